This is an optimization exercise on Yosys and OpenROAD, whose aim is small area, not a production implementation.
Only simulation tests tie the RTL to the original design; equivalence was not proved.
The runs stand in the order in which they began. Some may have run side by side, so a run need not build on the results above it, and the first need not be the original design.
Not every run is shown, and edits may drop behaviour that the tests do not exercise.
No activity file was given, so power comes from the tool's default toggle rates.

==> config.mk <==
export PLATFORM = sky130hd
export DESIGN_NAME = ram
export DESIGN_NICKNAME = ram
export VERILOG_FILES = /design/flow/design.v
export SDC_FILE = /design/flow/constraint.sdc
export NUM_CORES = 4
export LEC_CHECK = 0
export CAP_MARGIN = 20
export CORE_MARGIN = 2
export CORE_UTILIZATION = 35
export PLACE_DENSITY = 0.45
export SLEW_MARGIN = 20
==> constraint.sdc <==
create_clock -name core_clock -period 10.0 [get_ports {clk}]
set_input_delay 2.0000 -clock core_clock [delete_from_list [all_inputs] [get_ports {clk}]]
set_output_delay 2.0000 -clock core_clock [all_outputs]
set_load 0.01 [all_outputs]
==> design.v <==
package ram_pkg;
	localparam int ADDR_W     = 10;                    
	localparam int LANES      = 4;                     
	localparam int BYTE_W     = 8;                     
	localparam int WORD_W     = 32;                    
	localparam int LANE_SEL_W = 2;                     
	localparam int ROW_W      = ADDR_W - LANE_SEL_W;   
	localparam int ROWS       = 1 << ROW_W;            
	typedef logic [BYTE_W-1:0] byte_t;
	typedef logic [ADDR_W-1:0] addr_t;
	typedef logic [ROW_W-1:0] row_t;
	typedef union packed
	{
		byte_t [LANES-1:0] bytes;    
		byte_t [1:0][1:0]  halves;   
	} data_word_u;
endpackage
`timescale 1ns/1ps
module lane_write_decode
(
	input  logic                  cs,
	input  logic                  write_w,
	input  logic                  write_h,
	input  logic                  write_b,
	input  logic [ram_pkg::LANE_SEL_W-1:0] lane_sel,
	input  ram_pkg::data_word_u            in,
	output logic [ram_pkg::LANES-1:0] lane_we,
	output ram_pkg::byte_t [ram_pkg::LANES-1:0] lane_din
);
	logic do_word;    
	logic do_half;    
	logic do_byte;    
	logic half_ok;    
	assign do_word = cs & write_w;
	assign do_half = cs & write_h & ~write_w;
	assign do_byte = cs & write_b & ~write_w & ~write_h;
	assign half_ok = ~lane_sel[0];
	always_comb
	begin
		lane_we = '0;
		for (int i = 0; i < ram_pkg::LANES; i++)
		begin
			lane_din[i] = '0;
		end
		if (do_word)
		begin
			lane_we = '1;
			for (int i = 0; i < ram_pkg::LANES; i++)
			begin
				lane_din[i] = in.bytes[i];   
			end
		end
		else if (do_half)
		begin
			if (half_ok)
			begin
				case (lane_sel[1])
					1'b0:
					begin
						lane_we[0]  = 1'b1;
						lane_we[1]  = 1'b1;
						lane_din[0] = in.halves[0][0];
						lane_din[1] = in.halves[0][1];
					end
					1'b1:
					begin
						lane_we[2]  = 1'b1;
						lane_we[3]  = 1'b1;
						lane_din[2] = in.halves[0][0];
						lane_din[3] = in.halves[0][1];
					end
				endcase
			end
		end
		else if (do_byte)
		begin
			case (lane_sel)
				2'd0:
				begin
					lane_we[0]  = 1'b1;
					lane_din[0] = in.bytes[0];
				end
				2'd1:
				begin
					lane_we[1]  = 1'b1;
					lane_din[1] = in.bytes[0];
				end
				2'd2:
				begin
					lane_we[2]  = 1'b1;
					lane_din[2] = in.bytes[0];
				end
				2'd3:
				begin
					lane_we[3]  = 1'b1;
					lane_din[3] = in.bytes[0];
				end
			endcase
		end
	end
endmodule
`timescale 1ns/1ps
module byte_lane_mem
(
	input  logic  clk,
	input  ram_pkg::row_t  row,
	input  logic  we,
	input  ram_pkg::byte_t din,
	output ram_pkg::byte_t dout
);
	ram_pkg::byte_t mem [ram_pkg::ROWS];   
	always @(posedge clk)
	begin
		dout <= mem[row];       
		if (we)
		begin
			mem[row] <= din;    
		end
	end
endmodule
`timescale 1ns/1ps
module read_gather
(
	input  logic       clk,
	input  logic       rst,
	input  logic       cs,
	input  ram_pkg::byte_t [ram_pkg::LANES-1:0] lane_dout,
	output ram_pkg::data_word_u out,
	output logic       data_rdy
);
	ram_pkg::data_word_u joined;   
	always_ff @(posedge clk)
	begin
		if (rst)
		begin
			data_rdy <= 1'b0;
		end
		else
		begin
			data_rdy <= cs;
		end
	end
	always_comb
	begin
		for (int i = 0; i < ram_pkg::LANES; i++)
		begin
			joined.bytes[i] = lane_dout[i];
		end
	end
	always_comb
	begin
		out = {ram_pkg::WORD_W{1'b0}};
		if (data_rdy)
		begin
			out = joined;
		end
	end
endmodule
`timescale 1ns/1ps
module ram
(
	input  logic       clk,
	input  logic       rst,
	input  ram_pkg::addr_t      addr,
	input  logic       cs,
	input  ram_pkg::data_word_u in,
	input  logic       write_w,
	input  logic       write_h,
	input  logic       write_b,
	output ram_pkg::data_word_u out,
	output logic       data_rdy
);
	ram_pkg::row_t                  row;                 
	logic [ram_pkg::LANE_SEL_W-1:0] lane_sel;            
	logic [ram_pkg::LANES-1:0]      lane_we;             
	ram_pkg::byte_t [ram_pkg::LANES-1:0]     lane_din;            
	ram_pkg::byte_t [ram_pkg::LANES-1:0]     lane_dout;          
	assign row      = addr[ram_pkg::ADDR_W-1:ram_pkg::LANE_SEL_W];
	assign lane_sel = addr[ram_pkg::LANE_SEL_W-1:0];
	lane_write_decode u_decode
	(
		.cs       (cs),
		.write_w  (write_w),
		.write_h  (write_h),
		.write_b  (write_b),
		.lane_sel (lane_sel),
		.in       (in),
		.lane_we  (lane_we),
		.lane_din (lane_din)
	);
	for (genvar i = 0; i < ram_pkg::LANES; i++)
	begin : g_lane
		byte_lane_mem u_mem
		(
			.clk  (clk),
			.row  (row),
			.we   (lane_we[i]),
			.din  (lane_din[i]),
			.dout (lane_dout[i])
		);
	end
	read_gather u_gather
	(
		.clk       (clk),
		.rst       (rst),
		.cs        (cs),
		.lane_dout (lane_dout),
		.out       (out),
		.data_rdy  (data_rdy)
	);
endmodule
==> run.sh <==
#!/bin/bash
# synth_recipe.tcl (not shown) runs the flow's synth.tcl, then flattens the netlist and writes it again
# the make line also repeats each setting of config.mk as NAME=value (left out here)
make -C /OpenROAD-flow-scripts/flow DESIGN_CONFIG=/design/flow/config.mk WORK_HOME=/design/flow/orfs CLKGATE_MAP_FILE= SYNTH_SCRIPT=/design/flow/synth_recipe.tcl finish
==> results of run 1 <==
[cell usage after synthesis]
cell and n:
a21oi_1 514, a222oi_1 8, a22o_1 16, a22oi_1 1024, and2_1 44, and3_1 2
and3b_1 1, buf_1 127, buf_2 160, buf_4 48, buf_6 24, clkbuf_1 553
dfxtp_1 33, edfxtp_1 8192, inv_1 9, mux4_2 2048, nand2_1 261, nand2b_1 8
nand4_1 32, nor2_1 1054, nor2b_1 10, nor3_1 9, o21a_1 1, o21ai_1 4
o41ai_1 128, or2_2 2
[worst min-delay path by stage]
stage	from	to	slack, ns	cells after the start
after floorplan	g_lane[0].u_mem.mem[146][0]	g_lane[0].u_mem.dout[0]	0.82	5
after global placement	g_lane[1].u_mem.mem[151][4]	g_lane[1].u_mem.dout[4]	0.98	5
after detailed placement	g_lane[2].u_mem.mem[82][6]	g_lane[2].u_mem.dout[6]	0.98	5
after CTS	g_lane[1].u_mem.mem[148][4]	g_lane[1].u_mem.dout[4]	0.97	5
after global routing	g_lane[2].u_mem.mem[82][6]	g_lane[2].u_mem.dout[6]	1.05	5
final	g_lane[1].u_mem.mem[148][4]	g_lane[1].u_mem.dout[4]	0.97	5
[flip-flops by register name, summed over array words and instances, names as in the netlist]
name,count
g_lane.u_mem.mem,8192
g_lane.u_mem.dout,32
u_gather.data_rdy,1
[critical path: stages]
cell	delay, ns
clkdlybuf4s50_1	0.50
buf_4	0.29
nand2_1	0.29
nor2_4	1.00
nand2_1	1.10
nor2_1	1.07
[placed cells by master (no fill, tap or decap), types with 155 or more instances in the layout]
| cell type | n |
|---|---|
| a21oi_1 | 514 |
| a22oi_1 | 1024 |
| buf_4 | 400 |
| clkbuf_1 | 221 |
| clkbuf_16 | 884 |
| clkinv_1 | 186 |
| clkinv_2 | 155 |
| edfxtp_1 | 8192 |
| mux4_2 | 2048 |
| nand2_1 | 259 |
| nor2_1 | 992 |
[logic make-up after synthesis]
group / Yosys count / share of synthesized area (%)
multiplexers: 2048 / 14.7
AND/OR/NAND/NOR: 1423 / 1.78
AO/OA/AOI/OAI: 1695 / 3.70
flip-flops: 8225 / 78.5
buffers and inverters: 921 / 1.28
[metrics by stage]
stage,area (um^2),power (mW)
detailed placement,332000,42.2
global route,360000,75.1
global placement,332000,42.2
finish,360000,73.1
floorplan,314000,40.5
CTS,360000,73.7
[where the power goes]
part,total [mW],internal [mW],leakage [nW],switching [mW]
combinational,3.37,0.943,19.9,2.43
clock,31.7,18.0,13.4,13.7
sequential,38.0,38.0,61.1,0.0862
total,73.1,56.9,94.4,16.2
[area by class of cell]
type	count	area (um^2)
inverters	9	93.8
fillers	78929	534000
clock buffers	1116	23100
well taps	11866	14800
clock inverters	477	4430
flip-flops and latches	8225	247000
diodes	43	108
repair buffers	563	5480
multi-input cells	5166	65300
[per-layer routing]
| layer | wire length (um) | vias up | global-route usage, % |
|---|---|---|---|
| met2 | 478000 | 5437 | 35.0 |
| met5 | 204 | - | 0.0578 |
| met4 | 28300 | 22 | 5.42 |
| met3 | 60600 | 1230 | 3.30 |
| met1 | 430000 | 84503 | 30.7 |
| li1 | - | 61786 | - |
==> results.txt, run 1 <==
Critical Setup Path Class=primary input to register; initial antenna violation count=81; Antenna Nets Post-Route=0; GRT Util Overall=21.5%; setup ws final=4.41 ns; Post-CTS Setup Inserts=0; port bufs=80; CTS resizes=0; Clock Tree Buf Depth=4; Yosys top cell by area=edfxtp_1; gr ovfl total=0; CP Launch Type=primary input; outcome=complete, no violations; Cell Area, Synth=314,000 um^2; Worst Setup End Kind=register; vias in the first global route=154,824; Critical Path End=g_lane[0].u_mem.mem[189][2]; TNS Setup=0 ns; Unique masters post-synth=26; R2R depth=6; Avg Inst Size Synth=21.9 um^2; Hold Path Class=register to register; worst vdd ir=0.189 mV; Place WS=3.19 ns; worst slew pin tran=1.37 ns; Fin. Hold Viols=0; fmax=179 MHz; flops & latches, synth=8,225; core area=a little under 900,000 um^2; Cells after Synth=around 14,000; Top-Level Pins=a little over 80; Die Width=roughly 950 um; register area share after synthesis=between 70% and 80%; CTS tree=done; Area contributors post-synth=edfxtp_1 78%, mux4_2 15%, a22oi_1 2.4%; Hold Buf Count CTS=0; die area=905,000 um^2; Cell Pwr Density=203 nW/um^2; first-pass GRT wire length=1,360,000 um; Worst-path clk slew=approximately 0.060 ns; CTS buffer count=~870; Post-Place Cells=25,828; Clock Latency Late Sink=1.19 ns; clock sinks=8,225; LEAKAGE=94.4 nW; yosys synthesis warning count=3; FF-to-FF Start=g_lane[3].u_mem.mem[251][0]; Layout Nets=14,885; H-tree levels=6; Final period util=55.9%; Detailed Route Iter0 Violations=between 15,000 and 20,000; capture point of the worst reg-to-reg path=g_lane[3].u_mem.dout[0]; Data arrival, critical path=6.33 ns; routed via count=between 150k and 200k; MaxCap Viol Count=0; crit path from=addr[4]; share of cells above drive strength 1=25.4%; min Tclk post-route=5.59 ns; # DRC=0; max-slew violations=0; Starting Density=35.1%; flop-to-flop setup slack=6.63 ns; RSZ-0062 raised after global routing=no; DR vias/cell=between 5 and 6; Max-slew headroom=around 8.6%; first-pass iteration count of the detailed router=8; Root Driver=clkbuf_16; Final Util=about 40%; P&R area growth vs syn=14.6%; WP data required=10.74 ns; hpwl dp=approximately 630,000 um; # setup viols final=0; Placer Congestion=approximately 0.8; syn_nets=14,360; number of standard cells in the final layout excluding fillers=27,465; final wirelength=996,000 um; CP Max Fanout=12; Synth top area share=between 70 and 80%; DIE HEIGHT=approximately 950 um; clock skew after layout=0.0752 ns; hold slack final=just under 1 ns; pin count of the biggest net entering global routing=157; num rows=347; DR WL/cell=36.3 um
==> inputs of run 2 (changes only) <==
==> design.v (replaced) <==
package ram_pkg;
	localparam int ADDR_W     = 10;                    
	localparam int LANES      = 4;                     
	localparam int BYTE_W     = 8;                     
	localparam int WORD_W     = 32;                    
	localparam int LANE_SEL_W = 2;                     
	localparam int ROW_W      = ADDR_W - LANE_SEL_W;   
	localparam int ROWS       = 1 << ROW_W;            
endpackage
`timescale 1ns/1ps
module lane_write_decode
(
	input  logic        cs,
	input  logic        write_w,
	input  logic        write_h,
	input  logic        write_b,
	input  logic [1:0]  lane_sel,
	input  logic [31:0] in,
	output logic        row_we,
	output logic [3:0]  lane_we,
	output logic [31:0] lane_din
);
	logic do_word;    
	logic do_half;    
	logic do_byte;    
	assign do_word = cs & write_w;
	assign do_half = cs & write_h & ~write_w & ~lane_sel[0];
	assign do_byte = cs & write_b & ~write_w & ~write_h;
	assign row_we     = do_word | do_half | do_byte;
	assign lane_we[0] = do_word | (do_half & ~lane_sel[1]) | (do_byte & (lane_sel == 2'd0));
	assign lane_we[1] = do_word | (do_half & ~lane_sel[1]) | (do_byte & (lane_sel == 2'd1));
	assign lane_we[2] = do_word | (do_half &  lane_sel[1]) | (do_byte & (lane_sel == 2'd2));
	assign lane_we[3] = do_word | (do_half &  lane_sel[1]) | (do_byte & (lane_sel == 2'd3));
	assign lane_din[7:0]   = in[7:0];
	assign lane_din[15:8]  = (write_w | write_h) ? in[15:8] : in[7:0];
	assign lane_din[23:16] = write_w ? in[23:16] : in[7:0];
	assign lane_din[31:24] = write_w ? in[31:24] : (write_h ? in[15:8] : in[7:0]);
endmodule
`timescale 1ns/1ps
module ram_bit
(
	input  logic clk,
	input  logic wr,       
	input  logic hold_n,   
	input  logic wd,       
	output logic q
);
	always_ff @(posedge clk)
	begin
		q <= ~((hold_n | wd) & (wr | q));
	end
endmodule
module byte_lane_mem
(
	input  logic        clk,
	input  logic        wr,
	input  logic        hold_n,
	input  logic [31:0] wd,
	output logic [31:0] q
);
	for (genvar b = 0; b < 32; b++)
	begin : g_bit
		ram_bit u_bit
		(
			.clk    (clk),
			.wr     (wr),
			.hold_n (hold_n),
			.wd     (wd[b]),
			.q      (q[b])
		);
	end
endmodule
`timescale 1ns/1ps
module read_pair
(
	input  logic q0,
	input  logic q1,
	input  logic sel0_n,
	input  logic sel1_n,
	output logic y_n
);
	assign y_n = ~((q0 | sel0_n) & (q1 | sel1_n));
endmodule
module read_gather
(
	input  logic        clk,
	input  logic        rst,
	input  logic        cs,
	input  logic        phase,
	input  logic [255:0] rsel_n,          
	input  logic [255:0][31:0] rows,
	output logic [31:0] word_n,           
	output logic [31:0] out,
	output logic        data_rdy
);
	logic [127:0][31:0] pair_n;
	for (genvar p = 0; p < 128; p++)
	begin : g_pair
		for (genvar b = 0; b < 32; b++)
		begin : g_bit
			read_pair u_pair
			(
				.q0     (rows[2*p][b]),
				.q1     (rows[2*p+1][b]),
				.sel0_n (rsel_n[2*p]),
				.sel1_n (rsel_n[2*p+1]),
				.y_n    (pair_n[p][b])
			);
		end
	end
	always_comb
	begin
		word_n = '0;
		for (int p = 0; p < 128; p++)
		begin
			word_n = word_n | pair_n[p];
		end
	end
	always_ff @(posedge clk)
	begin
		data_rdy <= cs & ~rst;
		out      <= rst ? 32'h0 : word_n ^ {32{~phase & cs}};
	end
endmodule
`timescale 1ns/1ps
module ram
(
	input  logic        clk,
	input  logic        rst,
	input  logic [9:0]  addr,
	input  logic        cs,
	input  logic [31:0] in,
	input  logic        write_w,
	input  logic        write_h,
	input  logic        write_b,
	output logic [31:0] out,
	output logic        data_rdy
);
	logic [7:0]          row;
	logic                row_we;
	logic [3:0]          lane_we;
	logic [31:0]         lane_din;
	logic [31:0]         word_n;
	logic [31:0]         wd;
	logic                phase;        
	logic [15:0]         hi_hit;
	logic [15:0]         lo_we;
	logic [15:0]         lo_cs;
	logic [255:0]        wr;
	logic [255:0]        hold_n;
	logic [255:0]        rsel_n;
	logic [255:0][31:0]  rows;
	assign row = addr[9:2];
	always_ff @(posedge clk)
	begin
		phase <= ~phase;
	end
	lane_write_decode u_decode
	(
		.cs       (cs),
		.write_w  (write_w),
		.write_h  (write_h),
		.write_b  (write_b),
		.lane_sel (addr[1:0]),
		.in       (in),
		.row_we   (row_we),
		.lane_we  (lane_we),
		.lane_din (lane_din)
	);
	for (genvar b = 0; b < 32; b++)
	begin : g_wd
		assign wd[b] = lane_we[b/8] ? (lane_din[b] ^ phase) : ~word_n[b];
	end
	for (genvar i = 0; i < 16; i++)
	begin : g_pre
		assign hi_hit[i] = (row[7:4] == i);
		assign lo_we[i]  = (row[3:0] == i) & row_we;
		assign lo_cs[i]  = (row[3:0] == i) & cs;
	end
	for (genvar r = 0; r < 256; r++)
	begin : g_row
		assign wr[r]     = hi_hit[r/16] & lo_we[r%16];
		assign hold_n[r] = ~(hi_hit[r/16] & lo_we[r%16]);
		assign rsel_n[r] = ~(hi_hit[r/16] & lo_cs[r%16]);
		byte_lane_mem u_mem
		(
			.clk    (clk),
			.wr     (wr[r]),
			.hold_n (hold_n[r]),
			.wd     (wd),
			.q      (rows[r])
		);
	end
	read_gather u_gather
	(
		.clk      (clk),
		.rst      (rst),
		.cs       (cs),
		.phase    (phase),
		.rsel_n   (rsel_n),
		.rows     (rows),
		.word_n   (word_n),
		.out      (out),
		.data_rdy (data_rdy)
	);
endmodule
--- a/config.mk
+++ b/config.mk
@@ -11,2 +11,3 @@
 export PLACE_DENSITY = 0.45
 export SLEW_MARGIN = 20
+export SYNTH_HIERARCHICAL = 1
==> results.txt, run 2 <==
worst slew pin tran=1.39 ns (+0.0215 ns); Starting Density=35.1% (-0.060 points); Antenna Nets Post-Route=0 (unchanged); Clock Latency Late Sink=1.23 ns (+0.04 ns); Final Power=75.9 mW (+3.9%); share of cells above drive strength 1=15.1% (-10 points); Critical Setup Path Class=primary input to register; most frequent cells in the layout=12,287 x o22ai_1, 8,225 x dfxtp_1, 1,686 x buf_4; Unique masters post-synth=48 (+85%); Post-synth EDFFs=0 (-100%); first-pass iteration count of the detailed router=7 (-1); min Tclk post-route=8.41 ns (+2.83 ns); CP Buf/Inv Count=6 (+4); Root Driver=clkbuf_16; CTS resizes=0 (unchanged); setup ws final=1.59 ns (-2.83 ns); Worst Setup End Kind=register; Worst-path clk slew=0.06 ns (about the same); WP data required=11.00 ns (+0.26 ns); Top-Level Pins=81 (unchanged); register area share after synthesis=63.9% (-15 points); TNS Setup=0 ns (unchanged); Data arrival, critical path=9.42 ns (+3.09 ns); yosys synthesis warning count=9 (+6); max-slew violations=0 (unchanged); ys flop type=dfxtp_1; Detailed Route Iter0 Violations=27,503 (+45%); CP max stage delay=1.08 ns (-0.02 ns); pin count of the biggest net entering global routing=121 (-23%); H-tree levels=6 (unchanged); first-pass GRT wire length=1,820,000 um (+34%); Cell Area, Synth=258,000 um^2 (-18%); hold slack final=0.444 ns (-0.524 ns); ys async rst share=0% (unchanged); GRT Util Overall=33.1% (+12 points); crit-path cells=clkdlybuf4s50_1 -> and3_4 -> buf_4 -> nand3_1 -> buf_4 -> o22ai_1 -> nor4_1 -> nand4_1 -> nor4_2 -> buf_4 -> nand2_1 -> mux2i_4 -> buf_12 -> buf_12 -> o22ai_1; Hold Path Class=register to register; Reg area=165,000 um^2 (-33%); Post-CTS Setup Inserts=0 (unchanged); Fin. Hold Viols=0 (unchanged); Synth top area share=63.9% (-14 points); die area=743,000 um^2 (-18%); Top Registers=g_row.u_mem.g_bit.u_bit.q: 8192 flops, u_gather.out: 32 flops; most frequent cell after synthesis=o22ai_1; initial antenna violation count=57 (-30%); vias in the first global route=233,955 (+51%); gr ovfl total=0 (unchanged); commonest cells in the synthesized netlist=12,288 x o22ai_1, 8,226 x dfxtp_1, 1,024 x nor4_1, 513 x nand3_1, 257 x nand4_1; routed via count=244,532 (+60%); Final period util=84.1% (+28 points); Yosys top cell by area=dfxtp_1; num rows=315 (-9.2%); DR vias/cell=6.73 (+21%); Fillers=68,884 (-13%); DIE HEIGHT=862 um (-9.4%); CTS tree=done; # setup viols final=0 (unchanged); MaxCap Viol Count=0 (unchanged); P&R area growth vs syn=24.3%; outcome=complete, no violations; Crit path top cell by count=buf_4; Placer Congestion=0.893 (+11%); Worst path top cell family by delay=simple AND/OR/NAND/NOR gates; multi-input logic area=95,400 um^2 (+46%); Layout Nets=25,828 (+74%); CP Launch Type=primary input; clock skew after layout=0.0958 ns (+0.0207 ns); port bufs=80 (unchanged); CTS buffer count=852 (-2.3%); worst vdd ir=0.214 mV (+14%); Area contributors post-synth=dfxtp_1 64%, o22ai_1 30%, nor4_1 2.5%; # DRC=0 (unchanged); clock sinks=8,226 (+0.012%); max reg flops=8,192 (unchanged); hpwl dp=794,000 um (+26%); DR WL/cell=35.7 um (-1.7%); CP max-delay cell=nor4_1; RSZ-0062 raised after global routing=no; flops & latches, synth=8,226 (+0.012%); final wirelength=1,300,000 um (+30%); Place WS=0.974 ns (-2.22 ns); Die Width=862 um (-9.4%); post-place instance area=292,000 um^2 (-12%); syn_nets=23,208 (+62%); design area=321,000 um^2 (-11%); core area=735,000 um^2 (-18%); Reg with most FFs=g_row.u_mem.g_bit.u_bit.q; fmax=119 MHz (-34%); Cell Pwr Density=237 nW/um^2 (+17%); commonest non-fill, non-tap cell in the layout=o22ai_1; CP Max Fanout=31 (+19); LEAKAGE=124 nW (+32%); Hold Buf Count CTS=0 (unchanged); Avg Inst Size Synth=11.1 um^2 (-49%); Clock Tree Buf Depth=4 (unchanged); Max-slew headroom=6.30% (-2.3 points); Cells after Synth=23,160 (+62%)
[run 2: modules after synthesis, one instance, submodules excluded, excerpt]
module,cell area (um^2),cells inside,times used,flops+latches
ram,6350,1160,1,1
lane_write_decode,569,68,1,0
ram_bit,26.3,2,8192,1
read_gather,9960,1452,1,33
read_pair,6.26,1,4096,0
[run 2: per-layer routing]
layer,wire [um],vias to the layer above,global-route usage (%)
li1,-,105360,-
met1,548000,123092,44.9
met2,543000,13375,48.5
met3,119000,2683,7.34
met4,86300,22,19.1
met5,146,-,0
[run 2: cells by family after synthesis]
family | share of synthesized area [%]
XOR/XNOR | 0.109
AND/OR/NAND/NOR | 5.26
buffers and inverters | 0.524
AO/OA/AOI/OAI | 29.9
multiplexers | 0.351
flip-flops | 63.9
[run 2: layout make-up]
type	instances	share of cell area, %
repair buffers	2059	6.03
flip-flops and latches	8226	51.4
clock inverters	262	0.958
inverters	3	0.00429
diodes	48	0.0375
well taps	9827	3.84
clock buffers	1292	7.98
multi-input cells	14638	29.8
[run 2: metrics by stage]
step	util, %	cells
finish	43.6	36355
global route	43.6	36325
CTS	43.6	36306
detailed placement	39.7	34752
global placement	39.7	34748
floorplan	-	23160
[run 2: worst paths after layout]
| kind | cells past startpoint | startpoint | slack (ns) | endpoint |
|---|---|---|---|---|
| max | 15 | cs | 1.59 | g_row[48].u_mem.g_bit[26].u_bit.q |
| min | 1 | g_row[75].u_mem.g_bit[27].u_bit.q | 0.44 | g_row[75].u_mem.g_bit[27].u_bit.q |
| max reg2reg | 10 | g_row[14].u_mem.g_bit[1].u_bit.q | 5.19 | g_row[45].u_mem.g_bit[1].u_bit.q |
| min reg2reg | 1 | g_row[75].u_mem.g_bit[27].u_bit.q | 0.44 | g_row[75].u_mem.g_bit[27].u_bit.q |
[run 2: where the power goes]
part | switching (mW) | total [mW] | internal, mW
clock | 13.8 | 32.7 | 19.0
combinational | 5.97 | 8.18 | 2.22
sequential | 0.738 | 35.0 | 34.3
==> inputs of run 3 (changes only) <==
--- a/design.v
+++ b/design.v
@@ -17,5 +17,4 @@
 	input  logic [1:0]  lane_sel,
 	input  logic [31:0] in,
-	output logic        row_we,
 	output logic [3:0]  lane_we,
 	output logic [31:0] lane_din
@@ -27,5 +26,4 @@
 	assign do_half = cs & write_h & ~write_w & ~lane_sel[0];
 	assign do_byte = cs & write_b & ~write_w & ~write_h;
-	assign row_we     = do_word | do_half | do_byte;
 	assign lane_we[0] = do_word | (do_half & ~lane_sel[1]) | (do_byte & (lane_sel == 2'd0));
 	assign lane_we[1] = do_word | (do_half & ~lane_sel[1]) | (do_byte & (lane_sel == 2'd1));
@@ -54,9 +52,10 @@
 (
 	input  logic        clk,
-	input  logic        wr,
 	input  logic        hold_n,
 	input  logic [31:0] wd,
 	output logic [31:0] q
 );
+	logic wr;
+	assign wr = ~hold_n;
 	for (genvar b = 0; b < 32; b++)
 	begin : g_bit
@@ -138,5 +137,4 @@
 );
 	logic [7:0]          row;
-	logic                row_we;
 	logic [3:0]          lane_we;
 	logic [31:0]         lane_din;
@@ -145,9 +143,6 @@
 	logic                phase;        
 	logic [15:0]         hi_hit;
-	logic [15:0]         lo_we;
 	logic [15:0]         lo_cs;
-	logic [255:0]        wr;
 	logic [255:0]        hold_n;
-	logic [255:0]        rsel_n;
 	logic [255:0][31:0]  rows;
 	assign row = addr[9:2];
@@ -164,5 +159,4 @@
 		.lane_sel (addr[1:0]),
 		.in       (in),
-		.row_we   (row_we),
 		.lane_we  (lane_we),
 		.lane_din (lane_din)
@@ -175,16 +169,17 @@
 	begin : g_pre
 		assign hi_hit[i] = (row[7:4] == i);
-		assign lo_we[i]  = (row[3:0] == i) & row_we;
 		assign lo_cs[i]  = (row[3:0] == i) & cs;
 	end
 	for (genvar r = 0; r < 256; r++)
 	begin : g_row
-		assign wr[r]     = hi_hit[r/16] & lo_we[r%16];
-		assign hold_n[r] = ~(hi_hit[r/16] & lo_we[r%16]);
-		assign rsel_n[r] = ~(hi_hit[r/16] & lo_cs[r%16]);
+		row_ctrl u_ctrl
+		(
+			.hi     (hi_hit[r/16]),
+			.lo_cs  (lo_cs[r%16]),
+			.hold_n (hold_n[r])
+		);
 		byte_lane_mem u_mem
 		(
 			.clk    (clk),
-			.wr     (wr[r]),
 			.hold_n (hold_n[r]),
 			.wd     (wd),
@@ -198,5 +193,5 @@
 		.cs       (cs),
 		.phase    (phase),
-		.rsel_n   (rsel_n),
+		.rsel_n   (hold_n),
 		.rows     (rows),
 		.word_n   (word_n),
@@ -205,2 +200,10 @@
 	);
 endmodule
+module row_ctrl
+(
+	input  logic hi,       
+	input  logic lo_cs,    
+	output logic hold_n    
+);
+	assign hold_n = ~(hi & lo_cs);
+endmodule
--- a/config.mk
+++ b/config.mk
@@ -8,6 +8,9 @@
 export CAP_MARGIN = 20
 export CORE_MARGIN = 2
-export CORE_UTILIZATION = 35
-export PLACE_DENSITY = 0.45
+export CORE_UTILIZATION = 50
+export CTS_BUF_LIST = sky130_fd_sc_hd__clkbuf_8
+export CTS_CLUSTER_DIAMETER = 50
+export CTS_CLUSTER_SIZE = 14
+export PLACE_DENSITY = 0.6
 export SLEW_MARGIN = 20
 export SYNTH_HIERARCHICAL = 1
==> results.txt, run 3 <==
Reg with most FFs=g_row.u_mem.g_bit.u_bit.q; WP data required=11.21 ns (+0.21 ns); Crit path top cell by count=buf_4; Cells after Synth=22,633 (-2.3%); DR vias/cell=7.19 (+6.9%); number of standard cells in the final layout excluding fillers=31,888 (-12%); Hold Path Class=register to register; GRT Util Overall=37.5% (+4.4 points); first-pass GRT wire length=1,460,000 um (-20%); syn_nets=22,681 (-2.3%); Max-slew headroom=-1.48% (-7.8 points); CP max-delay cell=nor4_1; Die Width=717 um (-17%); LEAKAGE=116 nW (-6.8%); die area=514,000 um^2 (-31%); Detailed Route Iter0 Violations=27,217 (-1.0%); Fillers=42,792 (-38%); Violated Checks=max-capacitance violations, max-slew violations; ys async rst share=0% (unchanged); port bufs=80 (unchanged); P_sw=17.7 mW (-13%); Critical Setup Path Class=primary input to register; Placer Congestion=0.924 (+3.4%); CTS tree=done; Unique masters post-synth=32 (-33%); fmax=125 MHz (+5.3%); Cell Area, Synth=254,000 um^2 (-1.4%); CP Max Fanout=46 (+48%); gr ovfl total=0 (unchanged); # DRC=0 (unchanged); Antenna Nets Post-Route=0 (unchanged); Comb pwr share=11.5% (+0.7 points); commonest cells in the synthesized netlist=12,288 x o22ai_1, 8,226 x dfxtp_1, 1,027 x nor4_1, 302 x nand2_1, 258 x inv_1; Clock Tree Buf Depth=4 (unchanged); clock skew after layout=0.0857 ns (-0.0101 ns); Int Power=44.5 mW (-20%); P&R area growth vs syn=14.8%; Data arrival, critical path=9.21 ns (-0.21 ns); Cell Pwr Density=213 nW/um^2 (-10%); Clock Latency Late Sink=1.38 ns (+0.15 ns); routed via count=229,222 (-6.3%); Root Driver=clkbuf_8; R2R depth=10 (unchanged); initial antenna violation count=66 (+16%); hold slack final=0.448 ns (+0.00392 ns); TNS Setup=0 ns (unchanged); CTS buffer count=716 (-16%); DR WL/cell=31.8 um (-11%); share of cells above drive strength 1=11.5% (-3.6 points); H-tree levels=6 (unchanged); most frequent cells in the layout=12,287 x o22ai_1, 8,225 x dfxtp_1, 1,174 x buf_4; worst vdd ir=0.178 mV (-17%); pin count of the biggest net entering global routing=121 (unchanged); MaxCap Viol Count=1 (+1); Area contributors post-synth=dfxtp_1 65%, o22ai_1 30%, nor4_1 2.5%; Final Power=62.2 mW (-18%); RSZ-0062 raised after global routing=no; max reg flops=8,192 (unchanged); Worst Setup End Kind=register; most frequent cell after synthesis=o22ai_1; Worst-path clk slew=0.09 ns (+0.03 ns); clock sinks=8,226 (unchanged); num rows=261 (-17%); vias in the first global route=210,847 (-9.9%); setup ws final=2.01 ns (+0.421 ns); hpwl dp=646,000 um (-19%); Post-synth EDFFs=0 (unchanged); Top Registers=g_row.u_mem.g_bit.u_bit.q: 8192 flops, u_gather.out: 32 flops; Top-Level Pins=81 (unchanged); Avg Inst Size Synth=11.2 um^2 (+0.94%); DIE HEIGHT=717 um (-17%); Fin. Hold Viols=0 (unchanged); max-slew violations=3 (+3); crit-path cells=clkdlybuf4s50_1 -> nand2b_1 -> nor3_2 -> buf_4 -> nand2_2 -> o22ai_1 -> nor4_1 -> nand4_1 -> nor4_2 -> buf_4 -> nand2_1 -> mux2i_4 -> buf_12 -> buf_4 -> o22ai_1; first-pass iteration count of the detailed router=8 (+1); Net Sw Frac=28.5% (+1.5 points); worst slew pin tran=1.51 ns (+0.116 ns); CTS resizes=0 (unchanged); yosys synthesis warning count=9 (unchanged); register area share after synthesis=64.8% (+0.88 points); clock power share=31.4% (-12 points); CP max stage delay=1.06 ns (-0.02 ns); hold depth=1 (unchanged); core area=506,000 um^2 (-31%); Hold Buf Count CTS=0 (unchanged); Yosys top cell by area=dfxtp_1; commonest non-fill, non-tap cell in the layout=o22ai_1; sequential power share=57.1% (+11 points); Synth top area share=64.8% (+0.88 points); Final period util=79.9% (-4.2 points); Post-CTS Setup Inserts=0 (unchanged); min Tclk post-route=7.99 ns (-0.421 ns); flops & latches, synth=8,226 (unchanged); Starting Density=50.3% (+15 points); final wirelength=1,010,000 um (-22%); Place WS=1.09 ns (+0.115 ns); outcome=complete, but fails checks; Post-Place Cells=30,793 (-11%); ys flop type=dfxtp_1; # setup viols final=0 (unchanged); CP Launch Type=primary input; Layout Nets=24,856 (-3.8%)
run 3: critical path: cells and delay by family:
kind / cells / cell delay (ns)
buffers and inverters: 5 / 2.35
AO/OA/AOI/OAI: 2 / 0.32
AND/OR/NAND/NOR: 7 / 4.16
multiplexers: 1 / 0.27
run 3: through the flow:
| stage | util [%] | cell area, um^2 |
|---|---|---|
| final | 57.7 | 292000 |
| after global routing | 57.7 | 292000 |
| after CTS | 57.7 | 292000 |
| after detailed placement | 55.0 | 278000 |
| after global placement | 55.0 | 278000 |
| after floorplan | - | 255000 |
run 3: Yosys stat by module, one instance, submodules excluded:
module | flops+latches | copies in the design | area (um^2)
byte_lane_mem | 0 | 256 | 3.75
ram_bit | 1 | 8192 | 26.3
ram | 1 | 1 | 955
read_pair | 0 | 4096 | 6.26
lane_write_decode | 0 | 1 | 551
row_ctrl | 0 | 256 | 3.75
read_gather | 33 | 1 | 9960
run 3: final timing paths:
kind | slack [ns] | startpoint | end
max | 2.01 | addr[4] | g_row[10].u_mem.g_bit[7].u_bit.q
min | 0.45 | g_row[110].u_mem.g_bit[25].u_bit.q | g_row[110].u_mem.g_bit[25].u_bit.q
max reg2reg | 4.98 | g_row[45].u_mem.g_bit[7].u_bit.q | g_row[10].u_mem.g_bit[7].u_bit.q
min reg2reg | 0.45 | g_row[110].u_mem.g_bit[25].u_bit.q | g_row[110].u_mem.g_bit[25].u_bit.q
run 3: area by class of cell:
cell class | count | area (um^2) | area share, %
inverters | 259 | 972 | 0.333
clock inverters | 245 | 2390 | 0.818
clock buffers | 791 | 10900 | 3.73
diodes | 56 | 140 | 0.0480
well taps | 6706 | 8390 | 2.87
flip-flops and latches | 8226 | 165000 | 56.4
multi-input cells | 14119 | 90300 | 30.9
repair buffers | 1486 | 14200 | 4.86
run 3: logic make-up after synthesis:
logic type	count (synthesis)	share of synthesized area, %
AND/OR/NAND/NOR	1697	4.02
buffers and inverters	288	0.475
AO/OA/AOI/OAI	12302	30.3
multiplexers	88	0.356
XOR/XNOR	32	0.110
flip-flops	8226	64.8
run 3: routing by layer:
layer / vias up / routed length [um] / global-route usage (%)
met2: 12419 / 419000 / 54.0
met4: 50 / 74200 / 24.0
met3: 2164 / 102000 / 8.08
met1: 112868 / 419000 / 51.2
li1: 101721 / - / -
met5: - / 559 / 0.355
run 3: power groups by stage:
stage                     Sequential (mW)  Combinational, mW  Clock [mW]
after floorplan                      36.1               2.97           0
after global placement               36.2               6.68           0
after detailed placement             36.2               6.87           0
after CTS                            35.5               6.84        19.6
after global routing                 35.8               7.24        20.9
final                                35.5               7.13        19.6
==> inputs of run 4 (changes only) <==
--- a/design.v
+++ b/design.v
@@ -52,9 +52,9 @@
 (
 	input  logic        clk,
-	input  logic        hold_n,
+	input  logic [3:0]  hold_n,   
 	input  logic [31:0] wd,
 	output logic [31:0] q
 );
-	logic wr;
+	logic [3:0] wr;
 	assign wr = ~hold_n;
 	for (genvar b = 0; b < 32; b++)
@@ -63,6 +63,6 @@
 		(
 			.clk    (clk),
-			.wr     (wr),
-			.hold_n (hold_n),
+			.wr     (wr[b/8]),
+			.hold_n (hold_n[b/8]),
 			.wd     (wd[b]),
 			.q      (q[b])
@@ -87,5 +87,5 @@
 	input  logic        cs,
 	input  logic        phase,
-	input  logic [255:0] rsel_n,          
+	input  logic [255:0][3:0] rsel_n,     
 	input  logic [255:0][31:0] rows,
 	output logic [31:0] word_n,           
@@ -102,6 +102,6 @@
 				.q0     (rows[2*p][b]),
 				.q1     (rows[2*p+1][b]),
-				.sel0_n (rsel_n[2*p]),
-				.sel1_n (rsel_n[2*p+1]),
+				.sel0_n (rsel_n[2*p][b/8]),
+				.sel1_n (rsel_n[2*p+1][b/8]),
 				.y_n    (pair_n[p][b])
 			);
@@ -144,5 +144,5 @@
 	logic [15:0]         hi_hit;
 	logic [15:0]         lo_cs;
-	logic [255:0]        hold_n;
+	logic [255:0][3:0]   hold_n;
 	logic [255:0][31:0]  rows;
 	assign row = addr[9:2];
@@ -173,10 +173,13 @@
 	for (genvar r = 0; r < 256; r++)
 	begin : g_row
-		row_ctrl u_ctrl
-		(
-			.hi     (hi_hit[r/16]),
-			.lo_cs  (lo_cs[r%16]),
-			.hold_n (hold_n[r])
-		);
+		for (genvar l = 0; l < 4; l++)
+		begin : g_lane
+			row_ctrl u_ctrl
+			(
+				.hi     (hi_hit[r/16]),
+				.lo_cs  (lo_cs[r%16]),
+				.hold_n (hold_n[r][l])
+			);
+		end
 		byte_lane_mem u_mem
 		(
==> results.txt, run 4 <==
outcome=complete, no violations; Top-Level Pins=81 (unchanged); Comb pwr share=10.1% (-1.4 points); Worst-path clk slew=0.09 ns (about the same); Final Power=61.7 mW (-0.90%); Data arrival, critical path=8.70 ns (-0.51 ns); hpwl dp=537,000 um (-17%); Place WS=1.32 ns (+0.229 ns); sequential power share=57.6% (+0.5 points); clock power share=32.3% (+0.9 points); MaxCap Viol Count=0 (-1); H-tree levels=6 (unchanged); Unique masters post-synth=32 (unchanged); vias in the first global route=201,907 (-4.2%); die area=526,000 um^2 (+2.3%); flops & latches, synth=8,226 (unchanged); Final period util=75.6% (-4.4 points); Area contributors post-synth=dfxtp_1 63%, o22ai_1 30%, nor4_1 2.5%; Starting Density=50.2% (about the same); Clock Latency Late Sink=1.35 ns (-0.03 ns); CP Launch Type=primary input; Top Registers=g_row.u_mem.g_bit.u_bit.q: 8192 flops, u_gather.out: 32 flops; register area share after synthesis=63.3% (-1.4 points); routed via count=222,806 (-2.8%); yosys synthesis warning count=9 (unchanged); Critical Setup Path Class=primary input to register; RSZ-0062 raised after global routing=no; P&R area growth vs syn=10.6%; Placer Congestion=0.850 (-8.0%); max-slew violations=0 (-3); CP Max Fanout=80 (+74%); worst vdd ir=0.150 mV (-16%); # setup viols final=0 (unchanged); P_sw=17.0 mW (-4.0%); CTS tree=done; Synth top area share=63.3% (-1.4 points); Post-CTS Setup Inserts=0 (unchanged); Detailed Route Iter0 Violations=24,685 (-9.3%); Post-synth EDFFs=0 (unchanged); commonest non-fill, non-tap cell in the layout=o22ai_1; initial antenna violation count=40 (-39%); Yosys top cell by area=dfxtp_1; most frequent cells in the layout=12,288 x o22ai_1, 8,225 x dfxtp_1, 1,090 x inv_1; final wirelength=868,000 um (-14%); DIE HEIGHT=725 um (+1.1%); Antenna Nets Post-Route=0 (unchanged); Avg Inst Size Synth=10.8 um^2 (-4.2%); Hold Buf Count CTS=0 (unchanged); Max-slew headroom=10.7% (+12 points); hold depth=1 (unchanged); Fin. Hold Viols=0 (unchanged); Cell Pwr Density=214 nW/um^2 (+0.59%); Clock Tree Buf Depth=4 (unchanged); Layout Nets=25,283 (+1.7%); Int Power=44.7 mW (+0.32%); core area=518,000 um^2 (+2.3%); Cell Area, Synth=260,000 um^2 (+2.3%); syn_nets=24,217 (+6.8%); R2R depth=8 (-2); WP data required=11.14 ns (-0.07 ns); CTS buffer count=725 (+1.3%); max reg flops=8,192 (unchanged); most frequent cell after synthesis=o22ai_1; clock skew after layout=0.0770 ns (-0.00865 ns); first-pass GRT wire length=1,290,000 um (-11%); Hold Path Class=register to register; Cells after Synth=24,169 (+6.8%); Root Driver=clkbuf_8; DR vias/cell=6.85 (-4.7%); num rows=264 (+1.1%); Die Width=725 um (+1.1%); worst slew pin tran=1.33 ns (-0.182 ns); commonest cells in the synthesized netlist=12,288 x o22ai_1, 8,226 x dfxtp_1, 1,070 x nand2_1, 1,027 x nor4_1, 1,026 x inv_1; share of cells above drive strength 1=5.83% (-5.7 points); fmax=132 MHz (+5.8%); Worst Setup End Kind=register; Net Sw Frac=27.6% (-0.88 points); setup ws final=2.44 ns (+0.436 ns); clock sinks=8,226 (unchanged); ys flop type=dfxtp_1; pin count of the biggest net entering global routing=177 (+46%); # DRC=0 (unchanged); gr ovfl total=0 (unchanged); min Tclk post-route=7.56 ns (-0.436 ns); Reg with most FFs=g_row.u_mem.g_bit.u_bit.q; ys async rst share=0% (unchanged); DR WL/cell=26.7 um (-16%); LEAKAGE=118 nW (+2.1%); port bufs=80 (unchanged); CTS resizes=0 (unchanged); GRT Util Overall=31.0% (-6.5 points); first-pass iteration count of the detailed router=6 (-2)
==> run 4: logic make-up after synthesis <==
group	Yosys count	synth area share [%]
XOR/XNOR	32	0.108
AO/OA/AOI/OAI	12302	29.6
buffers and inverters	1056	1.57
AND/OR/NAND/NOR	2465	5.04
multiplexers	88	0.348
flip-flops	8226	63.3
==> run 4: power by group through the flow <==
stage / combinational, mW / clock, mW / sequential (mW)
floorplan: 3.00 / 0 / 36.1
global route: 6.49 / 21.4 / 35.8
detailed placement: 6.13 / 0 / 36.3
finish: 6.22 / 19.9 / 35.5
CTS: 6.10 / 20.2 / 35.5
global placement: 5.93 / 0 / 36.2
==> run 4: modules after synthesis (local to each module, per instance) <==
module	area [um^2]	flip-flops and latches
byte_lane_mem	15.0	0
lane_write_decode	551	0
ram	955	1
ram_bit	26.3	1
read_gather	9960	33
read_pair	6.26	0
row_ctrl	3.75	0
==> run 4: layer usage <==
| layer | global-route usage [%] | wire, um | up-vias |
|---|---|---|---|
| li1 | - | - | 103474 |
| met1 | 46.2 | 393000 | 108656 |
| met2 | 46.5 | 377000 | 9183 |
| met3 | 3.65 | 64900 | 1487 |
| met4 | 10.7 | 32200 | 6 |
| met5 | 0 | 39 | - |
==> run 4: cell type report <==
class,count,area [um^2]
fillers,44914,230000
repair buffers,368,4370
multi-input cells,14887,92200
well taps,6916,8650
diodes,7,17.5
inverters,1027,3850
clock inverters,270,2740
clock buffers,812,11200
flip-flops and latches,8226,165000
==> run 4: through the flow <==
step	cells	utilization (%)	setup TNS [ns]	instance area (um^2)	hold slack (ns)
6_report	32513	55.6	0	288000	0.423
5_1_grt	32507	55.6	0	288000	0.446
4_1_cts	32506	55.6	0	288000	0.423
3_5_place_dp	31424	52.9	0	274000	0.401
3_3_place_gp	31423	52.9	0	274000	0.401
2_1_floorplan	24169	-	-2168.64	260000	0.427
==> run 4: critical path, stage by stage <==
cell and delay [ns]:
clkdlybuf4s50_1 0.74, nand2b_1 0.38, nor2_4 0.21, buf_4 0.30, nand2_1 0.62, o22ai_1 0.23
nor4_1 0.90, nand4_1 0.51, nor4_1 0.97, nand2_1 0.31, mux2i_4 0.26, buf_4 0.92
o22ai_1 0.21
==> run 4: final timing paths <==
check | endpoint | from | slack, ns
hold reg to reg | phase | phase | 0.42
setup reg to reg | g_row[160].u_mem.g_bit[6].u_bit.q | g_row[155].u_mem.g_bit[6].u_bit.q | 5.21
hold / removal | phase | phase | 0.42
setup / recovery | g_row[160].u_mem.g_bit[6].u_bit.q | addr[4] | 2.44
==> inputs of run 5 (changes only) <==
==> flow/run.sh (new file) <==
#!/bin/bash
# The standard layout (standard.sh, unchanged synthesis, floorplan, power
# grid, placement and routing), with two changes to how it is built:
#  - clock tree: 8x clock buffers on clusters of up to 16 flip-flops within
#    60 um, and no dummy loads for level balancing
#  - port buffers: buf_2 on every input and output port
# Each ORFS step writes its full log under orfs/logs/; make's own output goes
# to standard.log in this folder.
set -euo pipefail
export CTS_ARGS="-sink_clustering_enable -repair_clock_nets -buf_list sky130_fd_sc_hd__clkbuf_8 -sink_clustering_size 16 -sink_clustering_max_diameter 60 -dont_use_dummy_load"
export BUFFER_PORTS_ARGS="-buffer_cell sky130_fd_sc_hd__buf_2"
bash standard.sh > standard.log 2>&1
==> standard.sh (new file) <==
#!/bin/bash
# synth_recipe.tcl (not shown) runs the flow's synth.tcl, then flattens the netlist and writes it again
# the make line also repeats each setting of config.mk as NAME=value (left out here)
make -C /OpenROAD-flow-scripts/flow DESIGN_CONFIG=/design/flow/config.mk WORK_HOME=/design/flow/orfs CLKGATE_MAP_FILE= SYNTH_SCRIPT=/design/flow/synth_recipe.tcl "${@:-finish}"
==> config.mk (replaced) <==
export PLATFORM = sky130hd
export DESIGN_NAME = ram
export DESIGN_NICKNAME = ram
export VERILOG_FILES = /design/flow/design.v
export SDC_FILE = /design/flow/constraint.sdc
export NUM_CORES = 4
export LEC_CHECK = 0
export CAP_MARGIN = 35
export CORE_MARGIN = 2
export CORE_UTILIZATION = 50
export PLACE_DENSITY = 0.6
export SLEW_MARGIN = 35
export SYNTH_HIERARCHICAL = 1
removed: run.sh
==> results.txt, run 5 <==
outcome=complete, no violations; CTS buffer count=609 (-16%); Comb pwr share=10.9% (+0.8 points); # DRC=0 (unchanged); Worst Setup End Kind=register; CP Buf/Inv Count=6 (+3); ys async rst share=0% (unchanged); final wirelength=860,000 um (-0.88%); CTS resizes=0 (unchanged); clock power share=27.3% (-5.0 points); most frequent cell after synthesis=o22ai_1; worst slew pin tran=1.15 ns (-0.173 ns); vias in the first global route=200,657 (-0.62%); sequential power share=61.8% (+4.2 points); TNS Setup=0 ns (unchanged); CP Launch Type=primary input; pin count of the biggest net entering global routing=167 (-5.6%); LEAKAGE=115 nW (-2.3%); RSZ-0062 raised after global routing=no; Root Driver=clkbuf_8; Post-CTS Setup Inserts=0 (unchanged); Top-Level Pins=81 (unchanged); MaxCap Viol Count=0 (unchanged); crit-path cells=buf_2 -> nand2b_1 -> nor2_4 -> buf_4 -> buf_4 -> nand2_1 -> o22ai_1 -> nor4_1 -> nand4_1 -> nor4_1 -> buf_4 -> nand2_1 -> mux2i_4 -> buf_12 -> buf_16 -> o22ai_1; CP Max Fanout=96 (+20%); first-pass iteration count of the detailed router=8 (+2); hold slack final=0.446 ns (+0.0224 ns); clock skew after layout=0.122 ns (+0.0445 ns); CP max-delay cell=nand2_1; Area contributors post-synth=dfxtp_1 63%, o22ai_1 30%, nor4_1 2.5%; GRT Util Overall=30.8% (-0.27 points); P_sw=16.0 mW (-6.3%); die area=526,000 um^2 (unchanged); initial antenna violation count=43 (+7.5%); Yosys top cell by area=dfxtp_1; Starting Density=50.2% (unchanged); Fin. Hold Viols=0 (unchanged); Place WS=1.95 ns (+0.627 ns); Synth top area share=63.3% (unchanged); fmax=147 MHz (+11%); Detailed Route Iter0 Violations=22,930 (-7.1%); core area=518,000 um^2 (unchanged); WP data required=11.09 ns (-0.05 ns); Hold Buf Count CTS=0 (unchanged); flops & latches, synth=8,226 (unchanged); Post-Place Cells=31,426 (+0.0064%); Cell Pwr Density=204 nW/um^2 (-4.9%); port bufs=80 (unchanged); number of standard cells in the final layout excluding fillers=32,062 (-1.4%); max reg flops=8,192 (unchanged); Worst path top cell family by delay=simple AND/OR/NAND/NOR gates; Cells after Synth=24,169 (unchanged); DIE HEIGHT=725 um (unchanged); min Tclk post-route=6.82 ns (-0.735 ns); CTS tree=done; Reg with most FFs=g_row.u_mem.g_bit.u_bit.q; ys flop type=dfxtp_1; Crit path top cell by count=buf_4; setup ws final=3.18 ns (+0.735 ns); flop-to-flop setup slack=5.49 ns (+0.28 ns); most frequent cells in the layout=12,287 x o22ai_1, 8,225 x dfxtp_1, 1,070 x nand2_1; first-pass GRT wire length=1,280,000 um (-0.74%); Max-slew headroom=22.4% (+12 points); share of cells above drive strength 1=4.74% (-1.1 points); Critical Setup Path Class=primary input to register; Worst-path clk slew=0.07 ns (-0.02 ns); Final period util=68.2% (-7.3 points); Placer Congestion=0.849 (-0.11%); design area=282,000 um^2 (-1.9%); syn_nets=24,217 (unchanged); Top Registers=g_row.u_mem.g_bit.u_bit.q: 8192 flops, u_gather.out: 32 flops; Clock Latency Late Sink=1.33 ns (-0.02 ns); Cell Area, Synth=260,000 um^2 (unchanged); P&R area growth vs syn=8.52%; yosys synthesis warning count=9 (unchanged); Layout Nets=25,174 (-0.43%); routed via count=221,369 (-0.64%); worst vdd ir=0.210 mV (+40%); Final Util=54.5% (-1.1 points); Antenna Nets Post-Route=0 (unchanged); Net Sw Frac=27.7% (+0.13 points); gr ovfl total=0 (unchanged); Die Width=725 um (unchanged); Clock Tree Buf Depth=4 (unchanged); H-tree levels=6 (unchanged); Final Power=57.5 mW (-6.7%); commonest cells in the synthesized netlist=12,288 x o22ai_1, 8,226 x dfxtp_1, 1,070 x nand2_1, 1,027 x nor4_1, 1,026 x inv_1; Unique masters post-synth=32 (unchanged); Hold Path Class=register to register; Data arrival, critical path=7.91 ns (-0.79 ns); CP max stage delay=0.67 ns (-0.30 ns); Avg Inst Size Synth=10.8 um^2 (unchanged); commonest non-fill, non-tap cell in the layout=o22ai_1; Post-synth EDFFs=0 (unchanged); DR vias/cell=6.90 (+0.75%); post-place instance area=274,000 um^2 (about the same); # setup viols final=0 (unchanged); hpwl dp=535,000 um (-0.27%); num rows=264 (unchanged); max-slew violations=0 (unchanged); register area share after synthesis=63.3% (unchanged); DR WL/cell=26.8 um (+0.52%); Int Power=41.6 mW (-6.9%); clock sinks=8,226 (unchanged)
==> run 5: layout make-up <==
class | instances | area, um^2
multi-input cells | 14887 | 92400
clock buffers | 609 | 8380
well taps | 6916 | 8650
diodes | 22 | 55.1
repair buffers | 375 | 4130
flip-flops and latches | 8226 | 165000
fillers | 45361 | 235000
inverters | 1027 | 3850
==> run 5: power groups by stage <==
stage	Sequential (mW)	Clock [mW]	Combinational (mW)
floorplan	36.1	0	3.00
global placement	36.2	0	5.93
detailed placement	36.3	0	6.15
CTS	35.5	16.0	6.12
global route	35.8	17.2	6.55
finish	35.6	15.7	6.27
==> run 5: kinds of logic after synthesis <==
| group | after synthesis | synth area share [%] |
|---|---|---|
| XOR/XNOR | 32 | 0.108 |
| multiplexers | 88 | 0.348 |
| flip-flops | 8226 | 63.3 |
| buffers and inverters | 1056 | 1.57 |
| AO/OA/AOI/OAI | 12302 | 29.6 |
| AND/OR/NAND/NOR | 2465 | 5.04 |
==> run 5: modules after synthesis, one instance, submodules excluded <==
module	copies in the design	area (um^2)
read_gather	1	9960
ram	1	955
lane_write_decode	1	551
ram_bit	8192	26.3
byte_lane_mem	256	15.0
read_pair	4096	6.26
row_ctrl	1024	3.75
==> run 5: routing by layer <==
| metal | global-route usage [%] | vias up | wire length [um] |
|---|---|---|---|
| li1 | - | 103019 | - |
| met3 | 4.74 | 1472 | 68100 |
| met2 | 46.3 | 8690 | 374000 |
| met5 | 0 | - | 201 |
| met1 | 45.0 | 108156 | 387000 |
| met4 | 10.3 | 32 | 30600 |
==> run 5: final timing paths <==
| check | to | cells past startpoint | startpoint |
|---|---|---|---|
| max | g_row[173].u_mem.g_bit[13].u_bit.q | 16 | addr[6] |
| min reg2reg | g_row[145].u_mem.g_bit[29].u_bit.q | 1 | g_row[145].u_mem.g_bit[29].u_bit.q |
| min | g_row[145].u_mem.g_bit[29].u_bit.q | 1 | g_row[145].u_mem.g_bit[29].u_bit.q |
| max reg2reg | g_row[31].u_mem.g_bit[20].u_bit.q | 8 | g_row[148].u_mem.g_bit[20].u_bit.q |
==> run 5: worst register-to-register path, cell delays in order (launching register included) <==
cell and delay, ns:
dfxtp_1 0.35, o22ai_1 0.10, nor4_1 0.66, nand4_1 0.47, nor4_1 1.01, nand2_1 0.31
mux2i_4 0.64, buf_4 0.61, o22ai_1 0.20
==> inputs of run 6 (changes only) <==
--- a/design.v
+++ b/design.v
@@ -54,7 +54,7 @@
 	input  logic [3:0]  hold_n,   
 	input  logic [31:0] wd,
+	output logic [3:0]  wr,       
 	output logic [31:0] q
 );
-	logic [3:0] wr;
 	assign wr = ~hold_n;
 	for (genvar b = 0; b < 32; b++)
@@ -71,13 +71,23 @@
 endmodule
 `timescale 1ns/1ps
-module read_pair
+module read_triple
 (
 	input  logic q0,
 	input  logic q1,
-	input  logic sel0_n,
-	input  logic sel1_n,
+	input  logic q2,
+	input  logic sel0,
+	input  logic sel1,
+	input  logic sel2,
 	output logic y_n
 );
-	assign y_n = ~((q0 | sel0_n) & (q1 | sel1_n));
+	assign y_n = ~((q0 & sel0) | (q1 & sel1) | (q2 & sel2));
+endmodule
+module read_single
+(
+	input  logic q,
+	input  logic sel,
+	output logic y_n
+);
+	assign y_n = ~(q & sel);
 endmodule
 module read_gather
@@ -87,5 +97,5 @@
 	input  logic        cs,
 	input  logic        phase,
-	input  logic [255:0][3:0] rsel_n,     
+	input  logic [255:0][3:0] rsel,       
 	input  logic [255:0][31:0] rows,
 	output logic [31:0] word_n,           
@@ -93,25 +103,36 @@
 	output logic        data_rdy
 );
-	logic [127:0][31:0] pair_n;
-	for (genvar p = 0; p < 128; p++)
-	begin : g_pair
+	logic [85:0][31:0] group_n;
+	for (genvar g = 0; g < 85; g++)
+	begin : g_group
 		for (genvar b = 0; b < 32; b++)
 		begin : g_bit
-			read_pair u_pair
+			read_triple u_triple
 			(
-				.q0     (rows[2*p][b]),
-				.q1     (rows[2*p+1][b]),
-				.sel0_n (rsel_n[2*p][b/8]),
-				.sel1_n (rsel_n[2*p+1][b/8]),
-				.y_n    (pair_n[p][b])
+				.q0   (rows[3*g][b]),
+				.q1   (rows[3*g+1][b]),
+				.q2   (rows[3*g+2][b]),
+				.sel0 (rsel[3*g][b/8]),
+				.sel1 (rsel[3*g+1][b/8]),
+				.sel2 (rsel[3*g+2][b/8]),
+				.y_n  (group_n[g][b])
 			);
 		end
 	end
+	for (genvar b = 0; b < 32; b++)
+	begin : g_last
+		read_single u_single
+		(
+			.q   (rows[255][b]),
+			.sel (rsel[255][b/8]),
+			.y_n (group_n[85][b])
+		);
+	end
 	always_comb
 	begin
-		word_n = '0;
-		for (int p = 0; p < 128; p++)
+		word_n = '1;
+		for (int g = 0; g < 86; g++)
 		begin
-			word_n = word_n | pair_n[p];
+			word_n = word_n & group_n[g];
 		end
 	end
@@ -119,5 +140,5 @@
 	begin
 		data_rdy <= cs & ~rst;
-		out      <= rst ? 32'h0 : word_n ^ {32{~phase & cs}};
+		out      <= (cs & ~rst) ? word_n ^ {32{~phase}} : 32'h0;
 	end
 endmodule
@@ -145,4 +166,5 @@
 	logic [15:0]         lo_cs;
 	logic [255:0][3:0]   hold_n;
+	logic [255:0][3:0]   rsel;
 	logic [255:0][31:0]  rows;
 	assign row = addr[9:2];
@@ -187,4 +209,5 @@
 			.hold_n (hold_n[r]),
 			.wd     (wd),
+			.wr     (rsel[r]),
 			.q      (rows[r])
 		);
@@ -196,5 +219,5 @@
 		.cs       (cs),
 		.phase    (phase),
-		.rsel_n   (hold_n),
+		.rsel     (rsel),
 		.rows     (rows),
 		.word_n   (word_n),
==> results.txt, run 6 <==
capture point of the worst reg-to-reg path=g_row[7].u_mem.g_bit[18].u_bit.q; Hold Buf Count CTS=0 (unchanged); # DRC=0 (unchanged); syn_nets=22,583 (-6.7%); Worst Setup End Kind=register; initial antenna violation count=44 (+2.3%); Antenna Nets Post-Route=0 (unchanged); commonest non-fill, non-tap cell in the layout=dfxtp_1; hold slack final=0.445 ns (-0.000970 ns); LEAKAGE=107 nW (-7.5%); met1 Usage GRT=46.5% (+1.5 points); Post-CTS Setup Inserts=0 (unchanged); gr ovfl total=0 (unchanged); Data arrival, critical path=7.86 ns (-0.05 ns); FF-to-FF Start=g_row[210].u_mem.g_bit[18].u_bit.q; GRT Util Overall=30.9% (+0.15 points); Final Power=56.1 mW (-2.5%); CP max stage delay=0.76 ns (+0.09 ns); DR WL/cell=28.3 um (+5.4%); Yosys top cell by area=dfxtp_1; # setup viols final=0 (unchanged); most frequent cells in the layout=8,225 x dfxtp_1, 8,192 x o22ai_1, 2,720 x a222oi_1; Critical Setup Path Class=primary input to register; hpwl dp=522,000 um (-2.6%); CP Launch Type=primary input; Synth top area share=63.5% (+0.16 points); Root Driver=clkbuf_8; CTS buffer count=608 (-0.16%); min Tclk post-route=6.76 ns (-0.0623 ns); H-tree levels=6 (unchanged); fmax=148 MHz (+0.92%); register area share after synthesis=63.5% (+0.16 points); Top-Level Pins=81 (unchanged); hold endpoint=g_row[96].u_mem.g_bit[13].u_bit.q; Cell Area, Synth=259,000 um^2 (-0.25%); WP data required=11.10 ns (about the same); R2R depth=8 (unchanged); first-pass GRT wire length=1,280,000 um (-0.32%); Avg Inst Size Synth=11.5 um^2 (+7.0%); Post-synth EDFFs=0 (unchanged); ys flop type=dfxtp_1; design area=281,000 um^2 (-0.37%); share of cells above drive strength 1=5.04% (+0.30 points); Starting Density=50.2% (-0.061 points); Reg with most FFs=g_row.u_mem.g_bit.u_bit.q; Cell Pwr Density=200 nW/um^2 (-2.1%); crit-path cells=buf_2 -> nand3_1 -> nor2_4 -> buf_4 -> nand2_1 -> inv_1 -> a222oi_1 -> nand4_1 -> nor4_1 -> buf_4 -> nand2_1 -> nor2_1 -> mux2i_4 -> buf_12 -> buf_4 -> o22ai_1; crit path from=addr[5]; commonest cells in the synthesized netlist=8,226 x dfxtp_1, 8,192 x o22ai_1, 2,720 x a222oi_1, 1,166 x nand2_1, 1,026 x inv_1; Reg area=165,000 um^2 (unchanged); DR vias/cell=7.17 (+3.9%); worst vdd ir=0.168 mV (-20%); flops & latches, synth=8,226 (unchanged); Clock Latency Late Sink=1.31 ns (-0.02 ns); worst slew pin tran=1.02 ns (-0.129 ns); vias in the first global route=197,222 (-1.7%); flop-to-flop setup slack=5.78 ns (+0.29 ns); num rows=264 (unchanged); CP Max Fanout=130 (+35%); Placer Congestion=0.842 (-0.89%); max-slew violations=0 (unchanged); Detailed Route Iter0 Violations=33,507 (+46%); outcome=complete, no violations; GR Util met2=45.1% (-1.3 points); pin count of the biggest net entering global routing=176 (+5.4%); port bufs=80 (unchanged); CP max-delay cell=buf_4; Area contributors post-synth=dfxtp_1 63%, o22ai_1 20%, a222oi_1 10%; P&R area growth vs syn=8.39%; hold depth=1 (unchanged); yosys synthesis warning count=9 (unchanged); max reg flops=8,192 (unchanged); Hold Path Class=register to register; MaxCap Viol Count=0 (unchanged); RSZ-0062 raised after global routing=no; first-pass iteration count of the detailed router=14 (+6); die area=525,000 um^2 (-0.25%); Final period util=67.6% (-0.62 points); DIE HEIGHT=724 um (-0.12%); Max-slew headroom=31.7% (+9.3 points); Top Registers=g_row.u_mem.g_bit.u_bit.q: 8192 flops, u_gather.out: 32 flops; Unique masters post-synth=33 (+3.1%); GRT Max-Usage Layer=met1; number of standard cells in the final layout excluding fillers=30,421 (-5.1%); Die Width=724 um (-0.12%); routing usage on met3=5.33% (+0.59 points); TNS Setup=0 ns (unchanged); Cells after Synth=22,535 (-6.8%); CTS resizes=0 (unchanged); routed via count=218,216 (-1.4%); clock sinks=8,226 (unchanged); core area=517,000 um^2 (-0.13%); Clock Tree Buf Depth=4 (unchanged); final wirelength=860,000 um (about the same); Worst-path clk slew=0.07 ns (about the same); Final Util=54.4% (-0.13 points); Layout Nets=23,523 (-6.6%); Crit path top cell by count=buf_4; Fin. Hold Viols=0 (unchanged); Place WS=2.08 ns (+0.132 ns); setup ws final=3.24 ns (+0.0623 ns); Fillers=45,014 (-0.76%); clock skew after layout=0.108 ns (-0.0133 ns); most frequent cell after synthesis=dfxtp_1; hold_sp=g_row[96].u_mem.g_bit[13].u_bit.q; CTS tree=done; Post-Place Cells=29,771 (-5.3%); post-place instance area=272,000 um^2 (-0.45%); ys async rst share=0% (unchanged); multi-input logic area=91,800 um^2 (-0.63%)
-- run 6: logic make-up after synthesis --
logic type	after synthesis	share of synthesized area (%)
XOR/XNOR	32	0.108
AND/OR/NAND/NOR	2208	4.17
multiplexers	88	0.364
flip-flops	8226	63.5
AO/OA/AOI/OAI	10926	30.3
buffers and inverters	1055	1.58
-- run 6: modules after synthesis (local to each module, per instance) --
module	cell area, um^2	copies in the design	cells inside
read_gather	7590	1	1162
ram	955	1	123
lane_write_decode	551	1	66
ram_bit	26.3	8192	2
byte_lane_mem	15.0	256	4
read_triple	10.0	2720	1
read_single	3.75	32	1
row_ctrl	3.75	1024	1
-- run 6: where the power goes --
group,total (mW),internal (mW),switching [mW],leakage (nW)
logic,3.57,1.24,2.34,28.1
registers,36.9,35.5,1.40,74.2
clock network,15.7,5.46,10.2,4.37
total,56.1,42.2,14.0,107
-- run 6: worst max path at each step --
| stage | to | slack, ns | depth (start not counted) |
|---|---|---|---|
| 2_1_floorplan | g_row[0].u_mem.g_bit[30].u_bit.q | 0.26 | 12 |
| 3_3_place_gp | g_row[147].u_mem.g_bit[30].u_bit.q | 2.01 | 14 |
| 3_5_place_dp | g_row[46].u_mem.g_bit[2].u_bit.q | 2.08 | 16 |
| 4_1_cts | g_row[173].u_mem.g_bit[2].u_bit.q | 3.48 | 16 |
| 5_1_grt | g_row[171].u_mem.g_bit[2].u_bit.q | 3.16 | 16 |
| 6_report | g_row[173].u_mem.g_bit[2].u_bit.q | 3.24 | 16 |
-- run 6: final cells by class --
| class | count | share of cell area (%) |
|---|---|---|
| clock buffer | 608 | 2.98 |
| multi-input combinational | 13254 | 32.7 |
| timing repair buffer | 358 | 1.30 |
| inverter | 1027 | 1.37 |
| sequential | 8226 | 58.6 |
| tap | 6916 | 3.08 |
| antenna | 32 | 0.0285 |
-- run 6: critical path: cells and delay by family --
kind / cells / cell delay (ns)
multiplexers: 1 / 0.19
AO/OA/AOI/OAI: 2 / 0.36
buffers and inverters: 6 / 3.12
AND/OR/NAND/NOR: 7 / 1.99
-- run 6: metal layers --
layer / vias to the layer above / routed length, um
met1: 107872 / 385000
li1: 99235 / -
met2: 9727 / 368000
met5: - / 629
met4: 33 / 28000
met3: 1349 / 78900
==> inputs of run 7 (changes only) <==
--- a/config.mk
+++ b/config.mk
@@ -8,6 +8,6 @@
 export CAP_MARGIN = 35
 export CORE_MARGIN = 2
-export CORE_UTILIZATION = 50
-export PLACE_DENSITY = 0.6
+export CORE_UTILIZATION = 55
+export PLACE_DENSITY = 0.66
 export SLEW_MARGIN = 35
 export SYNTH_HIERARCHICAL = 1
==> results.txt, run 7 <==
post-synthesis adder-cell area fraction=0% (unchanged); Clock Tree Buf Depth=4 (unchanged); Data arrival, critical path=8.09 ns (+0.23 ns); CTS buffer count=601 (-1.2%); Top Registers=g_row.u_mem.g_bit.u_bit.q: 8192 flops, u_gather.out: 32 flops; Starting Density=55.1% (+5.0 points); share of cells above drive strength 1=4.99% (-0.044 points); Place WS=1.96 ns (-0.112 ns); first-pass GRT wire length=1,240,000 um (-2.8%); GRT Max-Usage Layer=met1; CTS tree=done; mux contribution to synthesized area=0.364% (unchanged); CP Launch Type=primary input; port bufs=80 (unchanged); Crit path top cell by count=buf_4; Cell Area, Synth=259,000 um^2 (unchanged); Antenna Nets Post-Route=0 (unchanged); flops & latches, synth=8,226 (unchanged); min Tclk post-route=6.99 ns (+0.234 ns); DR vias/cell=7.40 (+3.1%); Hold Path Class=register to register; Area contributors post-synth=dfxtp_1 63%, o22ai_1 20%, a222oi_1 10%; Compound-Gate Fraction of Synth Area=30.3% (unchanged); worst vdd ir=0.188 mV (+12%); # setup viols final=0 (unchanged); gr ovfl total=0 (unchanged); Yosys top cell by area=dfxtp_1; yosys synthesis warning count=9 (unchanged); Layout Nets=23,508 (-0.064%); hold_sp=g_row[98].u_mem.g_bit[15].u_bit.q; Hold Buf Count CTS=0 (unchanged); TNS Setup=0 ns (unchanged); Reg with most FFs=g_row.u_mem.g_bit.u_bit.q; setup ws final=3.01 ns (-0.234 ns); max reg flops=8,192 (unchanged); most frequent cells in the layout=8,225 x dfxtp_1, 8,192 x o22ai_1, 2,720 x a222oi_1; Post-CTS Setup Inserts=0 (unchanged); P&R area growth vs syn=8.08%; Detailed Route Iter0 Violations=36,836 (+9.9%); Placer Congestion=0.856 (+1.7%); Fillers=38,968 (-13%); worst slew pin tran=1.10 ns (+0.0743 ns); Final Util=59.6% (+5.2 points); most frequent cell after synthesis=dfxtp_1; xor/xnor share of the synthesized area=0.108% (unchanged); Worst-path clk slew=0.07 ns (about the same); post-synthesis simple-gate area fraction=4.17% (unchanged); CP max stage delay=0.54 ns (-0.22 ns); final wirelength=829,000 um (-3.6%); Clock Latency Late Sink=1.31 ns (about the same); first-pass iteration count of the detailed router=17 (+3); Critical Setup Path Class=primary input to register; clock skew after layout=0.136 ns (+0.0276 ns); fmax=143 MHz (-3.3%); routing usage on met3=4.57% (-0.76 points); die area=477,000 um^2 (-9.0%); routed via count=219,797 (+0.72%); Worst path top cell family by delay=buffers and inverters; Max-slew headroom=26.1% (-5.6 points); outcome=complete, no violations; Die Width=691 um (-4.6%); Cells after Synth=22,535 (unchanged); Top-Level Pins=81 (unchanged); number of standard cells in the final layout excluding fillers=29,709 (-2.3%); commonest non-fill, non-tap cell in the layout=dfxtp_1; Unique masters post-synth=33 (unchanged); RSZ-0062 raised after global routing=no; GR Util met2=47.9% (+2.8 points); CP Buf/Inv Count=9 (+3); clock sinks=8,226 (unchanged); Avg Inst Size Synth=11.5 um^2 (unchanged); Post-Place Cells=29,070 (-2.4%); ys async rst share=0% (unchanged); largest family of logic cells by synthesized area=compound AO/OA/AOI/OAI gates; H-tree levels=6 (unchanged); # DRC=0 (unchanged); core area=470,000 um^2 (-9.0%); Worst Setup End Kind=register; DR WL/cell=27.9 um (-1.3%); DIE HEIGHT=691 um (-4.6%); Final Power=56.0 mW (-0.27%); crit-path cells=buf_2 -> nand3_1 -> nor2_4 -> buf_16 -> buf_4 -> buf_4 -> nand2_1 -> inv_1 -> a222oi_1 -> nand4_1 -> nor4_2 -> buf_4 -> nand4_1 -> nor2_1 -> mux2i_4 -> buf_4 -> buf_12 -> buf_16 -> o22ai_1; Fin. Hold Viols=0 (unchanged); register area share after synthesis=63.5% (unchanged); num rows=252 (-4.5%); ys flop type=dfxtp_1; CTS resizes=0 (unchanged); Post-synth EDFFs=0 (unchanged); initial antenna violation count=40 (-9.1%); vias in the first global route=196,495 (-0.37%); Root Driver=clkbuf_8; Cell Pwr Density=200 nW/um^2 (about the same); Synth top area share=63.5% (unchanged); CP Max Fanout=123 (-5.4%); hpwl dp=499,000 um (-4.3%); MaxCap Viol Count=0 (unchanged); pin count of the biggest net entering global routing=182 (+3.4%); syn_nets=22,583 (unchanged); met1 Usage GRT=49.1% (+2.6 points); crit path from=addr[5]; commonest cells in the synthesized netlist=8,226 x dfxtp_1, 8,192 x o22ai_1, 2,720 x a222oi_1, 1,166 x nand2_1, 1,026 x inv_1; FF-to-FF Start=g_row[15].u_mem.g_bit[28].u_bit.q; GRT Util Overall=32.5% (+1.6 points); Final period util=69.9% (+2.3 points); WP data required=11.10 ns (about the same); CP max-delay cell=nor2_4; LEAKAGE=107 nW (about the same); max-slew violations=0 (unchanged)
run 7: kinds of logic (layout without fill, tap and decap cells):
| family | count (synthesis) | count (layout) |
|---|---|---|
| other cells | 0 | 28 |
| simple gates | 2208 | 2208 |
| xor+xnor | 32 | 32 |
| buf+inv | 1055 | 1978 |
| mux | 88 | 88 |
| compound gates | 10926 | 10926 |
| flops | 8226 | 8226 |
run 7: cell type report:
cell class	count	area (um^2)	share of cell area, %
Clock buffer	601	8270	2.95
Multi-Input combinational cell	13254	91900	32.8
Timing Repair Buffer	350	3710	1.32
Inverter	1027	3850	1.38
Tap cell	6223	7790	2.78
Sequential cell	8226	165000	58.7
Antenna cell	28	70.1	0.0250
run 7: through the flow:
stage                     area [um^2]  hold slack, ns
after floorplan                260000           0.426
after global placement         271000           0.435
after detailed placement       272000           0.441
after CTS                      280000           0.452
after global routing           280000           0.458
final                          280000           0.446
run 7: worst paths after layout:
check | slack, ns | to | cells after the start
max | 3.01 | g_row[99].u_mem.g_bit[7].u_bit.q | 19
min | 0.45 | g_row[98].u_mem.g_bit[15].u_bit.q | 1
max reg2reg | 5.77 | g_row[92].u_mem.g_bit[28].u_bit.q | 8
min reg2reg | 0.45 | g_row[98].u_mem.g_bit[15].u_bit.q | 1
run 7: worst reg2reg max path: stages (launching register included):
cell and delay [ns]:
dfxtp_1 0.32, a222oi_1 0.52, nand4_1 0.31, nor4_2 0.97, nand4_1 0.17, nor2_1 0.53, mux2i_4 0.41, buf_12 0.38
o22ai_1 0.48
run 7: metal layers:
layer	up-vias	wire (um)
li1	99184	-
met2	11470	358000
met3	1508	83400
met5	-	77
met4	14	29800
met1	107621	358000
run 7: per-module statistics from Yosys (local to each module, per instance):
module             copies in the design  area [um^2]  flops+latches
read_triple                        2720         10.0              0
ram_bit                            8192         26.3              1
row_ctrl                           1024         3.75              0
ram                                   1          955              1
read_gather                           1         7590             33
byte_lane_mem                       256         15.0              0
read_single                          32         3.75              0
lane_write_decode                     1          551              0
run 7: where the power goes:
group	total [mW]	switching [mW]	internal, mW
combinational	3.58	2.33	1.25
clock	15.5	10.1	5.40
sequential	36.9	1.43	35.5
total	56.0	13.9	42.1

-- static timing again, ports no longer ideal --
How much do the figures lean on ideal ports? The routed layouts below were timed once more, with nothing changed but the port constraints.
Step 1 sets driving cells, clkbuf_16 on the clock port and buf_2 on the other inputs (assumed; they add their load-dependent delay and slew).
Step 2 adds t to the input delays and takes it off the output delays; t is the mean of the earliest and latest rising clock arrival at the registers after step 1. Input paths then give back, and output paths get back, about the clock's delay inside the block.
a / b / c = ideal ports / drivers / drivers and shift; a / b = the first two.
| run | t (ns) | setup WS [ns] | worst register clock-pin slew, ns | worst slew at a driven data input, ns |
|---|---|---|---|---|
| run 1 | 1.304 | 4.413 / 4.537 / 3.233 | 0.07 / 0.07 | 0.18 |
| run 2 | 1.309 | 1.585 / 1.677 / 0.367 | 0.07 / 0.07 | 0.18 |
| run 3 | 1.478 | 2.006 / 2.116 / 0.638 | 0.10 / 0.10 | 0.43 |
| run 4 | 1.421 | 2.442 / 2.478 / 1.057 | 0.10 / 0.10 | 0.09 |
| run 5 | 1.389 | 3.177 / 3.243 / 1.853 | 0.11 / 0.11 | 0.16 |
| run 6 | 1.382 | 3.239 / 3.271 / 1.889 | 0.11 / 0.11 | 0.25 |
| run 7 | 1.373 | 3.005 / 3.093 / 1.721 | 0.11 / 0.11 | 0.13 |
The setup slack of run 4, which loses most, moves by +0.036 ns with the drivers and by -1.385 ns with both steps.
